This is an optimization exercise on Yosys and OpenROAD, whose aim is small area, not a production implementation.
RTL that was checked went through simulation tests only; none was proved equivalent to the original.
Order is by start time. A run may have started before the one above it ended, and the first run may already hold edits.
Some runs may be left out. An edit can pass the tests and still lose a function that they never use.
For runs 4 and 5, only the layout was checked, not whether the RTL still works.
Power is estimated from default activity; no workload was simulated.

--- design/flow/config.mk ---
export PLATFORM = sky130hd
export DESIGN_NAME = regfile_clr
export DESIGN_NICKNAME = regfile_clr
export VERILOG_FILES = /design/flow/design.v
export SDC_FILE = /design/flow/constraint.sdc
export NUM_CORES = 4
export LEC_CHECK = 0
export CAP_MARGIN = 20
export CORE_MARGIN = 2
export CORE_UTILIZATION = 40
export SLEW_MARGIN = 20
--- design/flow/constraint.sdc ---
create_clock -name core_clock -period 5.0 [get_ports {clk}]
set_input_delay 1.0000 -clock core_clock [delete_from_list [all_inputs] [get_ports {clk}]]
set_output_delay 1.0000 -clock core_clock [all_outputs]
set_load 0.01 [all_outputs]
--- design/flow/design.v ---
module regfile_clr #(
    parameter int DATA_W = 32,
    parameter int ADDR_W = 5
) (
    input  logic              clk,
    input  logic              reset,
    input  logic              clear,
    input  logic [ADDR_W-1:0] rd_addr_a,
    input  logic [ADDR_W-1:0] rd_addr_b,
    output logic [DATA_W-1:0] rd_data_a,
    output logic [DATA_W-1:0] rd_data_b,
    input  logic              wr_en,
    input  logic [ADDR_W-1:0] wr_addr,
    input  logic [DATA_W-1:0] wr_data,
    output logic              ready
);
    localparam int DEPTH = 1 << ADDR_W;
    logic              ready_q;    
    logic [ADDR_W-1:0] clr_cnt_q;
    logic              out_en_q;   
    logic [DEPTH-1:0]  sel_a_q, sel_b_q;   
    logic [DATA_W-1:0] mem [DEPTH];
    always_ff @(posedge clk or posedge reset) begin
        if (reset) begin
            ready_q   <= 1'b0;
            clr_cnt_q <= '0;
            out_en_q  <= 1'b0;
        end else begin
            out_en_q <= 1'b1;
            if (ready_q) begin
                if (clear) ready_q <= 1'b0;
            end else begin
                clr_cnt_q <= clr_cnt_q + 1'b1;
                if (clr_cnt_q == ADDR_W'(DEPTH - 1)) ready_q <= 1'b1;
            end
        end
    end
    always_ff @(posedge clk) begin
        for (int i = 0; i < DEPTH; i++) begin
            sel_a_q[i] <= (rd_addr_a == ADDR_W'(i));
            sel_b_q[i] <= (rd_addr_b == ADDR_W'(i));
        end
    end
    logic              wr_ok;
    logic [DATA_W-1:0] wd;
    assign wr_ok = wr_en & ~clear;
    assign wd    = wr_data & {DATA_W{ready_q}};
    always_ff @(posedge clk) begin
        for (int i = 0; i < DEPTH; i++)
            if (!ready_q || (wr_ok && wr_addr == ADDR_W'(i))) mem[i] <= wd;
    end
    logic [DATA_W-1:0] rd_a, rd_b;
    always_comb begin
        rd_a = '0;
        rd_b = '0;
        for (int i = 0; i < DEPTH; i++) begin
            rd_a |= mem[i] & {DATA_W{sel_a_q[i]}};
            rd_b |= mem[i] & {DATA_W{sel_b_q[i]}};
        end
    end
    assign rd_data_a = rd_a & {DATA_W{out_en_q}};
    assign rd_data_b = rd_b & {DATA_W{out_en_q}};
    assign ready = ready_q;
endmodule
--- design/flow/run.sh ---
#!/bin/bash
# synth_recipe.tcl (not shown) runs the flow's synth.tcl, then flattens the netlist and writes it again
# the make line also repeats each setting of config.mk as NAME=value (left out here)
make -C /OpenROAD-flow-scripts/flow DESIGN_CONFIG=/design/flow/config.mk WORK_HOME=/design/flow/orfs CLKGATE_MAP_FILE= SYNTH_SCRIPT=/design/flow/synth_recipe.tcl finish
==> metrics.cfg, run 1 <==
[status]
status = no timing/DRC/antenna violations

[clock_network]
clk_path_buf_depth = 3
clock_latency_ns = 0.72
clkSlewWorstSetupHoldPaths_ns = 0.06
ctsRootBufferMaster = clkbuf_16
hold_buffers = 0
cts_setup_buffers = 0
cts_max_level = 3
cts_buffers = 112
cts_tree = built
cts_sinks = 1095
cts_resized = 0

[placed_design]
place_ws_ns = 1.16
dp.cells = 4310
hpwlAfterDp_um = 101000
placed_area_sq_mm = 0.0475
io_buffer_count = 115
gp_congestion = 0.933

[synth]
synthXorXnorAreaFrac = 0.000595
synthSimpleGateAreaFrac = 0.0529
yosys.area_share.adder = 0.000567
synth.distinct_cells = 29
ys_ff_latch = 1095
yosysWarnings = 2
synth_comb_area_leader = compound AO/OA/AOI/OAI gates
postSynthCellCount = 2839
async_flop_share = 0.00639
ys.flop_type = edfxtp_1
syn_area_per_cell_sq_um = 15.5
syn-cell-area_sq_mm = 0.0441
syn-num-nets = 2892
synth_edf_count = 1024
seq_area_frac_synth = 0.730
synth_compound_gate_area_share = 0.194
synthMuxAreaShare = 0.000737

[route]
drt-initial-drc-count = 5564
drc_errors = 0
avgRoutedWirePerCell_um = 36.5
finalWirelength_um = 165000
antenna_left = 0
via_per_inst = 7.00
route.vias.total = 31700
dr.pass1.iters = 7

[die]
ios = 116
start_util = 0.404
die_h_um = 336
die_w_um = 336
dieArea_sq_mm = 0.113
row_count = 121
core_area_sq_mm = 0.109

[worst_setup_path]
worstPathArrival_ns = 3.45
cp-start-kind = register
critPathKind = register to primary output
crit_required_ns = 4.00
path_max_fanout = 32
worstSetupEndpointType = primary output

[sta]
fmaxAchievable_mhz = 225
drv_slew = 0
relSlewSlack = 0.159
fin_hold_ws_ns = 0.479
layout_min_cycle_time_ns = 4.45
period_share = 0.890
fin_worst_skew_ns = 0.0253
setup_ws_ns = 0.552
worst_slew_pin_slew_ns = 1.26
rsz0062_at_grt = false
final_hold_viol_count = 0
setup_viol = 0
timing.setup.tns_ns = 0

[power_and_ir_drop]
internal-power_w = 0.0202
leakagePower_nw = 18.1
pwr-share-clk = 0.305
power_switching_share = 0.291
p_seq_frac = 0.575
switchingPower_w = 0.00828
peakVddDrop_uv = 352
power_density_mw_per_mm2 = 555
combPwrFrac = 0.119

[layout]
nets = 3003
final_cells = 4527
areaGrowthSynthToFinish_pct = 16.4
final_area_sq_mm = 0.0513
drive_gt1_frac = 0.127

[global_routing]
antenna_found_initial = 4
grt_pass1_vias = 30800
grtUsageTotal = 0.287
grt_pass1_wl_um = 230000
overflow = 0
grt_max_degree = 45

[run]
maxCapViolations = 0

[worst_hold_path]
min_path_type = register to register

[worst max-delay path, stage by stage (launching register included)]
cell and delay (ns):
dfxtp_2 1.08, a22oi_1 0.26, nand4_1 0.39, o41a_1 0.32
clkdlybuf4s50_1 0.58
[final timing paths]
path	cells after the start	to	from	slack [ns]
min in group asynchronous	2	out_en_q	reset	0.60
max reg2reg	2	mem[7][2]	ready_q	2.56
min reg2reg	1	clr_cnt_q[3]	clr_cnt_q[3]	0.48
min	1	clr_cnt_q[3]	clr_cnt_q[3]	0.48
max	4	rd_data_b[16]	sel_b_q[20]	0.55
max in group asynchronous	2	ready_q	reset	4.10
[power by group through the flow]
stage,sequential (W),clock (W),combinational (W)
2_1_floorplan,0.0159,0,0.00146
3_3_place_gp,0.0163,0,0.00329
3_5_place_dp,0.0165,0,0.00336
4_1_cts,0.0163,0.00872,0.00336
5_1_grt,0.0168,0.00911,0.00349
6_report,0.0164,0.00870,0.00340
[layout by cell type, fill, tap and decap left out, types with 4 or more instances in the layout]
cell type,Yosys,final
buf_4,0,83
clkbuf_1,143,11
o41a_1,64,64
nand4_1,256,256
dfrtp_1,7,5
clkbuf_8,0,5
o21ai_4,0,32
or2_2,4,4
and2_2,0,8
buf_12,0,11
clkinv_2,0,29
dfxtp_2,0,63
clkinv_4,0,4
clkinv_1,0,22
clkdlybuf4s50_1,0,115
clkinvlp_4,0,6
nand2b_1,13,13
nand2_1,8,8
edfxtp_1,1024,1024
a22oi_1,1024,1024
bufinv_16,0,16
nor2_1,68,68
and2_1,32,24
nand3_1,4,4
clkbuf_16,0,112
nand3b_1,8,8
[through the flow]
| stage | utilization | total power, W |
|---|---|---|
| finish | 0.470 | 0.0285 |
| global route | 0.470 | 0.0294 |
| CTS | 0.470 | 0.0284 |
| detailed placement | 0.435 | 0.0198 |
| global placement | 0.435 | 0.0196 |
| floorplan | - | 0.0173 |
[layout make-up]
| cell class | count | area (sq um) |
|---|---|---|
| diodes | 3 | 7.51 |
| clock buffers | 128 | 2910 |
| clock inverters | 84 | 920 |
| fillers | 9200 | 57800 |
| inverters | 2 | 7.51 |
| multi-input cells | 1530 | 11400 |
| flip-flops and latches | 1095 | 32300 |
| well taps | 1476 | 1850 |
| repair buffers | 209 | 1990 |
[metal layers]
metal  global-route usage  share of wire
met1                0.370           0.36
met2                0.446           0.45
met3               0.0544           0.12
met4                0.188          0.075
met5                    0       0.000060
[registers in the layout, summed over array words and instances, names as in the netlist]
register,cells
mem,1024
ready_q,1
sel_a_q,32
clr_cnt_q,5
out_en_q,1
sel_b_q,32
[cell families after synthesis]
kind of cell,Yosys count
fa+ha+maj,2
buf+inv,214
xor+xnor,3
compound gates,1120
flops,1095
other cells,1
simple gates,401
mux,3
[Yosys cell counts (4+ instances only)]
cell type,number,area [sq um]
a22oi_1,1024,7690
edfxtp_1,1024,30700
nand4_1,256,1600
clkbuf_1,143,537
nor2_1,68,255
dfxtp_1,64,1280
o41a_1,64,721
buf_2,63,315
and2_1,32,200
o21ai_0,32,160
nand2b_1,13,81.3
nand2_1,8,30.0
nand3b_1,8,60.1
dfrtp_1,7,175
buf_6,6,67.6
nand3_1,4,20.0
or2_2,4,25.0
==> run 2: changes to the inputs <==
==> design/flow/design.v (replaced) <==
module regfile_clr #(
    parameter int DATA_W = 32,
    parameter int ADDR_W = 5
) (
    input  logic              clk,
    input  logic              reset,
    input  logic              clear,
    input  logic [ADDR_W-1:0] rd_addr_a,
    input  logic [ADDR_W-1:0] rd_addr_b,
    output logic [DATA_W-1:0] rd_data_a,
    output logic [DATA_W-1:0] rd_data_b,
    input  logic              wr_en,
    input  logic [ADDR_W-1:0] wr_addr,
    input  logic [DATA_W-1:0] wr_data,
    output logic              ready
);
    localparam int DEPTH = 1 << ADDR_W;
    logic              ready_q;    
    logic [ADDR_W-1:0] clr_cnt_q;
    logic              out_en_q;   
    logic              par_q;      
    logic [DEPTH-1:0]  sel_a_n_q, sel_b_n_q;   
    logic [DATA_W-1:0] mem_q [DEPTH];
    always_ff @(posedge clk or posedge reset) begin
        if (reset) begin
            ready_q   <= 1'b0;
            clr_cnt_q <= '0;
            out_en_q  <= 1'b0;
            par_q     <= 1'b1;
        end else begin
            out_en_q <= 1'b1;
            par_q    <= ~(ready_q & par_q);
            if (ready_q) begin
                if (clear) ready_q <= 1'b0;
            end else begin
                clr_cnt_q <= clr_cnt_q + 1'b1;
                if (clr_cnt_q == ADDR_W'(DEPTH - 1)) ready_q <= 1'b1;
            end
        end
    end
    always_ff @(posedge clk) begin
        for (int i = 0; i < DEPTH; i++) begin
            sel_a_n_q[i] <= (rd_addr_a != ADDR_W'(i));
            sel_b_n_q[i] <= (rd_addr_b != ADDR_W'(i));
        end
    end
    logic              wr_ok;
    logic [DEPTH-1:0]  wr_row, hold_row;
    logic [DATA_W-1:0] col;
    assign wr_ok = wr_en & ~clear;
    assign col   = ~(wr_data ^ {DATA_W{par_q}});
    always_comb begin
        for (int i = 0; i < DEPTH; i++) begin
            wr_row[i]   = ~ready_q | (wr_ok && wr_addr == ADDR_W'(i));
            hold_row[i] = ~ready_q | ~(wr_ok && wr_addr == ADDR_W'(i));
        end
    end
    always_ff @(posedge clk) begin
        for (int i = 0; i < DEPTH; i++)
            mem_q[i] <= ~((mem_q[i] | {DATA_W{wr_row[i]}}) & (col | {DATA_W{hold_row[i]}}));
    end
    logic [DATA_W-1:0] rd_a, rd_b;
    always_comb begin
        rd_a = '0;
        rd_b = '0;
        for (int i = 0; i < DEPTH; i++) begin
            rd_a |= ~(mem_q[i] | {DATA_W{sel_a_n_q[i]}});
            rd_b |= ~(mem_q[i] | {DATA_W{sel_b_n_q[i]}});
        end
    end
    assign rd_data_a = (rd_a ^ {DATA_W{par_q}}) & {DATA_W{out_en_q}};
    assign rd_data_b = (rd_b ^ {DATA_W{par_q}}) & {DATA_W{out_en_q}};
    assign ready     = ready_q;
endmodule
--- a/design/flow/config.mk
+++ b/design/flow/config.mk
@@ -8,4 +8,7 @@
 export CAP_MARGIN = 20
 export CORE_MARGIN = 2
 export CORE_UTILIZATION = 40
+export CTS_BUF_LIST = sky130_fd_sc_hd__clkbuf_8
+export CTS_CLUSTER_DIAMETER = 60
+export CTS_CLUSTER_SIZE = 16
 export SLEW_MARGIN = 20
==> metrics.cfg, run 2 <==
[layout]
largest_reg_flops = 1024  ; unchanged
layout_commonest_cell = o22ai_1
top_regs = mem_q x1024, sel_a_n_q x32, sel_b_n_q x32
n_fill_cell = 9783  ; +6.3%
nets = 4321  ; +44%
multiInputGateArea_sq_mm = 0.0175  ; +54%
areaGrowthSynthToFinish_pct = 12.6
fin_util = 0.453  ; -0.0170
layout_common_cells = o22ai_1 (2048), dfxtp_1 (1053), buf_4 (258)
drive_gt1_frac = 0.128  ; +0.000804
regMostFlops = mem_q
final-seq-area_sq_mm = 0.0220  ; -32%

[route]
route.vias.total = 41800  ; +32%
dr.pass1.iters = 6  ; -1
antenna_left = 0  ; unchanged
drt-initial-drc-count = 6122  ; +10%
avgRoutedWirePerCell_um = 33.1  ; -9.3%
finalWirelength_um = 189000  ; +15%
via_per_inst = 7.31  ; +4.3%
drc_errors = 0  ; unchanged

[die]
dieArea_sq_mm = 0.106  ; -5.8%
die_w_um = 326  ; -2.9%
die_h_um = 326  ; -2.9%
core_area_sq_mm = 0.103  ; -5.5%
ios = 116  ; unchanged
row_count = 118  ; -2.5%
start_util = 0.403  ; -0.00169

[synth]
synth_commonest_cells = o22ai_1 (2048), dfxtp_1 (1088), clkbuf_1 (369)
syn_area_per_cell_sq_um = 9.67  ; -38%
yosysWarnings = 2  ; unchanged
synth_edf_count = 0  ; -100%
postSynthCellCount = 4298  ; +51%
syn-cell-area_sq_mm = 0.0415  ; -5.8%
seq_area_frac_synth = 0.529  ; -0.201
ys_ff_latch = 1096  ; +0.091%
yosysMostFrequentCell = o22ai_1
syn-num-nets = 4351  ; +50%
netlist_top_cells_area = dfxtp_1 (52%), o22ai_1 (31%), nor4_1 (3.9%)
synth.largest_area_cell = dfxtp_1
ys.flop_type = dfxtp_1
synth.distinct_cells = 38  ; +31%
async_flop_share = 0.00730  ; +0.000907
synth_top_cell_area_share = 0.524  ; -0.173

[placed_design]
gp_congestion = 0.969  ; +3.8%
hpwlAfterDp_um = 120000  ; +20%
io_buffer_count = 115  ; unchanged

[worst_setup_path]
ff2ff_path_depth = 4  ; +2
critPathKind = register to primary output
cp-start-kind = register
worstReg2RegStart = ready_q
critPathLaunch = sel_b_n_q[27]
worstSetupEndpointType = primary output
worstPathArrival_ns = 4.03  ; +0.58 ns
crit_required_ns = 4.00  ; about the same
path_max_fanout = 18  ; -44%

[clock_network]
clkSlewWorstSetupHoldPaths_ns = 0.10  ; +0.04 ns
cts_max_level = 3  ; unchanged
clock_latency_ns = 0.80  ; +0.08 ns
clk_path_buf_depth = 3  ; unchanged
cts_tree = built
cts_buffers = 95  ; -15%
cts_setup_buffers = 0  ; unchanged
ctsRootBufferMaster = clkbuf_8
cts_sinks = 1096  ; +0.091%

[sta]
timing.setup.tns_ns = -0.0264  ; -0.0264 ns
layout_min_cycle_time_ns = 5.03  ; +0.577 ns
fin_hold_ws_ns = 0.463  ; -0.0165 ns
rsz0062_at_grt = false
worst_slew_pin_slew_ns = 1.21  ; -0.0560 ns
fin_worst_skew_ns = 0.0365  ; +0.0111 ns
setup_viol = 2  ; +2
setup_ws_ns = -0.0254  ; -0.577 ns
final_hold_viol_count = 0  ; unchanged
period_share = 1.01  ; +0.115
fmaxAchievable_mhz = 199  ; -11%
relSlewSlack = 0.189  ; +0.0299
drv_slew = 0  ; unchanged

[power_and_ir_drop]
power_density_mw_per_mm2 = 547  ; -1.5%
peakVddDrop_uv = 311  ; -11%
internal-power_w = 0.0162  ; -20%
leakagePower_nw = 18.0  ; -0.48%
pwr-share-clk = 0.226  ; -0.079
switchingPower_w = 0.00941  ; +14%
p_seq_frac = 0.514  ; -0.061
power_switching_share = 0.368  ; +0.0772
combPwrFrac = 0.260  ; +0.141

[global_routing]
overflow = 0  ; unchanged
antenna_found_initial = 12  ; +8
grt_pass1_wl_um = 269000  ; +17%
grt_max_degree = 47  ; +4.4%
grt_pass1_vias = 38200  ; +24%
grtUsageTotal = 0.338  ; +0.0505

[worst_hold_path]
hold_depth = 1  ; unchanged
hold_start = mem_q[28][20]
min_path_type = register to register

[run]
maxCapViolations = 0  ; unchanged

[status]
so_faults = negative setup slack
status = failed layout checks

==> run 2: cell count changes in the layout (fill, tap and decap cells not counted), moves of 175 or more <==
cell	previous run	this run
o22ai_1	0	2048
dfxtp_1	0	1053
a22oi_1	1024	0
edfxtp_1	1024	0
nor4_1	0	251
nand4_1	256	65
buf_4	83	258
==> run 2: path summary, 6_finish.rpt <==
check	end	slack [ns]
worst max-delay path	rd_data_b[23]	-0.03
worst max register to register	mem_q[5][27]	2.39
max in group asynchronous	ready_q	4.07
worst min register to register	mem_q[28][20]	0.46
min in group asynchronous	out_en_q	0.53
worst min-delay path	mem_q[28][20]	0.46
==> run 2: repair_timing <==
item	4_1_cts	5_1_grt
resized for setup	0	3
setup endpoints to repair	0	3
hold buffers	0	0
hold endpoints to repair	0	0
==> run 2: cell type report <==
| type | count | area share |
|---|---|---|
| flip-flops and latches | 1096 | 0.471 |
| multi-input cells | 2683 | 0.374 |
| repair buffers | 390 | 0.0733 |
| well taps | 1380 | 0.0369 |
| clock buffers | 108 | 0.0318 |
| clock inverters | 49 | 0.0124 |
| diodes | 8 | 0.000428 |
| inverters | 2 | 0.000160 |
==> run 2: logic make-up (layout without fill, tap and decap cells) <==
kind of cell               Yosys count  in the layout  share of synthesized area
AOI/OAI and AO/OA                 2081           2081                      0.318
DFF                               1096           1096                      0.529
buffers and inverters              519            549                     0.0595
and+or+nand+nor                    498            498                     0.0695
muxes                               66             66                     0.0160
xor gates and xnor gates            35             35                    0.00738
adders and majority gates            2              2                   0.000602
other                                1              9                  0.0000903
==> run 2: critical path, stage by stage, from the launching register on <==
cell,delay [ns]
dfxtp_2,0.82
buf_4,0.30
o22ai_1,0.09
nor4_1,0.82
nand4_1,0.33
mux2i_1,0.26
clkdlybuf4s50_1,0.59
==> run 2: per-layer routing <==
metal  global-route usage  routed length (um)  vias to the layer above
met2                0.485               77400                     3429
met1                0.454               74400                    20100
met5                    0                  30                        -
met4                0.134                9040                        6
met3                0.130               28600                      730
li1                     -                   -                    17500
==> run 2: power groups by stage <==
stage                     Combinational (W)  Sequential, W  Clock, W
after floorplan                     0.00405         0.0127         0
after global placement              0.00628         0.0132         0
after detailed placement            0.00638         0.0132         0
after CTS                           0.00638         0.0131   0.00581
after global routing                0.00687         0.0134   0.00615
final                               0.00665         0.0132   0.00579
==> run 2: through the flow <==
step	setup slack, ns	instance area (sq um)	instances	power, W
global route	0.0287	46800	5712	0.0265
floorplan	2.44	41500	4298	0.0168
CTS	0.117	46700	5708	0.0252
detailed placement	0.993	44700	5551	0.0196
finish	-0.0254	46800	5716	0.0256
global placement	0.967	44700	5551	0.0195
==> run 3: changes to the inputs <==
==> design/flow/flow/run.sh (new file) <==
#!/bin/bash
# Own layout flow: the standard flow (standard synthesis unchanged), with the port buffers
# made from the smallest buffer and clock tree synthesis without dummy loads.
set -euo pipefail
export BUFFER_PORTS_ARGS="-buffer_cell sky130_fd_sc_hd__buf_1"
export CTS_ARGS="-sink_clustering_enable -repair_clock_nets -sink_clustering_size 28 -sink_clustering_max_diameter 80 -buf_list sky130_fd_sc_hd__clkbuf_16 -dont_use_dummy_load"
bash standard.sh > standard_flow.log 2>&1
==> design/flow/standard.sh (new file) <==
#!/bin/bash
# synth_recipe.tcl (not shown) runs the flow's synth.tcl, then flattens the netlist and writes it again
# the make line also repeats each setting of config.mk as NAME=value (left out here)
make -C /OpenROAD-flow-scripts/flow DESIGN_CONFIG=/design/flow/config.mk WORK_HOME=/design/flow/orfs CLKGATE_MAP_FILE= SYNTH_SCRIPT=/design/flow/synth_recipe.tcl "${@:-finish}"
--- a/design/flow/config.mk
+++ b/design/flow/config.mk
@@ -8,7 +8,7 @@
 export CAP_MARGIN = 20
 export CORE_MARGIN = 2
 export CORE_UTILIZATION = 40
-export CTS_BUF_LIST = sky130_fd_sc_hd__clkbuf_8
-export CTS_CLUSTER_DIAMETER = 60
-export CTS_CLUSTER_SIZE = 16
+export CTS_BUF_LIST = sky130_fd_sc_hd__clkbuf_16
+export CTS_CLUSTER_DIAMETER = 80
+export CTS_CLUSTER_SIZE = 28
 export SLEW_MARGIN = 20
removed: design/flow/run.sh
==> metrics.cfg, run 3 <==
[status]
status = no timing/DRC/antenna violations

[worst_setup_path]
critPathKind = register to primary output
reg2reg_to = mem_q[6][7]
worstReg2RegStart = ready_q
worstPathArrival_ns = 3.80  ; -0.23 ns
cp-start-kind = register
path_max_fanout = 9  ; -9
crit_required_ns = 4.00  ; about the same
rrSetupSlack_ns = 2.21  ; -0.18 ns
worstSetupEndpointType = primary output
ff2ff_path_depth = 6  ; +2

[synth]
syn-num-nets = 4351  ; unchanged
synth_edf_count = 0  ; unchanged
synth_top_cell_area_share = 0.524  ; unchanged
synth.largest_area_cell = dfxtp_1
syn-cell-area_sq_mm = 0.0415  ; unchanged
yosysWarnings = 2  ; unchanged
yosysMostFrequentCell = o22ai_1
netlist_top_cells_area = dfxtp_1 (52%), o22ai_1 (31%), nor4_1 (3.9%)
syn_area_per_cell_sq_um = 9.67  ; unchanged
seq_area_frac_synth = 0.529  ; unchanged
synth.distinct_cells = 38  ; unchanged
async_flop_share = 0.00730  ; unchanged
synth_commonest_cells = o22ai_1 (2048), dfxtp_1 (1088), clkbuf_1 (369)
postSynthCellCount = 4298  ; unchanged
ys.flop_type = dfxtp_1
ys_ff_latch = 1096  ; unchanged

[power_and_ir_drop]
peakVddDrop_uv = 270  ; -13%
pwr-share-clk = 0.190  ; -0.036
power_w = 0.0243  ; -4.9%
switchingPower_w = 0.00904  ; -4.0%
combPwrFrac = 0.267  ; +0.007
power_density_mw_per_mm2 = 537  ; -1.7%
internal-power_w = 0.0153  ; -5.5%
leakagePower_nw = 17.3  ; -4.0%
p_seq_frac = 0.543  ; +0.029
power_switching_share = 0.372  ; +0.00376

[sta]
relSlewSlack = 0.174  ; -0.0147
setup_ws_ns = 0.196  ; +0.221 ns
period_share = 0.961  ; -0.0442
fin_worst_skew_ns = 0.0722  ; +0.0357 ns
fmaxAchievable_mhz = 208  ; +4.6%
worst_slew_pin_slew_ns = 1.24  ; +0.0302 ns
layout_min_cycle_time_ns = 4.80  ; -0.221 ns
setup_viol = 0  ; -2
final_hold_viol_count = 0  ; unchanged
drv_slew = 0  ; unchanged
fin_hold_ws_ns = 0.324  ; -0.139 ns
rsz0062_at_grt = false
timing.setup.tns_ns = 0  ; +0.0264 ns

[global_routing]
grt_pass1_wl_um = 276000  ; +2.9%
grtUsageTotal = 0.349  ; +0.0114
grt_max_degree = 47  ; unchanged
grt_pass1_vias = 38700  ; +1.2%
top_usage_layer = met2
antenna_found_initial = 14  ; +2
grtUsageMet3 = 0.139  ; +0.00911
met2_usage = 0.497  ; +0.0122
met1_usage = 0.454  ; -0.000657
overflow = 0  ; unchanged

[placed_design]
gp_congestion = 0.974  ; +0.59%
hpwlAfterDp_um = 127000  ; +5.7%
io_buffer_count = 115  ; unchanged
dp.cells = 5548  ; -0.054%
place_ws_ns = 1.02  ; +0.0249 ns

[clock_network]
ctsRootBufferMaster = clkbuf_16
cts_tree = built
cts_setup_buffers = 0  ; unchanged
cts_resized = 0  ; unchanged
clkSlewWorstSetupHoldPaths_ns = 0.11  ; about the same
cts_sinks = 1096  ; unchanged
clk_path_buf_depth = 3  ; unchanged
hold_buffers = 0  ; unchanged
cts_buffers = 50  ; -47%
clock_latency_ns = 0.67  ; -0.13 ns
cts_max_level = 2  ; -1

[layout]
layout_common_cells = o22ai_1 (2048), dfxtp_1 (1041), buf_4 (260)
nets = 4276  ; -1.0%
top_regs = mem_q x1024, sel_a_n_q x32, sel_b_n_q x32
areaGrowthSynthToFinish_pct = 8.98
drive_gt1_frac = 0.111  ; -0.0167
layout_commonest_cell = o22ai_1
largest_reg_flops = 1024  ; unchanged
regMostFlops = mem_q
n_fill_cell = 9979  ; +2.0%
final_cells = 5604  ; -2.0%

[route]
route.vias.total = 42000  ; +0.61%
avgRoutedWirePerCell_um = 34.9  ; +5.5%
antenna_left = 0  ; unchanged
via_per_inst = 7.50  ; +2.6%
drc_errors = 0  ; unchanged
drt-initial-drc-count = 7554  ; +23%
dr.pass1.iters = 8  ; +2
finalWirelength_um = 196000  ; +3.4%

[die]
core_area_sq_mm = 0.103  ; unchanged
die_h_um = 326  ; unchanged
dieArea_sq_mm = 0.106  ; unchanged
row_count = 118  ; unchanged
die_w_um = 326  ; unchanged
ios = 116  ; unchanged
start_util = 0.403  ; unchanged

[worst_hold_path]
min_path_type = input pin to async pin

[run]
maxCapViolations = 0  ; unchanged

==> run 3: area by class of cell <==
| type | count | area, sq um | share of cell area |
|---|---|---|---|
| sequential | 1096 | 22000 | 0.487 |
| antenna | 3 | 7.51 | 0.000166 |
| inverter | 2 | 7.51 | 0.000166 |
| tap | 1380 | 1730 | 0.0381 |
| multi-input combinational | 2683 | 17500 | 0.387 |
| clock buffer | 50 | 1250 | 0.0276 |
| timing repair buffer | 390 | 2700 | 0.0596 |
==> run 3: critical path, stage by stage (launching register included) <==
cell and delay (ns):
dfxtp_1 0.79, buf_4 0.31, o22ai_1 0.11, nor4_1 1.01, nand4_1 0.46, mux2i_1 0.25
buf_1 0.18
==> run 3: cells by family after synthesis <==
family / count (synthesis) / share of synthesized area
other: 1 / 0.0000903
adders and majority gates: 2 / 0.000602
DFF: 1096 / 0.529
and+or+nand+nor: 498 / 0.0695
buffers and inverters: 519 / 0.0595
muxes: 66 / 0.0160
AOI/OAI and AO/OA: 2081 / 0.318
xor gates and xnor gates: 35 / 0.00738
==> run 3: layer usage <==
metal	vias to the layer above	wire, um
met5	-	148
met4	16	12400
met3	907	31000
met2	3782	79000
met1	20000	73300
li1	17300	-
==> run 3: power by group through the flow <==
stage | Clock (W) | Combinational (W) | Sequential (W)
after floorplan | 0 | 0.00405 | 0.0127
after global placement | 0 | 0.00605 | 0.0133
after detailed placement | 0 | 0.00618 | 0.0133
after CTS | 0.00460 | 0.00619 | 0.0131
after global routing | 0.00490 | 0.00671 | 0.0135
final | 0.00462 | 0.00650 | 0.0132
==> run 3: how the worst max path moves through the flow <==
stage                  start            end  slack, ns  cells past startpoint
2_1_floorplan          par_q  rd_data_a[10]       2.44                      5
3_3_place_gp   sel_a_n_q[13]  rd_data_a[12]       0.95                      5
3_5_place_dp   sel_a_n_q[23]  rd_data_a[31]       1.02                      6
4_1_cts        sel_a_n_q[23]  rd_data_a[31]       0.29                      6
5_1_grt        sel_a_n_q[26]  rd_data_a[17]       0.13                      6
6_report       sel_a_n_q[26]  rd_data_a[17]       0.20                      6
==> run 3: per-stage QoR <==
stage / util / instance area [sq um]
global route: 0.439 / 45300
detailed placement: 0.426 / 43900
CTS: 0.438 / 45200
finish: 0.439 / 45300
floorplan: - / 41500
global placement: 0.425 / 43800
==> run 4: changes to the inputs <==
--- a/design/flow/design.v
+++ b/design/flow/design.v
@@ -19,7 +19,8 @@
     logic [ADDR_W-1:0] clr_cnt_q;
     logic              out_en_q;   
     logic              par_q;      
-    logic [DEPTH-1:0]  sel_a_n_q, sel_b_n_q;   
+    logic [ADDR_W-1:0] ra_q, rb_q;             
+    logic [DEPTH-1:0]  sel_a_n, sel_b_n;       
     logic [DATA_W-1:0] mem_q [DEPTH];
     always_ff @(posedge clk or posedge reset) begin
         if (reset) begin
@@ -39,9 +40,13 @@
         end
     end
     always_ff @(posedge clk) begin
+        ra_q <= rd_addr_a;
+        rb_q <= rd_addr_b;
+    end
+    always_comb begin
         for (int i = 0; i < DEPTH; i++) begin
-            sel_a_n_q[i] <= (rd_addr_a != ADDR_W'(i));
-            sel_b_n_q[i] <= (rd_addr_b != ADDR_W'(i));
+            sel_a_n[i] = (ra_q != ADDR_W'(i));
+            sel_b_n[i] = (rb_q != ADDR_W'(i));
         end
     end
     logic              wr_ok;
@@ -55,20 +60,52 @@
             hold_row[i] = ~ready_q | ~(wr_ok && wr_addr == ADDR_W'(i));
         end
     end
+    logic [DATA_W-1:0] mem_d [DEPTH];
+    for (genvar i = 0; i < DEPTH; i++) begin : g_row
+        regfile_clr_wrrow #(.DATA_W(DATA_W)) u_wr (
+            .q(mem_q[i]), .wr(wr_row[i]), .hold(hold_row[i]), .col(col), .d(mem_d[i])
+        );
+    end
     always_ff @(posedge clk) begin
-        for (int i = 0; i < DEPTH; i++)
-            mem_q[i] <= ~((mem_q[i] | {DATA_W{wr_row[i]}}) & (col | {DATA_W{hold_row[i]}}));
+        for (int i = 0; i < DEPTH; i++) mem_q[i] <= mem_d[i];
     end
-    logic [DATA_W-1:0] rd_a, rd_b;
+    logic [DEPTH*DATA_W-1:0] mem_flat;
     always_comb begin
-        rd_a = '0;
-        rd_b = '0;
-        for (int i = 0; i < DEPTH; i++) begin
-            rd_a |= ~(mem_q[i] | {DATA_W{sel_a_n_q[i]}});
-            rd_b |= ~(mem_q[i] | {DATA_W{sel_b_n_q[i]}});
-        end
+        for (int i = 0; i < DEPTH; i++) mem_flat[i*DATA_W +: DATA_W] = mem_q[i];
     end
-    assign rd_data_a = (rd_a ^ {DATA_W{par_q}}) & {DATA_W{out_en_q}};
-    assign rd_data_b = (rd_b ^ {DATA_W{par_q}}) & {DATA_W{out_en_q}};
+    regfile_clr_rdport #(.DATA_W(DATA_W), .DEPTH(DEPTH)) u_rd_a (
+        .mem(mem_flat), .sel_n(sel_a_n), .par(par_q), .en(out_en_q), .rd_data(rd_data_a)
+    );
+    regfile_clr_rdport #(.DATA_W(DATA_W), .DEPTH(DEPTH)) u_rd_b (
+        .mem(mem_flat), .sel_n(sel_b_n), .par(par_q), .en(out_en_q), .rd_data(rd_data_b)
+    );
     assign ready     = ready_q;
 endmodule
+module regfile_clr_rdport #(
+    parameter int DATA_W = 32,
+    parameter int DEPTH  = 32
+) (
+    input  logic [DEPTH*DATA_W-1:0] mem,
+    input  logic [DEPTH-1:0]        sel_n,
+    input  logic                    par,
+    input  logic                    en,
+    output logic [DATA_W-1:0]       rd_data
+);
+    logic [DATA_W-1:0] rd;
+    always_comb begin
+        rd = '0;
+        for (int i = 0; i < DEPTH; i++) rd |= ~(mem[i*DATA_W +: DATA_W] | {DATA_W{sel_n[i]}});
+    end
+    assign rd_data = (rd ^ {DATA_W{par}}) & {DATA_W{en}};
+endmodule
+module regfile_clr_wrrow #(
+    parameter int DATA_W = 32
+) (
+    input  logic [DATA_W-1:0] q,
+    input  logic              wr,
+    input  logic              hold,
+    input  logic [DATA_W-1:0] col,
+    output logic [DATA_W-1:0] d
+);
+    assign d = ~((q | {DATA_W{wr}}) & (col | {DATA_W{hold}}));
+endmodule
--- a/design/flow/config.mk
+++ b/design/flow/config.mk
@@ -12,3 +12,5 @@
 export CTS_CLUSTER_DIAMETER = 80
 export CTS_CLUSTER_SIZE = 28
 export SLEW_MARGIN = 20
+export SYNTH_HIERARCHICAL = 1
+export SYNTH_MINIMUM_KEEP_SIZE = 0
==> metrics.cfg, run 4 <==
[placed_design]
gp_congestion = 0.982  ; +0.78%
io_buffer_count = 115  ; unchanged
placed_area_sq_mm = 0.0430  ; -2.1%
hpwlAfterDp_um = 123000  ; -3.6%
place_ws_ns = 0.823  ; -0.195 ns

[worst_setup_path]
rrSetupSlack_ns = 2.17  ; -0.04 ns
worstSetupEndpointType = primary output
cp-start-kind = register
worstPathArrival_ns = 4.02  ; +0.22 ns
worstReg2RegStart = ready_q
path_cells = and2_1 > nand2_1 > buf_4 > o22ai_1 > nor4_1 > nand4_1 > mux2i_1 > buf_1
critPathLaunch = rb_q[0]
crit_required_ns = 4.00  ; about the same
path_max_fanout = 15  ; +6
critPathKind = register to primary output
crit_slowest_cell = nor4_1
slowest_delay_ns = 0.80  ; -0.21 ns

[layout]
layout_common_cells = o22ai_1 (2048), dfxtp_1 (1034), nor4_1 (255)
areaGrowthSynthToFinish_pct = 8.10
n_fill_cell = 9858  ; -1.2%
largest_reg_flops = 1024  ; unchanged
layout_commonest_cell = o22ai_1
regMostFlops = mem_q
nets = 4175  ; -2.4%
final_area_sq_mm = 0.0442  ; -2.4%
drive_gt1_frac = 0.0934  ; -0.0177

[clock_network]
hold_buffers = 0  ; unchanged
cts_tree = built
clkSlewWorstSetupHoldPaths_ns = 0.11  ; about the same
cts_max_level = 2  ; unchanged
cts_buffers = 47  ; -6.0%
ctsRootBufferMaster = clkbuf_16
clock_latency_ns = 0.68  ; about the same
cts_sinks = 1042  ; -4.9%
clk_path_buf_depth = 3  ; unchanged

[global_routing]
antenna_found_initial = 5  ; -9
grt_max_degree = 33  ; -30%
grtUsageTotal = 0.362  ; +0.0127
grt_pass1_vias = 38900  ; +0.44%
grt_pass1_wl_um = 278000  ; +0.52%
overflow = 0  ; unchanged

[die]
ios = 116  ; unchanged
start_util = 0.402  ; about the same
die_w_um = 324  ; -0.78%
die_h_um = 324  ; -0.78%
core_area_sq_mm = 0.102  ; -1.6%
row_count = 117  ; -0.85%
dieArea_sq_mm = 0.105  ; -1.5%

[synth]
netlist_top_cells_area = dfxtp_1 (51%), o22ai_1 (31%), nor4_1 (3.9%)
seq_area_frac_synth = 0.511  ; -0.0180
yosysMostFrequentCell = o22ai_1
async_flop_share = 0.00768  ; +0.000378
synth_edf_count = 0  ; unchanged
syn_area_per_cell_sq_um = 9.87  ; +2.2%
postSynthCellCount = 4141  ; -3.7%
ys.flop_type = dfxtp_1
syn-num-nets = 4194  ; -3.6%
syn-cell-area_sq_mm = 0.0409  ; -1.6%
synth_top_cell_area_share = 0.506  ; -0.0181
ys_ff_latch = 1042  ; -4.9%
synth.largest_area_cell = dfxtp_1
yosysWarnings = 11  ; +9
synth.distinct_cells = 42  ; +11%
synth_commonest_cells = o22ai_1 (2048), dfxtp_1 (1034), nor4_1 (257)

[power_and_ir_drop]
peakVddDrop_uv = 491  ; +82%
p_seq_frac = 0.532  ; -0.011
power_w = 0.0238  ; -2.1%
internal-power_w = 0.0150  ; -1.9%
power_density_mw_per_mm2 = 539  ; +0.31%
power_switching_share = 0.371  ; -0.000723
leakagePower_nw = 16.7  ; -3.1%
switchingPower_w = 0.00884  ; -2.3%
pwr-share-clk = 0.183  ; -0.007
combPwrFrac = 0.286  ; +0.019

[route]
drt-initial-drc-count = 6981  ; -7.6%
route.vias.total = 42100  ; +0.088%
drc_errors = 0  ; unchanged
dr.pass1.iters = 9  ; +1
antenna_left = 0  ; unchanged
avgRoutedWirePerCell_um = 36.0  ; +2.9%
via_per_inst = 7.66  ; +2.2%
finalWirelength_um = 197000  ; +0.82%

[sta]
setup_ws_ns = -0.0249  ; -0.221 ns
fin_worst_skew_ns = 0.0769  ; +0.00472 ns
fmaxAchievable_mhz = 199  ; -4.4%
worst_slew_pin_slew_ns = 1.25  ; +0.0186 ns
setup_viol = 1  ; +1
timing.setup.tns_ns = -0.0249  ; -0.0249 ns
drv_slew = 0  ; unchanged
rsz0062_at_grt = false
layout_min_cycle_time_ns = 5.02  ; +0.221 ns
relSlewSlack = 0.161  ; -0.0134
final_hold_viol_count = 0  ; unchanged
fin_hold_ws_ns = 0.264  ; -0.0594 ns
period_share = 1.00  ; +0.0441

[worst_hold_path]
min_path_type = input pin to async pin

[status]
status = failed layout checks
so_faults = negative setup slack

[run]
maxCapViolations = 0  ; unchanged

-- run 4: final timing paths --
check	endpoint	cells after the start
setup / recovery	rd_data_b[7]	8
hold / removal	clr_cnt_q[0]	2
setup reg to reg	mem_q[31][13]	4
hold reg to reg	mem_q[29][6]	1
max in group asynchronous	ready_q	2
min in group core_clock	mem_q[29][6]	1
-- run 4: worst max-delay path, delay by kind of cell, from the launching register on --
family                 cells  cell delay, ns
AND/OR/NAND/NOR            4            2.04
buffers and inverters      2            0.58
flip-flops                 1            0.35
multiplexers               1            0.23
AO/OA/AOI/OAI              1            0.16
-- run 4: logic make-up after synthesis --
group | Yosys count | synth area share
flops | 1042 | 0.511
other cells | 1 | 0.0000917
buf+inv | 430 | 0.0746
fa+ha+maj | 2 | 0.000612
compound gates | 2080 | 0.317
xor+xnor | 35 | 0.00750
mux | 67 | 0.0165
simple gates | 484 | 0.0724
-- run 4: cell type report --
type | count | area (sq um) | share of cell area
diodes | 1 | 2.50 | 0.0000566
flip-flops and latches | 1042 | 20900 | 0.473
clock buffers | 47 | 1180 | 0.0266
multi-input cells | 2669 | 17600 | 0.398
inverters | 2 | 7.51 | 0.000170
well taps | 1368 | 1710 | 0.0387
repair buffers | 360 | 2800 | 0.0633
-- run 4: power by group through the flow --
stage          registers (W)  clock network (W)  logic (W)
6_report              0.0127            0.00436    0.00680
3_3_place_gp          0.0127                  0    0.00637
2_1_floorplan         0.0123                  0    0.00431
3_5_place_dp          0.0128                  0    0.00649
4_1_cts               0.0126            0.00433    0.00648
5_1_grt               0.0130            0.00463    0.00694
-- run 4: routing by layer --
metal | part of all wire | GRT usage | up-vias
met5 | 0.00021 | 0.000926 | -
met2 | 0.40 | 0.512 | 3872
met1 | 0.36 | 0.449 | 20000
li1 | - | - | 17200
met3 | 0.16 | 0.145 | 983
met4 | 0.082 | 0.250 | 6
-- run 4: what timing repair did --
item,in CTS,in global routing
setup endpoints to repair,0,3
setup buffers,0,0
resized for setup,0,3
-- run 4: metrics by stage --
stage / utilization / cells
global route: 0.435 / 5488
floorplan: - / 4141
finish: 0.435 / 5489
CTS: 0.435 / 5486
detailed placement: 0.423 / 5439
global placement: 0.423 / 5439
==> run 5: changes to the inputs <==
--- a/design/flow/design.v
+++ b/design/flow/design.v
@@ -27,7 +27,7 @@
             ready_q   <= 1'b0;
             clr_cnt_q <= '0;
             out_en_q  <= 1'b0;
-            par_q     <= 1'b1;
+            par_q     <= 1'b0;
         end else begin
             out_en_q <= 1'b1;
             par_q    <= ~(ready_q & par_q);
@@ -45,8 +45,8 @@
     end
     always_comb begin
         for (int i = 0; i < DEPTH; i++) begin
-            sel_a_n[i] = (ra_q != ADDR_W'(i));
-            sel_b_n[i] = (rb_q != ADDR_W'(i));
+            sel_a_n[i] = ~(out_en_q && ra_q == ADDR_W'(i));
+            sel_b_n[i] = ~(out_en_q && rb_q == ADDR_W'(i));
         end
     end
     logic              wr_ok;
@@ -74,10 +74,10 @@
         for (int i = 0; i < DEPTH; i++) mem_flat[i*DATA_W +: DATA_W] = mem_q[i];
     end
     regfile_clr_rdport #(.DATA_W(DATA_W), .DEPTH(DEPTH)) u_rd_a (
-        .mem(mem_flat), .sel_n(sel_a_n), .par(par_q), .en(out_en_q), .rd_data(rd_data_a)
+        .mem(mem_flat), .sel_n(sel_a_n), .par(par_q), .rd_data(rd_data_a)
     );
     regfile_clr_rdport #(.DATA_W(DATA_W), .DEPTH(DEPTH)) u_rd_b (
-        .mem(mem_flat), .sel_n(sel_b_n), .par(par_q), .en(out_en_q), .rd_data(rd_data_b)
+        .mem(mem_flat), .sel_n(sel_b_n), .par(par_q), .rd_data(rd_data_b)
     );
     assign ready     = ready_q;
 endmodule
@@ -88,15 +88,49 @@
     input  logic [DEPTH*DATA_W-1:0] mem,
     input  logic [DEPTH-1:0]        sel_n,
     input  logic                    par,
-    input  logic                    en,
     output logic [DATA_W-1:0]       rd_data
 );
-    logic [DATA_W-1:0] rd;
-    always_comb begin
-        rd = '0;
-        for (int i = 0; i < DEPTH; i++) rd |= ~(mem[i*DATA_W +: DATA_W] | {DATA_W{sel_n[i]}});
+    for (genvar b = 0; b < DATA_W; b++) begin : g_bit
+        logic [DEPTH/2-1:0] pair;
+        logic [DEPTH/8-1:0] grp;
+        logic               none;
+        for (genvar k = 0; k < DEPTH / 2; k++) begin : g_pair
+            regfile_clr_or2t u_p (
+                .q0(mem[(2*k)*DATA_W + b]), .s0_n(sel_n[2*k]),
+                .q1(mem[(2*k+1)*DATA_W + b]), .s1_n(sel_n[2*k+1]),
+                .y(pair[k])
+            );
+        end
+        for (genvar g = 0; g < DEPTH / 8; g++) begin : g_grp
+            regfile_clr_or4 u_g (.a(pair[4*g +: 4]), .y(grp[g]));
+        end
+        regfile_clr_nor4 u_n (.a(grp), .y(none));
+        regfile_clr_xnor2 u_x (.a(none), .b(par), .y(rd_data[b]));
     end
-    assign rd_data = (rd ^ {DATA_W{par}}) & {DATA_W{en}};
+endmodule
+module regfile_clr_or2t (
+    input  logic q0, s0_n, q1, s1_n,
+    output logic y
+);
+    assign y = ~((q0 | s0_n) & (q1 | s1_n));
+endmodule
+module regfile_clr_or4 (
+    input  logic [3:0] a,
+    output logic       y
+);
+    assign y = |a;
+endmodule
+module regfile_clr_nor4 (
+    input  logic [3:0] a,
+    output logic       y
+);
+    assign y = ~|a;
+endmodule
+module regfile_clr_xnor2 (
+    input  logic a, b,
+    output logic y
+);
+    assign y = ~(a ^ b);
 endmodule
 module regfile_clr_wrrow #(
     parameter int DATA_W = 32
==> metrics.cfg, run 5 <==
[power_and_ir_drop]
p_seq_frac = 0.539  ; +0.007
internal-power_w = 0.0150  ; about the same
leakagePower_nw = 18.0  ; +7.6%
power_density_mw_per_mm2 = 530  ; -1.6%
power_w = 0.0236  ; -1.1%
switchingPower_w = 0.00859  ; -2.9%
pwr-share-clk = 0.186  ; +0.003
power_switching_share = 0.364  ; -0.00677
peakVddDrop_uv = 239  ; -51%
combPwrFrac = 0.275  ; -0.011

[layout]
areaGrowthSynthToFinish_pct = 10.1
n_fill_cell = 9586  ; -2.8%
n_antenna_cell = 0  ; -1
layout_commonest_cell = o22ai_1
nets = 4135  ; -0.96%
fin_util = 0.444  ; +0.00898
largest_reg_flops = 1024  ; unchanged
drive_gt1_frac = 0.102  ; +0.00900
layout_common_cells = o22ai_1 (2048), dfxtp_1 (1030), or4_1 (256)
final_cells = 5378  ; -2.0%
regMostFlops = mem_q

[route]
finalWirelength_um = 183000  ; -7.1%
antenna_left = 0  ; unchanged
drc_errors = 0  ; unchanged
drt-initial-drc-count = 6466  ; -7.4%
route.vias.total = 41200  ; -2.1%
dr.pass1.iters = 6  ; -3
avgRoutedWirePerCell_um = 34.1  ; -5.2%
via_per_inst = 7.66  ; about the same

[worst_setup_path]
cp-start-kind = register
worstSetupEndpointType = primary output
crit_slowest_cell = or4_1
reg2reg_to = mem_q[8][11]
ff2ff_path_depth = 5  ; +1
path_max_fanout = 17  ; +2
worstPathArrival_ns = 4.02  ; about the same
path_cells = and4b_1 > nand3_2 > buf_4 > o22ai_1 > or4_1 > nor4_2 > xnor2_1 > buf_1
rrSetupSlack_ns = 2.22  ; +0.05 ns
critPathKind = register to primary output
slowest_delay_ns = 0.62  ; -0.18 ns
worstReg2RegStart = par_q
crit_required_ns = 4.00  ; about the same

[sta]
worst_slew_pin_slew_ns = 1.15  ; -0.108 ns
fmaxAchievable_mhz = 199  ; about the same
setup_viol = 4  ; +3
final_hold_viol_count = 0  ; unchanged
setup_ws_ns = -0.0215  ; +0.00342 ns
relSlewSlack = 0.234  ; +0.0733
layout_min_cycle_time_ns = 5.02  ; -0.00342 ns
drv_slew = 0  ; unchanged
fin_hold_ws_ns = 0.275  ; +0.0105 ns
fin_worst_skew_ns = 0.0339  ; -0.0430 ns
period_share = 1.00  ; about the same

[placed_design]
io_buffer_count = 115  ; unchanged
gp_congestion = 0.953  ; -2.9%
dp.cells = 5330  ; -2.0%
hpwlAfterDp_um = 110000  ; -11%

[synth]
synth.largest_area_cell = dfxtp_1
synth_edf_count = 0  ; unchanged
ys_ff_latch = 1042  ; unchanged
synth.distinct_cells = 38  ; -9.5%
synth_top_cell_area_share = 0.512  ; +0.00627
ys.flop_type = dfxtp_1
async_flop_share = 0.00768  ; unchanged
syn-num-nets = 3993  ; -4.8%
yosysMostFrequentCell = o22ai_1
syn-cell-area_sq_mm = 0.0404  ; -1.2%
synth_commonest_cells = o22ai_1 (2048), dfxtp_1 (1034), or4_1 (256)
yosysWarnings = 10  ; -1
netlist_top_cells_area = dfxtp_1 (51%), o22ai_1 (32%), or4_1 (4.8%)
postSynthCellCount = 3940  ; -4.9%
syn_area_per_cell_sq_um = 10.3  ; +3.8%
seq_area_frac_synth = 0.517  ; +0.00630

[die]
die_w_um = 322  ; -0.61%
dieArea_sq_mm = 0.104  ; -1.2%
start_util = 0.403  ; +0.000826
row_count = 116  ; -0.85%
ios = 116  ; unchanged
core_area_sq_mm = 0.100  ; -1.4%
die_h_um = 322  ; -0.61%

[global_routing]
grt_max_degree = 44  ; +33%
antenna_found_initial = 0  ; -5
overflow = 0  ; unchanged
grtUsageTotal = 0.336  ; -0.0260
grt_pass1_wl_um = 260000  ; -6.4%
grt_pass1_vias = 37500  ; -3.4%

[status]
so_faults = negative setup slack
status = failed layout checks

[clock_network]
ctsRootBufferMaster = clkbuf_16
cts_max_level = 2  ; unchanged
clkSlewWorstSetupHoldPaths_ns = 0.10  ; about the same
hold_buffers = 0  ; unchanged
cts_sinks = 1042  ; unchanged
cts_tree = built
cts_setup_buffers = 0  ; unchanged
cts_resized = 0  ; unchanged
cts_buffers = 48  ; +2.1%
clk_path_buf_depth = 3  ; unchanged
clock_latency_ns = 0.68  ; about the same

[run]
maxCapViolations = 0  ; unchanged

[worst_hold_path]
min_path_type = input pin to async pin

[run 5: changes by cell type after synthesis, sizes merged, moves of 16 or more]
| cell | change |
|---|---|
| nand2 | -18 |
| or4 | +256 |
| nor4 | -192 |
| buf | -175 |
| nand3 | +16 |
| mux2i | -64 |
| clkbuf | -26 |
| nand4 | -64 |
| xnor2 | +64 |
[run 5: Yosys stat by module (local to each module, per instance), excerpt]
module	times used	cells	cell area, sq um	flops+latches
regfile_clr	1	1316	22700	1042
regfile_clr_xnor2	64	1	8.76	0
regfile_clr_or4	256	1	7.51	0
regfile_clr_or2t	1024	1	6.26	0
regfile_clr_nor4	64	1	12.5	0
[run 5: metrics by stage]
stage          setup WS (ns)  cell area [sq um]  TNS, ns
2_1_floorplan           1.19              40400        0
3_3_place_gp           0.735              43100        0
3_5_place_dp           0.698              43100        0
4_1_cts               0.0313              44300        0
5_1_grt              -0.0179              44500  -0.0456
6_report             -0.0215              44500  -0.0597
[run 5: how the worst max path moves through the flow]
stage	from	endpoint	cells past startpoint
after floorplan	par_q	mem_q[0][10]	4
after global placement	ra_q[1]	rd_data_a[9]	8
after detailed placement	out_en_q	rd_data_a[9]	8
after CTS	ra_q[1]	rd_data_a[9]	8
final	out_en_q	rd_data_b[24]	8
after global routing	out_en_q	rd_data_a[26]	8
[run 5: logic make-up after synthesis]
group	Yosys count	share of synthesized area
AOI/OAI and AO/OA	2080	0.321
DFF	1042	0.517
and+or+nand+nor	484	0.0931
buffers and inverters	229	0.0451
xor gates and xnor gates	99	0.0215
muxes	3	0.000805
adders and majority gates	2	0.000619
other	1	0.0000928
[run 5: power by group through the flow]
stage	logic [W]	registers, W	clock network [W]
after CTS	0.00621	0.0126	0.00439
after floorplan	0.00433	0.0123	0
after detailed placement	0.00622	0.0128	0
after global placement	0.00610	0.0127	0
final	0.00648	0.0127	0.00440
after global routing	0.00669	0.0130	0.00466
[run 5: critical path: cells and delay by family (launching register included)]
kind	cells	cell delay, ns
AND/OR/NAND/NOR	4	2.06
buffers and inverters	2	0.49
XOR/XNOR	1	0.18
AO/OA/AOI/OAI	1	0.11
flip-flops	1	0.56
[run 5: cell type report]
type                            instances  area, sq um  share of cell area
Sequential cell                      1042        20900               0.470
Timing Repair Buffer                  319         2250              0.0506
Clock buffer                           48         1200              0.0270
Tap cell                             1298         1620              0.0365
Inverter                                2         7.51            0.000169
Multi-Input combinational cell       2669        18500               0.415
[run 5: routing by layer]
metal  GRT usage  vias up  share of wire
met3       0.109      802           0.15
met5           0        -              0
met1       0.441    19900           0.38
met4       0.169        0          0.056
li1            -    17000              -
met2       0.494     3442           0.42
==> run 6: changes to the inputs <==
--- a/design/flow/design.v
+++ b/design/flow/design.v
@@ -17,19 +17,17 @@
     localparam int DEPTH = 1 << ADDR_W;
     logic              ready_q;    
     logic [ADDR_W-1:0] clr_cnt_q;
-    logic              out_en_q;   
     logic              par_q;      
-    logic [ADDR_W-1:0] ra_q, rb_q;             
+    logic [3:0]        ra_lo_q, rb_lo_q;
+    logic [DEPTH/4-1:0] ra_hi_q, rb_hi_q;
     logic [DEPTH-1:0]  sel_a_n, sel_b_n;       
     logic [DATA_W-1:0] mem_q [DEPTH];
     always_ff @(posedge clk or posedge reset) begin
         if (reset) begin
             ready_q   <= 1'b0;
             clr_cnt_q <= '0;
-            out_en_q  <= 1'b0;
             par_q     <= 1'b0;
         end else begin
-            out_en_q <= 1'b1;
             par_q    <= ~(ready_q & par_q);
             if (ready_q) begin
                 if (clear) ready_q <= 1'b0;
@@ -40,13 +38,26 @@
         end
     end
     always_ff @(posedge clk) begin
-        ra_q <= rd_addr_a;
-        rb_q <= rd_addr_b;
+        for (int j = 0; j < 4; j++) begin
+            ra_lo_q[j] <= (rd_addr_a[1:0] == 2'(j));
+            rb_lo_q[j] <= (rd_addr_b[1:0] == 2'(j));
+        end
+    end
+    always_ff @(posedge clk or posedge reset) begin
+        if (reset) begin
+            ra_hi_q <= '0;
+            rb_hi_q <= '0;
+        end else begin
+            for (int g = 0; g < DEPTH / 4; g++) begin
+                ra_hi_q[g] <= (rd_addr_a[ADDR_W-1:2] == (ADDR_W-2)'(g));
+                rb_hi_q[g] <= (rd_addr_b[ADDR_W-1:2] == (ADDR_W-2)'(g));
+            end
+        end
     end
     always_comb begin
         for (int i = 0; i < DEPTH; i++) begin
-            sel_a_n[i] = ~(out_en_q && ra_q == ADDR_W'(i));
-            sel_b_n[i] = ~(out_en_q && rb_q == ADDR_W'(i));
+            sel_a_n[i] = ~(ra_hi_q[i / 4] & ra_lo_q[i % 4]);
+            sel_b_n[i] = ~(rb_hi_q[i / 4] & rb_lo_q[i % 4]);
         end
     end
     logic              wr_ok;
@@ -90,47 +101,12 @@
     input  logic                    par,
     output logic [DATA_W-1:0]       rd_data
 );
-    for (genvar b = 0; b < DATA_W; b++) begin : g_bit
-        logic [DEPTH/2-1:0] pair;
-        logic [DEPTH/8-1:0] grp;
-        logic               none;
-        for (genvar k = 0; k < DEPTH / 2; k++) begin : g_pair
-            regfile_clr_or2t u_p (
-                .q0(mem[(2*k)*DATA_W + b]), .s0_n(sel_n[2*k]),
-                .q1(mem[(2*k+1)*DATA_W + b]), .s1_n(sel_n[2*k+1]),
-                .y(pair[k])
-            );
-        end
-        for (genvar g = 0; g < DEPTH / 8; g++) begin : g_grp
-            regfile_clr_or4 u_g (.a(pair[4*g +: 4]), .y(grp[g]));
-        end
-        regfile_clr_nor4 u_n (.a(grp), .y(none));
-        regfile_clr_xnor2 u_x (.a(none), .b(par), .y(rd_data[b]));
+    logic [DATA_W-1:0] rd;
+    always_comb begin
+        rd = '0;
+        for (int i = 0; i < DEPTH; i++) rd |= ~(mem[i*DATA_W +: DATA_W] | {DATA_W{sel_n[i]}});
     end
-endmodule
-module regfile_clr_or2t (
-    input  logic q0, s0_n, q1, s1_n,
-    output logic y
-);
-    assign y = ~((q0 | s0_n) & (q1 | s1_n));
-endmodule
-module regfile_clr_or4 (
-    input  logic [3:0] a,
-    output logic       y
-);
-    assign y = |a;
-endmodule
-module regfile_clr_nor4 (
-    input  logic [3:0] a,
-    output logic       y
-);
-    assign y = ~|a;
-endmodule
-module regfile_clr_xnor2 (
-    input  logic a, b,
-    output logic y
-);
-    assign y = ~(a ^ b);
+    assign rd_data = rd ^ {DATA_W{par}};
 endmodule
 module regfile_clr_wrrow #(
     parameter int DATA_W = 32
==> metrics.cfg, run 6 <==
[status]
status = no timing/DRC/antenna violations

[synth]
seq_area_frac_synth = 0.516  ; -0.00102
ys.flop_type = dfxtp_1
ys_ff_latch = 1055  ; +1.2%
synthSimpleGateAreaFrac = 0.0715  ; -0.0217
netlist_top_cells_area = dfxtp_1 (50%), o22ai_1 (31%), nor4_1 (3.9%)
synth_top_cell_area_share = 0.502  ; -0.0101
synth_commonest_cells = o22ai_1 (2048), dfxtp_1 (1032), nor4_1 (257)
yosysWarnings = 11  ; +1
synth.distinct_cells = 41  ; +7.9%
yosysMostFrequentCell = o22ai_1
synthMuxAreaShare = 0.000791  ; -0.0000143
yosys.area_share.adder = 0.000609  ; -0.0000110
postSynthCellCount = 4148  ; +5.3%
syn_area_per_cell_sq_um = 9.91  ; -3.3%
syn-cell-area_sq_mm = 0.0411  ; +1.8%
synthXorXnorAreaFrac = 0.0211  ; -0.000381
synth_compound_gate_area_share = 0.315  ; -0.00588
syn-num-nets = 4201  ; +5.2%
synth.largest_area_cell = dfxtp_1
synth_comb_area_leader = compound AO/OA/AOI/OAI gates
synth_edf_count = 0  ; unchanged
async_flop_share = 0.0218  ; +0.0141

[route]
drc_errors = 0  ; unchanged
finalWirelength_um = 194000  ; +5.6%
avgRoutedWirePerCell_um = 35.3  ; +3.4%
dr.pass1.iters = 9  ; +3
drt-initial-drc-count = 6693  ; +3.5%
via_per_inst = 7.57  ; -1.2%
route.vias.total = 41600  ; +0.93%
antenna_left = 0  ; unchanged

[clock_network]
ctsRootBufferMaster = clkbuf_16
clock_latency_ns = 0.68  ; about the same
hold_buffers = 0  ; unchanged
cts_buffers = 47  ; -2.1%
cts_max_level = 2  ; unchanged
clkSlewWorstSetupHoldPaths_ns = 0.10  ; about the same
cts_resized = 0  ; unchanged
cts_tree = built
clk_path_buf_depth = 3  ; unchanged
cts_sinks = 1055  ; +1.2%
cts_setup_buffers = 0  ; unchanged

[worst_setup_path]
crit_slowest_cell = nor4_1
path_max_fanout = 13  ; -4
worstPathArrival_ns = 3.83  ; -0.19 ns
cp-start-kind = register
path_cells = nand2_1 > o22ai_1 > nor4_1 > nand4_1 > xor2_1 > buf_1
crit_required_ns = 4.00  ; about the same
worstSetupEndpointType = primary output
critPathKind = register to primary output
slowest_delay_ns = 0.96  ; +0.34 ns

[sta]
setup_viol = 0  ; -4
timing.setup.tns_ns = 0  ; +0.0597 ns
fmaxAchievable_mhz = 207  ; +4.1%
worst_slew_pin_slew_ns = 1.23  ; +0.0850 ns
rsz0062_at_grt = false
final_hold_viol_count = 0  ; unchanged
period_share = 0.965  ; -0.0392
layout_min_cycle_time_ns = 4.83  ; -0.196 ns
drv_slew = 0  ; unchanged
fin_worst_skew_ns = 0.0707  ; +0.0368 ns
relSlewSlack = 0.177  ; -0.0577

[die]
ios = 116  ; unchanged
die_w_um = 325  ; +0.89%
start_util = 0.404  ; about the same
row_count = 117  ; +0.86%
core_area_sq_mm = 0.102  ; +1.7%
die_h_um = 325  ; +0.89%
dieArea_sq_mm = 0.105  ; +1.8%

[run]
maxCapViolations = 0  ; unchanged

[layout]
layout_common_cells = o22ai_1 (2048), dfxtp_1 (1032), nor4_1 (253)
layout_commonest_cell = o22ai_1
top_regs = mem_q x1024, ra_hi_q x8, rb_hi_q x8
regMostFlops = mem_q
n_fill_cell = 10000  ; +4.4%
drive_gt1_frac = 0.0980  ; -0.00446
final_area_sq_mm = 0.0441  ; -0.80%
nets = 4178  ; +1.0%
areaGrowthSynthToFinish_pct = 7.29
largest_reg_flops = 1024  ; unchanged

[power_and_ir_drop]
power_density_mw_per_mm2 = 547  ; +3.2%
leakagePower_nw = 16.4  ; -8.7%
peakVddDrop_uv = 396  ; +66%

[placed_design]
hpwlAfterDp_um = 122000  ; +12%
io_buffer_count = 115  ; unchanged
gp_congestion = 1.01  ; +5.5%
placed_area_sq_mm = 0.0429  ; -0.54%

[global_routing]
grt_max_degree = 43  ; -2.3%
antenna_found_initial = 5  ; +5
overflow = 0  ; unchanged
grt_pass1_vias = 38400  ; +2.4%
grt_pass1_wl_um = 274000  ; +5.4%
grtUsageTotal = 0.349  ; +0.0126

[worst_hold_path]
min_path_type = register to register

[run 6: cell types whose count changed in the layout (fill, tap and decap cells not counted), moves of 15 or more]
| cell | change |
|---|---|
| nor4_1 | +252 |
| nand2_2 | +29 |
| nand4_1 | +64 |
| or4_1 | -256 |
| xor2_1 | +64 |
| xnor2_1 | -64 |
| buf_4 | +44 |
| nor4_2 | -53 |
| dfrtp_1 | +15 |
[run 6: worst paths after layout]
kind	from	to	cells after the start	slack [ns]
setup / recovery	ra_hi_q[0]	rd_data_a[31]	6	0.17
hold / removal	clr_cnt_q[3]	clr_cnt_q[3]	1	0.47
setup reg to reg	ready_q	mem_q[5][6]	6	1.86
hold reg to reg	clr_cnt_q[3]	clr_cnt_q[3]	1	0.47
max in group asynchronous	reset	par_q	2	3.73
min in group asynchronous	reset	rb_hi_q[3]	2	0.52
[run 6: metrics by stage]
stage / hold slack (ns) / power, W / std cells / util / worst slack (ns)
floorplan: 0.439 / 0.0169 / 4148 / - / 2.35
global placement: 0.454 / 0.0194 / 5444 / 0.421 / 1.14
detailed placement: 0.459 / 0.0195 / 5444 / 0.421 / 1.16
CTS: 0.473 / 0.0237 / 5491 / 0.433 / 0.473
global route: 0.483 / 0.0249 / 5491 / 0.433 / 0.249
finish: 0.473 / 0.0241 / 5492 / 0.433 / 0.174
[run 6: layout make-up]
type / instances / area, sq um / area share
Clock buffer: 47 / 1180 / 0.0267
Tap cell: 1368 / 1710 / 0.0388
Sequential cell: 1055 / 21200 / 0.481
Inverter: 2 / 7.51 / 0.000170
Antenna cell: 1 / 2.50 / 0.0000567
Timing Repair Buffer: 354 / 2400 / 0.0544
Multi-Input combinational cell: 2665 / 17600 / 0.398
[run 6: cells by family (layout without fill, tap and decap cells)]
kind of cell,Yosys count,in the layout
buffers and inverters,428,403
AO/OA/AOI/OAI,2080,2080
XOR/XNOR,99,99
flip-flops,1055,1055
multiplexers,3,3
AND/OR/NAND/NOR,481,481
other,0,1
adder cells (fa/ha/maj),2,2
[run 6: worst max-delay path: cells and delay by family, from the launching register on]
kind	cells	cell delay, ns
XOR/XNOR	1	0.35
AND/OR/NAND/NOR	3	1.98
flip-flops	1	0.45
buffers and inverters	1	0.21
AO/OA/AOI/OAI	1	0.19
[run 6: power by group]
group	switching [W]	internal (W)
Combinational	0.00432	0.00255
Clock	0.00272	0.00169
Sequential	0.00200	0.0109
Total	0.00903	0.0151
[run 6: layer usage]
| metal | GRT usage | vias to the layer above | wire length, um |
|---|---|---|---|
| met4 | 0.251 | 8 | 17600 |
| met3 | 0.0985 | 978 | 26600 |
| li1 | - | 17100 | - |
| met5 | 0 | - | 69 |
| met2 | 0.505 | 3691 | 78800 |
| met1 | 0.444 | 19800 | 70600 |
==> run 7: changes to the inputs <==
--- a/design/flow/config.mk
+++ b/design/flow/config.mk
@@ -7,7 +7,7 @@
 export LEC_CHECK = 0
 export CAP_MARGIN = 20
 export CORE_MARGIN = 2
-export CORE_UTILIZATION = 40
+export CORE_UTILIZATION = 50
 export CTS_BUF_LIST = sky130_fd_sc_hd__clkbuf_16
 export CTS_CLUSTER_DIAMETER = 80
 export CTS_CLUSTER_SIZE = 28
==> metrics.cfg, run 7 <==
[status]
status = no timing/DRC/antenna violations

[power_and_ir_drop]
leakagePower_nw = 16.6  ; +1.0%
power_w = 0.0243  ; +0.68%
peakVddDrop_uv = 419  ; +5.9%
power_density_mw_per_mm2 = 551  ; +0.80%

[clock_network]
clk_path_buf_depth = 3  ; unchanged
cts_sinks = 1055  ; unchanged
ctsRootBufferMaster = clkbuf_16
cts_setup_buffers = 0  ; unchanged
hold_buffers = 0  ; unchanged
cts_max_level = 2  ; unchanged
cts_resized = 0  ; unchanged
clkSlewWorstSetupHoldPaths_ns = 0.11  ; about the same
clock_latency_ns = 0.67  ; about the same
cts_tree = built
cts_buffers = 47  ; unchanged

[route]
drt-initial-drc-count = 7171  ; +7.1%
dr.pass1.iters = 9  ; unchanged
drc_errors = 0  ; unchanged
avgRoutedWirePerCell_um = 37.3  ; +5.9%
finalWirelength_um = 196000  ; +0.93%
antenna_left = 0  ; unchanged
route.vias.total = 42100  ; +1.4%
via_per_inst = 8.05  ; +6.3%

[layout]
layout_commonest_cell = o22ai_1
layout_common_cells = o22ai_1 (2048), dfxtp_1 (1032), nor4_1 (254), buf_4 (254), buf_1 (115)
drive_gt1_frac = 0.0988  ; +0.000787
regMostFlops = mem_q
fin_util = 0.539  ; +0.106
final-seq-area_sq_mm = 0.0212  ; unchanged
largest_reg_flops = 1024  ; unchanged
multiInputGateArea_sq_mm = 0.0175  ; -0.52%
top_regs = mem_q x1024, ra_hi_q x8, rb_hi_q x8
areaGrowthSynthToFinish_pct = 7.16
n_fill_cell = 7464  ; -25%
nets = 4216  ; +0.91%

[global_routing]
grtUsageTotal = 0.440  ; +0.0916
grt_pass1_wl_um = 275000  ; +0.32%
grt_max_degree = 41  ; -4.7%
antenna_found_initial = 14  ; +9
overflow = 0  ; unchanged
grt_pass1_vias = 38500  ; +0.052%

[run]
maxCapViolations = 0  ; unchanged

[worst_setup_path]
worstPathArrival_ns = 3.95  ; +0.12 ns
cp-start-kind = register
slowest_delay_ns = 0.91  ; -0.05 ns
path_cells = nand2_1 > buf_4 > o22ai_1 > nor4_1 > nand4_1 > xor2_1 > buf_1
critPathKind = register to primary output
crit_slowest_cell = nor4_1
crit_buf_inv = 2  ; +1
path_max_fanout = 23  ; +10
cp_num_cells = 7  ; +1
ff2ff_path_depth = 4  ; -2
crit_required_ns = 4.00  ; about the same
worstSetupEndpointType = primary output
path_delay_family = simple AND/OR/NAND/NOR gates

[synth]
seq_area_frac_synth = 0.516  ; unchanged
synth_edf_count = 0  ; unchanged
yosysMostFrequentCell = o22ai_1
yosysWarnings = 11  ; unchanged
postSynthCellCount = 4148  ; unchanged
syn-num-nets = 4201  ; unchanged
synth_top_cell_area_share = 0.502  ; unchanged
netlist_top_cells_area = dfxtp_1 (50%), o22ai_1 (31%), nor4_1 (3.9%)
synth.distinct_cells = 41  ; unchanged
synth.largest_area_cell = dfxtp_1
syn_area_per_cell_sq_um = 9.91  ; unchanged
async_flop_share = 0.0218  ; unchanged
ys.flop_type = dfxtp_1
ys_ff_latch = 1055  ; unchanged
syn-cell-area_sq_mm = 0.0411  ; unchanged
synth_commonest_cells = o22ai_1 (2048), dfxtp_1 (1032), nor4_1 (257)

[placed_design]
io_buffer_count = 115  ; unchanged
hpwlAfterDp_um = 122000  ; about the same
gp_congestion = 1.02  ; +0.94%

[sta]
fin_worst_skew_ns = 0.0338  ; -0.0368 ns
timing.setup.tns_ns = 0  ; unchanged
period_share = 0.990  ; +0.0252
final_hold_viol_count = 0  ; unchanged
drv_slew = 0  ; unchanged
fin_hold_ws_ns = 0.249  ; -0.224 ns
layout_min_cycle_time_ns = 4.95  ; +0.126 ns
worst_slew_pin_slew_ns = 1.28  ; +0.0490 ns
relSlewSlack = 0.145  ; -0.0319
rsz0062_at_grt = false
setup_viol = 0  ; unchanged
fmaxAchievable_mhz = 202  ; -2.5%

[die]
dieArea_sq_mm = 0.0846  ; -20%
ios = 116  ; unchanged
die_w_um = 291  ; -10%
start_util = 0.503  ; +0.0996
row_count = 105  ; -10%
core_area_sq_mm = 0.0817  ; -20%
die_h_um = 291  ; -10%

[worst_hold_path]
min_path_type = input pin to async pin

==> run 7: through the flow <==
step | std cells | instance area, sq um | setup WS (ns)
after detailed placement | 5182 | 42800 | 1.11
after global placement | 5182 | 42800 | 1.08
after floorplan | 4148 | 41100 | 2.35
after global routing | 5232 | 44100 | 0.168
final | 5236 | 44100 | 0.0482
after CTS | 5229 | 44000 | 0.414
==> run 7: area by class of cell <==
cell class / count / area share
antenna: 5 / 0.000284
clock buffer: 47 / 0.0267
sequential: 1055 / 0.482
inverter: 2 / 0.000170
tap: 1070 / 0.0304
timing repair buffer: 392 / 0.0636
multi-input combinational: 2665 / 0.397
==> run 7: final timing paths <==
| check | from | slack (ns) | endpoint |
|---|---|---|---|
| max in group asynchronous | reset | 4.30 | ready_q |
| min in group core_clock | mem_q[31][27] | 0.48 | mem_q[31][27] |
| worst min register to register | mem_q[31][27] | 0.48 | mem_q[31][27] |
| worst max register to register | ready_q | 2.50 | mem_q[0][1] |
| worst min-delay path | reset | 0.25 | clr_cnt_q[4] |
| worst max-delay path | rb_lo_q[0] | 0.05 | rd_data_b[30] |
==> run 7: kinds of logic after synthesis <==
family	after synthesis	synth area share
compound gates	2080	0.315
flops	1055	0.516
simple gates	481	0.0715
buf+inv	428	0.0742
xor+xnor	99	0.0211
mux	3	0.000791
fa+ha+maj	2	0.000608
==> run 7: routing by layer <==
layer  GRT usage  up-vias  part of all wire
met5           0        -           0.00050
met4       0.290       12             0.083
met3       0.167     1011              0.16
met2       0.616     3900              0.39
met1       0.564    20000              0.36
li1            -    17200                 -
==> run 7: where the power goes <==
group	internal, W	switching, W	total (W)
clock	0.00169	0.00271	0.00440
combinational	0.00261	0.00443	0.00704
sequential	0.0109	0.00199	0.0129
==> run 7: worst reg2reg max path: stages, from the launching register on <==
cell and delay (ns):
dfrtp_4 0.45, buf_4 0.77, o21ai_4 0.60, buf_4 0.40
o22ai_1 0.18

-- port drivers added, routing unchanged --
How much do the figures lean on ideal ports? The routed layouts below were timed once more, with nothing changed but the port constraints.
Step 1 sets driving cells, clkbuf_16 on the clock port and buf_2 on the other inputs (assumed; they add their load-dependent delay and slew).
Step 2 also shifts input and output timing later by t, the mid clock arrival at the registers, as if the neighbouring blocks saw the same clock.
Three values: no drivers, after step 1, after step 2; two values: the first two.
| run | t, ns | setup WS [ns] | hold slack, ns | worst setup path at the end | cell pins on the clock port's net |
|---|---|---|---|---|---|
| run 1 | 0.782 | 0.552 / 0.478 / 1.116 | 0.479 / 0.479 / 0.479 | input to register | 1 |
| run 2 | 0.843 | -0.025 / -0.091 / 0.752 | 0.463 / 0.463 / 0.463 | register to output | 1 |
| run 3 | 0.719 | 0.196 / 0.119 / 0.838 | 0.324 / 0.267 / 0.460 | register to output | 1 |
| run 4 | 0.700 | -0.025 / -0.095 / 0.605 | 0.264 / 0.213 / 0.469 | register to output | 1 |
| run 5 | 0.711 | -0.021 / -0.089 / 0.622 | 0.275 / 0.228 / 0.471 | register to output | 1 |
| run 6 | 0.715 | 0.174 / 0.102 / 0.817 | 0.473 / 0.465 / 0.473 | register to output | 1 |
| run 7 | 0.714 | 0.048 / -0.023 / 0.690 | 0.249 / 0.198 / 0.475 | register to output | 1 |
